From an optimization exercise on the open Yosys and OpenROAD flow, aimed at small area, a short achievable clock period and few clock cycles per item; shortcuts taken in it are not production practice.
In this exercise RTL edits were held to simulation tests only and were not proved equivalent to the original.
The runs stand in the order in which they began. Some may have run side by side, so a run need not build on the results above it, and the first need not be the original design.
The series may have gaps, and a smaller design here may also do less where the tests do not look.
Power and IR drop assume default switching activity.

### design/flow/run.sh
#!/bin/bash
# synth_recipe.tcl (not shown) runs the flow's synth.tcl, then flattens the netlist and writes it again
# the make line also repeats each setting of config.mk as NAME=value (left out here)
make -C /OpenROAD-flow-scripts/flow DESIGN_CONFIG=/design/flow/config.mk WORK_HOME=/design/flow/orfs CLKGATE_MAP_FILE= SYNTH_SCRIPT=/design/flow/synth_recipe.tcl finish
### design/flow/config.mk
export PLATFORM = sky130hd
export DESIGN_NAME = uop_core
export DESIGN_NICKNAME = uop_core
export VERILOG_FILES = /design/flow/design.v
export SDC_FILE = /design/flow/constraint.sdc
export NUM_CORES = 4
export LEC_CHECK = 0
export CAP_MARGIN = 20
export CORE_MARGIN = 2
export CORE_UTILIZATION = 40
export SLEW_MARGIN = 20
### design/flow/constraint.sdc
create_clock -name core_clock -period 5.5 [get_ports {clk}]
set_input_delay 1.1000 -clock core_clock [delete_from_list [all_inputs] [get_ports {clk}]]
set_output_delay 1.1000 -clock core_clock [all_outputs]
set_load 0.01 [all_outputs]
### design/flow/design.v
`timescale 1ns/10ps
package uop_pkg;
    typedef enum logic [5:0] {
        op_noop    = 6'd0,
        op_alu_reg = 6'd1,
        op_addi    = 6'd2,
        op_andi    = 6'd3,
        op_ori     = 6'd4,
        op_xori    = 6'd5
    } opcode_t;
    typedef enum logic [5:0] {
        fn_add = 6'd0,
        fn_sub = 6'd1,
        fn_and = 6'd2,
        fn_or  = 6'd3,
        fn_xor = 6'd4,
        fn_sll = 6'd5,
        fn_srl = 6'd6,
        fn_slt = 6'd7
    } alu_fn_t;
    typedef struct packed {
        logic [4:0] src_b;
        logic [4:0] pad;
        alu_fn_t    fn;
    } r_form_t;
    typedef union packed {
        r_form_t     r_form;
        logic [15:0] i_form;
    } operand_u;
    typedef struct packed {
        opcode_t    opcode;
        logic [4:0] target;
        logic [4:0] src_a;
        operand_u   operands;
    } uop_t;
    typedef struct packed {
        alu_fn_t                       fn;
        logic [$clog2(32)-1:0]  target;
        logic [32-1:0]              op_a;
        logic [32-1:0]              op_b;
    } rs_entry_t;
endpackage
`timescale 1ns/10ps
package core_pkg;
    typedef logic [$clog2(32)-1:0] reg_idx_t;
    typedef logic [32-1:0] data_t;
endpackage
`timescale 1ns/10ps
module register_file (
    input  logic        clk,
    input  logic        reset,
    input  logic [4:0]  rd_addr_a,
    input  logic [4:0]  rd_addr_b,
    input  logic        wr_en,
    input  logic [4:0]  wr_addr,
    input  logic [31:0] wr_data,
    output logic [31:0] rd_data_a,
    output logic [31:0] rd_data_b
);
    logic [31:0] regs [1:31];
    logic [31:1] vld;
    always_ff @(posedge clk) begin
        if (wr_en && wr_addr != 5'd0) begin
            regs[wr_addr] <= wr_data;
        end
    end
    always_ff @(posedge clk) begin
        if (reset) begin
            vld <= '0;
        end else if (wr_en && wr_addr != 5'd0) begin
            vld[wr_addr] <= 1'b1;
        end
    end
    always_comb begin
        rd_data_a = '0;
        rd_data_b = '0;
        for (int i = 1; i < 32; i++) begin
            if (rd_addr_a == 5'(i) && vld[i]) rd_data_a = regs[i];
            if (rd_addr_b == 5'(i) && vld[i]) rd_data_b = regs[i];
        end
    end
endmodule
`timescale 1ns/10ps
module alu_exec (
    input  logic [31:0] a,
    input  logic [31:0] b,
    input  logic        sel_add,    
    input  logic        sub,        
    input  logic        sel_and,
    input  logic        sel_or,
    input  logic        sel_xor,
    input  logic        sel_sll,
    input  logic        sel_srl,
    input  logic        sel_slt,
    output logic [31:0] y
);
    logic [31:0] sum;
    logic        lt;
    assign sum = a + (sub ? ~b : b) + {31'd0, sub};
    assign lt  = (a[31] != b[31]) ? a[31] : sum[31];
    assign y = ({32{sel_add}} & sum)
             | ({32{sel_and}} & (a & b))
             | ({32{sel_or}}  & (a | b))
             | ({32{sel_xor}} & (a ^ b))
             | ({32{sel_sll}} & (a << b[4:0]))
             | ({32{sel_srl}} & (a >> b[4:0]))
             | {31'd0, sel_slt & lt};
endmodule
`timescale 1ns/10ps
module uop_core (
    input  logic               clk,
    input  logic               reset,
    input  logic               uop_valid,
    input  logic [31:0]        uop,
    output logic               uop_ready,
    output logic               result_valid,
    output logic [4:0]         result_reg,
    output logic [31:0]        result_value
);
    logic       rdy;
    logic       take;
    logic [5:0] opc;
    logic [5:0] fn;
    logic       is_reg;
    logic       is_res;
    always_ff @(posedge clk) begin
        rdy <= !reset;
    end
    assign uop_ready = rdy;
    assign take      = uop_valid && rdy && !reset;
    assign opc       = uop[31:26];
    assign fn        = uop[5:0];
    assign is_reg    = (opc == 6'd1);
    assign is_res    = (opc >= 6'd1) && (opc <= 6'd5);
    logic        d_v;
    logic [4:0]  d_t;
    logic [4:0]  d_a;
    logic [4:0]  d_b;
    logic        d_reg;
    logic [15:0] d_imm;
    logic        d_sext;
    logic        d_add, d_sub, d_and, d_or, d_xor, d_sll, d_srl, d_slt;
    always_ff @(posedge clk) begin
        if (reset) begin
            d_v <= 1'b0;
        end else begin
            d_v <= take && is_res;
        end
    end
    always_ff @(posedge clk) begin
        d_t    <= uop[25:21];
        d_a    <= uop[20:16];
        d_b    <= uop[15:11];
        d_reg  <= is_reg;
        d_imm  <= uop[15:0];
        d_sext <= (opc == 6'd2) && uop[15];
        d_add  <= (opc == 6'd2) || (is_reg && (fn == 6'd0 || fn == 6'd1));
        d_sub  <= is_reg && (fn == 6'd1 || fn == 6'd7);
        d_and  <= (opc == 6'd3) || (is_reg && fn == 6'd2);
        d_or   <= (opc == 6'd4) || (is_reg && fn == 6'd3);
        d_xor  <= (opc == 6'd5) || (is_reg && fn == 6'd4);
        d_sll  <= is_reg && fn == 6'd5;
        d_srl  <= is_reg && fn == 6'd6;
        d_slt  <= is_reg && fn == 6'd7;
    end
    logic        e_v;
    logic        e_wr;
    logic [4:0]  e_t;
    logic        w_v;
    logic        w_wr;
    logic [4:0]  w_t;
    logic [31:0] w_val;
    logic [31:0] rf_a;
    logic [31:0] rf_b;
    register_file rf0 (
        .clk, .reset,
        .rd_addr_a(d_a), .rd_addr_b(d_b),
        .wr_en(w_wr), .wr_addr(w_t), .wr_data(w_val),
        .rd_data_a(rf_a), .rd_data_b(rf_b)
    );
    logic        hit_e_a, hit_e_b, hit_w_a, hit_w_b;
    logic [31:0] r_op_a;
    logic [31:0] r_op_b;
    assign hit_e_a = e_wr && (e_t == d_a);
    assign hit_w_a = w_wr && (w_t == d_a);
    assign hit_e_b = d_reg && e_wr && (e_t == d_b);
    assign hit_w_b = d_reg && w_wr && (w_t == d_b);
    assign r_op_a = hit_w_a ? w_val : rf_a;
    assign r_op_b = !d_reg  ? {{16{d_sext}}, d_imm} :
                    hit_w_b ? w_val : rf_b;
    logic        e_fa, e_fb;
    logic [31:0] e_a, e_b;
    logic        e_add, e_sub, e_and, e_or, e_xor, e_sll, e_srl, e_slt;
    always_ff @(posedge clk) begin
        if (reset) begin
            e_v  <= 1'b0;
            e_wr <= 1'b0;
        end else begin
            e_v  <= d_v;
            e_wr <= d_v && (d_t != 5'd0);
        end
    end
    always_ff @(posedge clk) begin
        e_t   <= d_t;
        e_fa  <= hit_e_a;
        e_fb  <= hit_e_b;
        e_a   <= r_op_a;
        e_b   <= r_op_b;
        e_add <= d_add;
        e_sub <= d_sub;
        e_and <= d_and;
        e_or  <= d_or;
        e_xor <= d_xor;
        e_sll <= d_sll;
        e_srl <= d_srl;
        e_slt <= d_slt;
    end
    logic [31:0] x_a, x_b, x_y;
    assign x_a = e_fa ? w_val : e_a;
    assign x_b = e_fb ? w_val : e_b;
    alu_exec alu0 (
        .a(x_a), .b(x_b),
        .sel_add(e_add), .sub(e_sub), .sel_and(e_and), .sel_or(e_or),
        .sel_xor(e_xor), .sel_sll(e_sll), .sel_srl(e_srl), .sel_slt(e_slt),
        .y(x_y)
    );
    always_ff @(posedge clk) begin
        if (reset) begin
            w_v  <= 1'b0;
            w_wr <= 1'b0;
        end else begin
            w_v  <= e_v;
            w_wr <= e_wr;
        end
    end
    always_ff @(posedge clk) begin
        w_t   <= e_t;
        w_val <= x_y;
    end
    assign result_valid = w_v;
    assign result_reg   = w_t;
    assign result_value = w_val;
endmodule
==> impl_metrics.py, run 1 <==
metrics = {
    "logic_synthesis": {
        "async_reset_ff_frac": 0,
        "ys_warn_count": 2,
        "synth_seq_cells": 1181,
        "syn_area_sq_um": 55800,
        "yosysMostFrequentCell": "edfxtp_1",
        "synth.avg_cell_area_sq_um": 11.8,
        "synth_cell_type_count": 77,
        "ys.flop_type": "edfxtp_1",
        "yosysTopAreaCellShare": 0.534,
        "netlist_top_cells_count": "992 x edfxtp_1, 347 x nor2_1, 346 x clkbuf_1, 323 x a21oi_1, 289 x a22oi_1",
        "synth_seq_area_share": 0.602,
        "synth_top_cell_by_area": "edfxtp_1",
        "syn_inst": 4749,
        "synth_edf_count": 992,
        "synthTopCellsByArea": "edfxtp_1 53%, dfxtp_1 6.8%, a22oi_1 3.9%",
        "syn-num-nets": 4892,
    },
    "critical_path": {
        "critPathBufInv": 2,
        "rr_worst_depth": 13,
        "start_kind": "flop",
        "end_kind": "flop",
        "cp.arrival_ps": 5370,
        "crit_top_cell": "mux2i_1",
        "regToRegSetupSlack_ps": 770,
        "path_class": "flop to flop",
        "cp_top_family": "compound AO/OA/AOI/OAI gates",
        "crit_fanout": 21,
        "crit_path_cell_trace": "buf_4, mux2i_1, inv_1, ha_1, or3_1, a2111o_1, or4_1, a211oi_2, o21ai_1, a21o_1, o22ai_2, mux2i_1, a311o_1",
        "critPathMaxStageDelay_ps": 550,
        "rr_startpoint": "e_fa$_DFF_P_",
        "required_ps": 6130,
        "cp_slowest_cell": "dfxtp_2",
        "timing.rr.end": "w_val[0]$_DFF_P_",
    },
    "placed_design": {
        "dp_hpwl_um": 145000,
        "gp_congestion": 0.999,
        "pre_cts_ws_ps": 903,
        "io_buffers": 73,
    },
    "timing": {
        "relSlewSlack": 0.252,
        "fin_crit_ps": 4730,
        "final-setup-viol-count": 0,
        "setup_slack_ps": 767,
        "worst_slew_pin_slew_ps": 1120,
        "setup_tns_ps": 0,
        "finalHoldViolations": 0,
        "skew_ps": 34.6,
        "fin_crit_sh": 0.861,
        "slew_violations": 0,
        "max_freq_mhz": 211,
        "rsz0062_at_grt": "false",
    },
    "min_path": {
        "hold_depth": 0,
        "hold_class": "flop to flop",
        "hold_path_end": "e_or$_DFF_P_",
        "hold_path.startpoint": "d_or$_DFF_P_",
    },
    "finish": {
        "final_util": 0.459,
        "regMostFlops": "rf0.regs",
        "area_growth_pct": 14.4,
        "layout.nets": 4922,
        "largest_reg_flops": 992,
        "layout-drive-gt1-share": 0.110,
    },
    "cts": {
        "numCtsBuffers": 131,
        "cts_hold_buffers": 0,
        "clk_pin_slew_ps": 60,
        "htree_levels": 4,
        "cts_resized": 0,
        "post_cts_buffers": 0,
        "clk_latency_ps": 770,
        "cts_root_buf": "clkbuf_16",
        "clkSinkCount": 1181,
        "clock_path_buffers": 3,
        "cts_tree": "built",
    },
    "detailed_routing": {
        "postRouteWirelength_um": 217000,
        "ant_nets": 0,
        "vias_per_cell": 6.77,
        "avgRoutedWirePerCell_um": 32.1,
        "vias": 45800,
        "drt_first_pass_iters": 13,
        "drtIter0Drc": 8326,
        "drc": 0,
    },
    "status": {
        "status": "complete, no violations",
    },
    "floorplanning": {
        "core_sq_um": 139000,
        "die_h_um": 378,
        "start_util": 0.401,
        "ios": 74,
        "placementRows": 137,
        "design.die.area_sq_um": 143000,
        "die_w_um": 378,
    },
    "global_route": {
        "grt_use_total": 0.296,
        "met3_usage": 0.0596,
        "grt_pass1_wl_um": 307000,
        "busiest_layer": "met2",
        "grt_max_degree": 61,
        "first_global_vias": 43400,
        "grt_use_met2": 0.442,
        "use_met1": 0.406,
        "antenna_found_initial": 2,
        "globalRoute.totalOverflow": 0,
    },
    "run": {
        "cap_viol_max_count": 0,
    },
    "power_and_ir_drop": {
        "ir_worst_vdd_uv": 299,
        "powerDensity_nw_per_um2": 300,
        "finalPower_mw": 19.2,
        "p_leak_nw": 21.7,
    },
}
[per-stage QoR]
stage          std cells  area, sq um  hold WS (ps)
4_1_cts             6758        63700           327
5_1_grt             6763        63800           338
3_3_place_gp        6516        59300           312
3_5_place_dp        6517        59400           315
2_1_floorplan       4749        55800           310
6_report            6764        63800           326
[logic make-up after synthesis]
group | Yosys count | synth area share
DFF | 1181 | 0.602
xor gates and xnor gates | 76 | 0.0119
muxes | 163 | 0.0298
AOI/OAI and AO/OA | 1608 | 0.204
adders and majority gates | 108 | 0.0243
buffers and inverters | 478 | 0.0324
and+or+nand+nor | 1135 | 0.0965
[worst max path at each step]
stage | from | endpoint | slack, ps | cells past startpoint
floorplan | e_fb$_DFF_P_ | w_val[30]$_DFF_P_ | 1000 | 17
global placement | e_fb$_DFF_P_ | w_val[30]$_DFF_P_ | 940 | 12
detailed placement | e_fa$_DFF_P_ | w_val[0]$_DFF_P_ | 900 | 13
CTS | e_fa$_DFF_P_ | w_val[0]$_DFF_P_ | 870 | 13
global route | e_fa$_DFF_P_ | w_val[30]$_DFF_P_ | 420 | 13
finish | e_fa$_DFF_P_ | w_val[0]$_DFF_P_ | 770 | 13
[metal layers]
| metal | share of wire | vias to the layer above | routed length [um] |
|---|---|---|---|
| li1 | - | 19000 | - |
| met1 | 0.39 | 22600 | 84700 |
| met2 | 0.43 | 3579 | 93800 |
| met3 | 0.12 | 637 | 25800 |
| met4 | 0.060 | 4 | 13000 |
| met5 | 0.00014 | - | 30 |
[cell type report]
class,count,area (sq um)
fill,12400,75200
sequential,1181,33600
multi-input combinational,3090,20800
clock buffer,166,3560
timing repair buffer,277,2400
tap,1876,2350
clock inverter,75,828
inverter,98,368
antenna,1,2.50
[power breakdown]
group / switching (mW) / internal, mW
sequential: 0.0444 / 9.61
clock: 3.75 / 5.28
combinational: 0.326 / 0.159
total: 4.12 / 15.0
[layout by cell type (no fill, tap or decap), drive strengths merged, types with 18 or more instances in the layout]
master / netlist / final
or3: 36 / 36
clkinv: 1 / 48
nor2: 347 / 347
a31o: 30 / 30
mux2: 25 / 25
nand2b: 19 / 19
a22oi: 289 / 289
clkbuf: 346 / 166
a221oi: 114 / 114
mux2i: 138 / 138
o221ai: 60 / 60
nand2: 229 / 229
xnor2: 50 / 50
o221a: 30 / 30
and3: 104 / 104
a222oi: 100 / 100
nand3: 249 / 249
edfxtp: 992 / 992
o22ai: 219 / 219
o21ai: 160 / 160
a21oi: 323 / 323
a22o: 51 / 51
nor3: 47 / 47
a31oi: 43 / 43
a2111oi: 18 / 18
xor2: 26 / 26
clkdlybuf4s50: 0 / 73
a211oi: 48 / 48
o211ai: 21 / 21
dfxtp: 189 / 189
ha: 107 / 107
inv: 97 / 104
buf: 34 / 204
Testbench counts, summed over its fixed seeds: cycles 16,031, items 16,000.
==> run 2: changes to the inputs <==
--- a/design/flow/design.v
+++ b/design/flow/design.v
@@ -71,14 +71,15 @@
             vld[wr_addr] <= 1'b1;
         end
     end
+    logic [31:0] rv [0:31];
+    logic [31:0] vv;
     always_comb begin
-        rd_data_a = '0;
-        rd_data_b = '0;
-        for (int i = 1; i < 32; i++) begin
-            if (rd_addr_a == 5'(i) && vld[i]) rd_data_a = regs[i];
-            if (rd_addr_b == 5'(i) && vld[i]) rd_data_b = regs[i];
-        end
-    end
+        rv[0] = '0;
+        for (int i = 1; i < 32; i++) rv[i] = regs[i];
+    end
+    assign vv = {vld, 1'b0};
+    assign rd_data_a = vv[rd_addr_a] ? rv[rd_addr_a] : '0;
+    assign rd_data_b = vv[rd_addr_b] ? rv[rd_addr_b] : '0;
 endmodule
 `timescale 1ns/10ps
 module alu_exec (
@@ -94,9 +95,31 @@
     input  logic        sel_slt,
     output logic [31:0] y
 );
+    logic [31:0] bx;
+    logic [31:0] p;
+    logic [31:0] g [0:5];
+    logic [31:0] pp [0:5];
     logic [31:0] sum;
     logic        lt;
-    assign sum = a + (sub ? ~b : b) + {31'd0, sub};
+    assign bx = b ^ {32{sub}};
+    assign p  = a ^ bx;
+    always_comb begin
+        g[0]  = a & bx;
+        g[0][0] = g[0][0] | (p[0] & sub);
+        pp[0] = p;
+        for (int l = 0; l < 5; l++) begin
+            for (int i = 0; i < 32; i++) begin
+                if (i >= (1 << l)) begin
+                    g[l+1][i]  = g[l][i] | (pp[l][i] & g[l][i - (1 << l)]);
+                    pp[l+1][i] = pp[l][i] & pp[l][i - (1 << l)];
+                end else begin
+                    g[l+1][i]  = g[l][i];
+                    pp[l+1][i] = pp[l][i];
+                end
+            end
+        end
+    end
+    assign sum = p ^ {g[5][30:0], sub};
     assign lt  = (a[31] != b[31]) ? a[31] : sum[31];
     assign y = ({32{sel_add}} & sum)
              | ({32{sel_and}} & (a & b))
@@ -140,29 +163,21 @@
     logic [15:0] d_imm;
     logic        d_sext;
     logic        d_add, d_sub, d_and, d_or, d_xor, d_sll, d_srl, d_slt;
-    always_ff @(posedge clk) begin
-        if (reset) begin
-            d_v <= 1'b0;
-        end else begin
-            d_v <= take && is_res;
-        end
-    end
-    always_ff @(posedge clk) begin
-        d_t    <= uop[25:21];
-        d_a    <= uop[20:16];
-        d_b    <= uop[15:11];
-        d_reg  <= is_reg;
-        d_imm  <= uop[15:0];
-        d_sext <= (opc == 6'd2) && uop[15];
-        d_add  <= (opc == 6'd2) || (is_reg && (fn == 6'd0 || fn == 6'd1));
-        d_sub  <= is_reg && (fn == 6'd1 || fn == 6'd7);
-        d_and  <= (opc == 6'd3) || (is_reg && fn == 6'd2);
-        d_or   <= (opc == 6'd4) || (is_reg && fn == 6'd3);
-        d_xor  <= (opc == 6'd5) || (is_reg && fn == 6'd4);
-        d_sll  <= is_reg && fn == 6'd5;
-        d_srl  <= is_reg && fn == 6'd6;
-        d_slt  <= is_reg && fn == 6'd7;
-    end
+    assign d_v    = take && is_res;
+    assign d_t    = uop[25:21];
+    assign d_a    = uop[20:16];
+    assign d_b    = uop[15:11];
+    assign d_reg  = is_reg;
+    assign d_imm  = uop[15:0];
+    assign d_sext = (opc == 6'd2) && uop[15];
+    assign d_add  = (opc == 6'd2) || (is_reg && (fn == 6'd0 || fn == 6'd1));
+    assign d_sub  = is_reg && (fn == 6'd1 || fn == 6'd7);
+    assign d_and  = (opc == 6'd3) || (is_reg && fn == 6'd2);
+    assign d_or   = (opc == 6'd4) || (is_reg && fn == 6'd3);
+    assign d_xor  = (opc == 6'd5) || (is_reg && fn == 6'd4);
+    assign d_sll  = is_reg && fn == 6'd5;
+    assign d_srl  = is_reg && fn == 6'd6;
+    assign d_slt  = is_reg && fn == 6'd7;
     logic        e_v;
     logic        e_wr;
     logic [4:0]  e_t;
@@ -188,8 +203,8 @@
     assign r_op_a = hit_w_a ? w_val : rf_a;
     assign r_op_b = !d_reg  ? {{16{d_sext}}, d_imm} :
                     hit_w_b ? w_val : rf_b;
-    logic        e_fa, e_fb;
     logic [31:0] e_a, e_b;
+    logic [31:0] x_y;
     logic        e_add, e_sub, e_and, e_or, e_xor, e_sll, e_srl, e_slt;
     always_ff @(posedge clk) begin
         if (reset) begin
@@ -202,10 +217,8 @@
     end
     always_ff @(posedge clk) begin
         e_t   <= d_t;
-        e_fa  <= hit_e_a;
-        e_fb  <= hit_e_b;
-        e_a   <= r_op_a;
-        e_b   <= r_op_b;
+        e_a   <= hit_e_a ? x_y : r_op_a;
+        e_b   <= hit_e_b ? x_y : r_op_b;
         e_add <= d_add;
         e_sub <= d_sub;
         e_and <= d_and;
@@ -215,11 +228,8 @@
         e_srl <= d_srl;
         e_slt <= d_slt;
     end
-    logic [31:0] x_a, x_b, x_y;
-    assign x_a = e_fa ? w_val : e_a;
-    assign x_b = e_fb ? w_val : e_b;
     alu_exec alu0 (
-        .a(x_a), .b(x_b),
+        .a(e_a), .b(e_b),
         .sel_add(e_add), .sub(e_sub), .sel_and(e_and), .sel_or(e_or),
         .sel_xor(e_xor), .sel_sll(e_sll), .sel_srl(e_srl), .sel_slt(e_slt),
         .y(x_y)
--- a/design/flow/config.mk
+++ b/design/flow/config.mk
@@ -8,4 +8,5 @@
 export CAP_MARGIN = 20
 export CORE_MARGIN = 2
 export CORE_UTILIZATION = 40
+export SETUP_SLACK_MARGIN = 2.5
 export SLEW_MARGIN = 20
==> run 2 against run 1 <==
- clock skew up 39 ps
- still clean on timing, DRC and antenna
- clock power down 9.2%
- final cell count up 0.49%
- highest routed layer unchanged
- final area up 7.7%
- largest power group unchanged
==> impl_metrics.py, run 2 <==
metrics = {
    "status": {
        "status": "complete, no violations",
    },
    "detailed_routing": {
        "drc": 0,
        "vias": 51300,
        "drt_first_pass_iters": 13,
        "postRouteWirelength_um": 303000,
        "drtIter0Drc": 12900,
        "ant_nets": 0,
        "vias_per_cell": 7.55,
        "avgRoutedWirePerCell_um": 44.6,
    },
    "cts": {
        "cts_root_buf": "clkbuf_16",
        "clkSinkCount": 1142,
        "clk_latency_ps": 810,
        "cts_tree": "built",
        "clk_pin_slew_ps": 70,
        "clock_path_buffers": 3,
        "htree_levels": 3,
        "numCtsBuffers": 117,
    },
    "placed_design": {
        "dp_hpwl_um": 183000,
        "gp_congestion": 1.05,
        "io_buffers": 73,
    },
    "finish": {
        "largest_reg_flops": 992,
        "final_common_cell": "edfxtp_1",
        "area_growth_pct": 26.3,
        "mostFrequentLayoutCells": "992 x edfxtp_1, 877 x a22oi_1, 374 x buf_4, 343 x nand2_1, 193 x nor2_1",
        "layout.nets": 5052,
        "layout-drive-gt1-share": 0.244,
        "final_util": 0.508,
        "regMostFlops": "rf0.regs",
    },
    "min_path": {
        "hold_depth": 0,
        "hold_class": "flop to flop",
    },
    "logic_synthesis": {
        "synth_edf_count": 992,
        "synth_seq_area_share": 0.602,
        "synth_top_cell_by_area": "edfxtp_1",
        "synth_cell_type_count": 79,
        "async_reset_ff_frac": 0,
        "syn_area_sq_um": 54400,
        "ys_warn_count": 6,
        "syn_inst": 4465,
        "synthTopCellsByArea": "edfxtp_1 55%, a22oi_1 12%, dfxtp_1 5.5%",
        "yosysMostFrequentCell": "edfxtp_1",
        "yosysTopAreaCellShare": 0.547,
        "syn-num-nets": 4608,
        "netlist_top_cells_count": "992 x edfxtp_1, 883 x a22oi_1, 354 x nand2_1, 289 x nor2_1, 239 x clkbuf_1",
        "synth_seq_cells": 1142,
        "ys.flop_type": "edfxtp_1",
        "synth.avg_cell_area_sq_um": 12.2,
    },
    "global_route": {
        "grt_max_degree": 61,
        "globalRoute.totalOverflow": 0,
        "use_met1": 0.503,
        "met3_usage": 0.197,
        "first_global_vias": 47300,
        "grt_use_met2": 0.584,
        "grt_pass1_wl_um": 403000,
        "antenna_found_initial": 15,
        "busiest_layer": "met2",
        "grt_use_total": 0.421,
    },
    "floorplanning": {
        "core_sq_um": 135000,
        "design.die.area_sq_um": 139000,
        "die_w_um": 373,
        "start_util": 0.402,
        "placementRows": 135,
        "ios": 74,
        "die_h_um": 373,
    },
    "timing": {
        "final-setup-viol-count": 0,
        "fin_crit_ps": 3370,
        "fin_crit_sh": 0.612,
        "setup_tns_ps": 0,
        "slew_violations": 0,
        "max_freq_mhz": 297,
        "relSlewSlack": 0.155,
        "timing.hold.ws_ps": 395,
        "skew_ps": 73.6,
        "rsz0062_at_grt": "true",
        "finalHoldViolations": 0,
        "worst_slew_pin_slew_ps": 1260,
    },
    "power_and_ir_drop": {
        "ir_worst_vdd_uv": 263,
        "powerDensity_nw_per_um2": 274,
        "p_leak_nw": 22.4,
    },
    "critical_path": {
        "critPathBufInv": 1,
        "critPathMaxStageDelay_ps": 530,
        "crit_path_cell_trace": "buf_12, xor2_2, ha_4, nand2_2, o211ai_1, or3b_4, a21oi_4, nand4b_1, o31ai_2, a221o_1, mux2_4",
        "start_kind": "flop",
        "crit_cells": 11,
        "cp_top_family": "compound AO/OA/AOI/OAI gates",
        "rr_worst_depth": 11,
        "cp_slowest_cell": "or3b_4",
        "crit_fanout": 7,
        "cp.arrival_ps": 4060,
        "end_kind": "flop",
        "path_class": "flop to flop",
        "required_ps": 6190,
    },
    "run": {
        "cap_viol_max_count": 0,
    },
}
run 2: area by class of cell:
class / instances / area (sq um)
Clock buffer: 153 / 3140
Sequential cell: 1142 / 32900
Fill cell: 11500 / 66600
Tap cell: 1781 / 2230
Antenna cell: 4 / 10.0
Inverter: 108 / 414
Multi-Input combinational cell: 2897 / 22200
Clock inverter: 69 / 747
Timing Repair Buffer: 643 / 7130
run 2: metal layers:
metal	part of all wire	vias up	wire length, um
li1	-	18800	-
met1	0.33	24700	99400
met5	0.00083	-	252
met3	0.17	1871	52600
met4	0.10	28	30900
met2	0.40	5975	120000
run 2: cell families after synthesis:
logic type / after synthesis / synth area share
fa+ha+maj: 108 / 0.0250
buf+inv: 426 / 0.0315
simple gates: 1095 / 0.0932
mux: 132 / 0.0398
xor+xnor: 74 / 0.0119
flops: 1142 / 0.602
compound gates: 1488 / 0.196
run 2: final timing paths:
path	start	slack [ps]	endpoint
setup / recovery	e_sub$_DFF_P_	2130	e_a[15]$_DFF_P_
hold / removal	e_t[4]$_DFF_P_	400	w_t[4]$_DFF_P_
setup reg to reg	e_sub$_DFF_P_	2130	e_a[15]$_DFF_P_
hold reg to reg	e_t[4]$_DFF_P_	400	w_t[4]$_DFF_P_
run 2: worst reg2reg max path, stage by stage (launching register included):
cell and delay (ps):
dfxtp_4 420, buf_12 180, xor2_2 210, ha_4 300, nand2_2 60, o211ai_1 260
or3b_4 530, a21oi_4 280, nand4b_1 160, o31ai_2 90, a221o_1 460, mux2_4 300
run 2: report_power, final:
group,internal [mW],total [mW],switching (mW)
clock network,4.50,8.19,3.69
registers,9.31,9.34,0.0337
logic,0.488,1.33,0.838
total,14.3,18.9,4.56
run 2: what timing repair did:
item,4_1_cts,5_1_grt
pin swaps,132,57
gates resized for setup,425,106
hold buffers,0,0
endpoints found under the setup margin,475,203
setup buffers,216,44
cloned,7,1
run 2: stage by stage:
stage | power, mW | worst slack (ps) | instance area (sq um) | cells
after global routing | 19.2 | 2140 | 68700 | 6793
after CTS | 18.7 | 2260 | 67800 | 6746
after global placement | 10.6 | 315 | 60000 | 6299
after detailed placement | 10.6 | 229 | 60000 | 6301
after floorplan | 10.1 | 2230 | 54900 | 4465
final | 18.9 | 2130 | 68700 | 6797
Testbench counts for the RTL of run 2, summed over its fixed seeds: cycles 16,023, items 16,000.
==> run 3: changes to the inputs <==
==> design/flow/design.v (replaced) <==
`timescale 1ns/10ps
package uop_pkg;
    typedef enum logic [5:0] {
        op_noop    = 6'd0,
        op_alu_reg = 6'd1,
        op_addi    = 6'd2,
        op_andi    = 6'd3,
        op_ori     = 6'd4,
        op_xori    = 6'd5
    } opcode_t;
    typedef enum logic [5:0] {
        fn_add = 6'd0,
        fn_sub = 6'd1,
        fn_and = 6'd2,
        fn_or  = 6'd3,
        fn_xor = 6'd4,
        fn_sll = 6'd5,
        fn_srl = 6'd6,
        fn_slt = 6'd7
    } alu_fn_t;
    typedef struct packed {
        logic [4:0] src_b;
        logic [4:0] pad;
        alu_fn_t    fn;
    } r_form_t;
    typedef union packed {
        r_form_t     r_form;
        logic [15:0] i_form;
    } operand_u;
    typedef struct packed {
        opcode_t    opcode;
        logic [4:0] target;
        logic [4:0] src_a;
        operand_u   operands;
    } uop_t;
    typedef struct packed {
        alu_fn_t                       fn;
        logic [$clog2(32)-1:0]  target;
        logic [32-1:0]              op_a;
        logic [32-1:0]              op_b;
    } rs_entry_t;
endpackage
`timescale 1ns/10ps
package core_pkg;
    typedef logic [$clog2(32)-1:0] reg_idx_t;
    typedef logic [32-1:0] data_t;
endpackage
`timescale 1ns/10ps
module rf_aoi222 (
    input  logic s0, d0, s1, d1, s2, d2,
    output logic y
);
    assign y = !((s0 && d0) || (s1 && d1) || (s2 && d2));
endmodule
module rf_nand2 (
    input  logic s0, d0,
    output logic y
);
    assign y = !(s0 && d0);
endmodule
module rf_nor_nand (
    input  logic [10:0] x,
    output logic        y
);
    logic n0, n1, n2;
    rf_nand4 g0 (.x(x[3:0]),  .y(n0));
    rf_nand4 g1 (.x(x[7:4]),  .y(n1));
    rf_nand3 g2 (.x(x[10:8]), .y(n2));
    rf_nor3  g3 (.a(n0), .b(n1), .c(n2), .y(y));
endmodule
module rf_nand4 (input logic [3:0] x, output logic y);
    assign y = !(&x);
endmodule
module rf_nand3 (input logic [2:0] x, output logic y);
    assign y = !(&x);
endmodule
module rf_nor3 (input logic a, b, c, output logic y);
    assign y = !(a || b || c);
endmodule
module rf_port (
    input  logic [31:1]     sel,
    input  logic [31*32-1:0] regs,    
    output logic [31:0]     q_n
);
    for (genvar k = 0; k < 32; k++) begin : g_bit
        logic [10:0] t;
        for (genvar j = 0; j < 10; j++) begin : g_aoi
            rf_aoi222 u (
                .s0(sel[3*j+1]), .d0(regs[32*(3*j+1)-32+k]),
                .s1(sel[3*j+2]), .d1(regs[32*(3*j+2)-32+k]),
                .s2(sel[3*j+3]), .d2(regs[32*(3*j+3)-32+k]),
                .y(t[j])
            );
        end
        rf_nand2 u_last (.s0(sel[31]), .d0(regs[32*31-32+k]), .y(t[10]));
        rf_nor_nand u_or (.x(t), .y(q_n[k]));
    end
endmodule
`timescale 1ns/10ps
module uop_core (
    input  logic               clk,
    input  logic               reset,
    input  logic               uop_valid,
    input  logic [31:0]        uop,
    output logic               uop_ready,
    output logic               result_valid,
    output logic [4:0]         result_reg,
    output logic [31:0]        result_value
);
    logic        ready_q;
    logic        stall_q;
    logic        d_v, d_wr, d_late, d_reg, d_sext;
    logic [4:0]  d_t;
    logic [31:1] d_sa, d_sb;
    logic [15:0] d_imm;
    logic        d_add, d_sub, d_and, d_or, d_xor, d_sll, d_srl, d_slt;
    logic        d_h1a, d_h2a, d_h3a, d_h1b, d_h2b, d_h3b;
    logic        p_v, p_wr;
    logic [4:0]  p_t;
    logic        p_add, p_sub, p_and, p_or, p_xor, p_sll, p_srl, p_slt;
    logic [31:0] p_a, p_b;
    logic        p_pa, p_pb;
    logic        q_v, q_wr;
    logic [4:0]  q_t;
    logic        q_add, q_sub, q_and, q_or, q_xor, q_sll, q_srl, q_slt;
    logic [31:0] q_a;
    logic [15:0] q_bh;
    logic [4:0]  q_sh;
    logic [15:0] q_lo;
    logic        q_c;
    logic        w_v, w_wr;
    logic [4:0]  w_t;
    logic [31:0] w_val;
    logic [15:0] x1_lo;
    logic        x1_c;
    logic [31:0] x2_y;
    logic       take;
    logic [5:0] opc;
    logic [5:0] fn;
    logic [4:0] u_t, u_a, u_b;
    logic       is_reg, is_res, is_late;
    logic       ha1, ha2, ha3, hb1, hb2, hb3;
    logic       hz_late;
    assign uop_ready = ready_q;
    assign take      = uop_valid && ready_q && !reset;
    assign opc       = uop[31:26];
    assign fn        = uop[5:0];
    assign u_t       = uop[25:21];
    assign u_a       = uop[20:16];
    assign u_b       = uop[15:11];
    assign is_reg    = (opc == 6'd1);
    assign is_res    = (opc >= 6'd1) && (opc <= 6'd5);
    assign is_late   = is_reg && (fn == 6'd6 || fn == 6'd7);
    assign ha1 = d_wr && (d_t == u_a);
    assign ha2 = p_wr && (p_t == u_a);
    assign ha3 = q_wr && (q_t == u_a);
    assign hb1 = is_reg && d_wr && (d_t == u_b);
    assign hb2 = is_reg && p_wr && (p_t == u_b);
    assign hb3 = is_reg && q_wr && (q_t == u_b);
    assign hz_late = is_res && d_late && (ha1 || hb1);
    always_ff @(posedge clk) begin
        if (reset) begin
            ready_q <= 1'b0;
            stall_q <= 1'b0;
        end else begin
            ready_q <= !(take && hz_late);
            stall_q <= take && hz_late;
        end
    end
    always_ff @(posedge clk) begin
        if (reset) begin
            d_v  <= 1'b0;
            d_wr <= 1'b0;
        end else if (!stall_q) begin
            d_v  <= take && is_res;
            d_wr <= take && is_res && (u_t != 5'd0);
        end
    end
    always_ff @(posedge clk) begin
        if (!stall_q) begin
            d_t    <= u_t;
            for (int i = 1; i < 32; i++) begin
                d_sa[i] <= (u_a == 5'(i));
                d_sb[i] <= (u_b == 5'(i));
            end
            d_reg  <= is_reg;
            d_imm  <= uop[15:0];
            d_sext <= (opc == 6'd2) && uop[15];
            d_late <= is_late;
            d_add  <= (opc == 6'd2) || (is_reg && (fn == 6'd0 || fn == 6'd1));
            d_sub  <= is_reg && (fn == 6'd1 || fn == 6'd7);
            d_and  <= (opc == 6'd3) || (is_reg && fn == 6'd2);
            d_or   <= (opc == 6'd4) || (is_reg && fn == 6'd3);
            d_xor  <= (opc == 6'd5) || (is_reg && fn == 6'd4);
            d_sll  <= is_reg && fn == 6'd5;
            d_srl  <= is_reg && fn == 6'd6;
            d_slt  <= is_reg && fn == 6'd7;
            d_h1a  <= ha1;
            d_h2a  <= !ha1 && ha2;
            d_h3a  <= !ha1 && !ha2 && ha3;
            d_h1b  <= hb1;
            d_h2b  <= !hb1 && hb2;
            d_h3b  <= !hb1 && !hb2 && hb3;
        end else begin
            d_h1a  <= 1'b0;
            d_h2a  <= d_h1a;
            d_h3a  <= d_h2a;
            d_h1b  <= 1'b0;
            d_h2b  <= d_h1b;
            d_h3b  <= d_h2b;
        end
    end
    logic [31:0] r_a, r_b;
    logic [31:0]      regs [1:31];
    logic [31:1]      vld;
    logic [31*32-1:0] rf_flat;
    logic [31:0]      rf_a_n, rf_b_n;
    logic             vld_a, vld_b;
    always_ff @(posedge clk) begin
        for (int i = 1; i < 32; i++) begin
            if (w_wr && w_t == 5'(i)) begin
                regs[i] <= w_val;
            end
        end
    end
    always_ff @(posedge clk) begin
        for (int i = 1; i < 32; i++) begin
            if (reset) begin
                vld[i] <= 1'b0;
            end else if (w_wr && w_t == 5'(i)) begin
                vld[i] <= 1'b1;
            end
        end
    end
    always_comb begin
        for (int i = 1; i < 32; i++) begin
            rf_flat[32*i-1 -: 32] = regs[i];
        end
    end
    assign vld_a = |(d_sa & vld);
    assign vld_b = |(d_sb & vld);
    rf_port rd_a (.sel(d_sa), .regs(rf_flat), .q_n(rf_a_n));
    rf_port rd_b (.sel(d_sb), .regs(rf_flat), .q_n(rf_b_n));
    logic f_a1, f_a2, f_a3, f_arf;
    logic f_b1, f_b2, f_b3, f_brf, f_bim;
    assign f_a1  = d_h1a;
    assign f_a2  = d_h2a;
    assign f_a3  = d_h3a;
    assign f_arf = !d_h1a && !d_h2a && !d_h3a && vld_a;
    assign f_b1  = d_reg && d_h1b;
    assign f_b2  = d_reg && d_h2b;
    assign f_b3  = d_reg && d_h3b;
    assign f_brf = d_reg && !d_h1b && !d_h2b && !d_h3b && vld_b;
    assign f_bim = !d_reg;
    assign r_a[31:16] = ({16{f_a2}}  & x2_y[31:16])
                      | ({16{f_a3}}  & w_val[31:16])
                      | ({16{f_arf}} & ~rf_a_n[31:16]);
    assign r_a[15:0]  = ({16{f_a1}}  & x1_lo)
                      | ({16{f_a2}}  & x2_y[15:0])
                      | ({16{f_a3}}  & w_val[15:0])
                      | ({16{f_arf}} & ~rf_a_n[15:0]);
    assign r_b[31:16] = ({16{f_bim}} & {16{d_sext}})
                      | ({16{f_b2}}  & x2_y[31:16])
                      | ({16{f_b3}}  & w_val[31:16])
                      | ({16{f_brf}} & ~rf_b_n[31:16]);
    assign r_b[15:0]  = ({16{f_bim}} & d_imm)
                      | ({16{f_b1}}  & x1_lo)
                      | ({16{f_b2}}  & x2_y[15:0])
                      | ({16{f_b3}}  & w_val[15:0])
                      | ({16{f_brf}} & ~rf_b_n[15:0]);
    always_ff @(posedge clk) begin
        if (reset) begin
            p_v  <= 1'b0;
            p_wr <= 1'b0;
        end else begin
            p_v  <= d_v && !stall_q;
            p_wr <= d_wr && !stall_q;
        end
    end
    always_ff @(posedge clk) begin
        p_t   <= d_t;
        p_add <= d_add;
        p_sub <= d_sub;
        p_and <= d_and;
        p_or  <= d_or;
        p_xor <= d_xor;
        p_sll <= d_sll;
        p_srl <= d_srl;
        p_slt <= d_slt;
        p_a   <= r_a;
        p_b   <= r_b;
        p_pa  <= d_h1a;
        p_pb  <= d_h1b;
    end
    logic [15:0] x1_sum;
    assign {x1_c, x1_sum} = {1'b0, p_a[15:0]} + {1'b0, p_b[15:0] ^ {16{p_sub}}} + {16'd0, p_sub};
    assign x1_lo = ({16{p_add}} & x1_sum)
                 | ({16{p_and}} & (p_a[15:0] & p_b[15:0]))
                 | ({16{p_or}}  & (p_a[15:0] | p_b[15:0]))
                 | ({16{p_xor}} & (p_a[15:0] ^ p_b[15:0]))
                 | ({16{p_sll}} & (p_a[15:0] << p_b[3:0]) & {16{!p_b[4]}});
    always_ff @(posedge clk) begin
        if (reset) begin
            q_v  <= 1'b0;
            q_wr <= 1'b0;
        end else begin
            q_v  <= p_v;
            q_wr <= p_wr;
        end
    end
    always_ff @(posedge clk) begin
        q_t   <= p_t;
        q_add <= p_add;
        q_sub <= p_sub;
        q_and <= p_and;
        q_or  <= p_or;
        q_xor <= p_xor;
        q_sll <= p_sll;
        q_srl <= p_srl;
        q_slt <= p_slt;
        q_lo  <= x1_lo;
        q_c   <= x1_c;
        q_a   <= {p_pa ? x2_y[31:16] : p_a[31:16], p_a[15:0]};
        q_bh  <= p_pb ? x2_y[31:16] : p_b[31:16];
        q_sh  <= p_b[4:0];
    end
    logic [15:0] x2_sum;
    logic [31:0] x2_sll, x2_srl;
    logic        x2_lt;
    assign x2_sum = q_a[31:16] + (q_bh ^ {16{q_sub}}) + {15'd0, q_c};
    assign x2_sll = q_a << q_sh;
    assign x2_srl = q_a >> q_sh;
    assign x2_lt  = (q_a[31] != q_bh[15]) ? q_a[31] : x2_sum[15];
    assign x2_y[31:16] = ({16{q_add}} & x2_sum)
                       | ({16{q_and}} & (q_a[31:16] & q_bh))
                       | ({16{q_or}}  & (q_a[31:16] | q_bh))
                       | ({16{q_xor}} & (q_a[31:16] ^ q_bh))
                       | ({16{q_sll}} & x2_sll[31:16])
                       | ({16{q_srl}} & x2_srl[31:16]);
    assign x2_y[15:0]  = q_lo
                       | ({16{q_srl}} & x2_srl[15:0])
                       | {15'd0, q_slt & x2_lt};
    always_ff @(posedge clk) begin
        if (reset) begin
            w_v  <= 1'b0;
            w_wr <= 1'b0;
        end else begin
            w_v  <= q_v;
            w_wr <= q_wr;
        end
    end
    always_ff @(posedge clk) begin
        w_t   <= q_t;
        w_val <= x2_y;
    end
    assign result_valid = w_v;
    assign result_reg   = w_t;
    assign result_value = w_val;
endmodule
--- a/design/flow/config.mk
+++ b/design/flow/config.mk
@@ -7,6 +7,9 @@
 export LEC_CHECK = 0
 export CAP_MARGIN = 20
 export CORE_MARGIN = 2
-export CORE_UTILIZATION = 40
-export SETUP_SLACK_MARGIN = 2.5
+export CORE_UTILIZATION = 30
+export SETUP_SLACK_MARGIN = 3.0
 export SLEW_MARGIN = 20
+export SYNTH_HIERARCHICAL = 1
+export SYNTH_MINIMUM_KEEP_SIZE = 0
+export TNS_END_PERCENT = 5
==> run 3 against run 2 <==
- still clean
- clock skew shrank 45 ps
- setup slack gained 470 ps
- die area grew 40%
- sequential share of layout area grew 6.7 points
- via count shrank 12%
- first-iteration DRC count shrank 30%
- critical path type unchanged
- global-route usage shrank 21 points
- sequential power grew 17%
- worst hold slack lost 65 ps
==> impl_metrics.py, run 3 <==
metrics = {
    "finish": {
        "area_growth_pct": 20.0,
        "final_util": 0.362,
        "regMostFlops": "regs",
        "final_common_cell": "edfxtp_1",
        "stdcell_count": 7000,
        "regArea_sq_um": 37600,
        "fill_cells": 18100,
        "layout.nets": 4508,
        "multi_input_area_sq_um": 19900,
        "mostFrequentLayoutCells": "1086 x edfxtp_1, 647 x a222oi_1, 268 x nor2_1, 207 x nand2_1, 203 x dfxtp_1",
        "layout-drive-gt1-share": 0.175,
        "largest_reg_flops": 992,
    },
    "logic_synthesis": {
        "syn_inst": 4042,
        "synth_edf_count": 1086,
        "synth_seq_cells": 1332,
        "yosysTopAreaCellShare": 0.567,
        "async_reset_ff_frac": 0,
        "syn_area_sq_um": 57500,
        "synth_cell_type_count": 80,
        "netlist_top_cells_count": "1086 x edfxtp_1, 647 x a222oi_1, 303 x nor2_1, 246 x dfxtp_1, 209 x nand2_1",
        "synthTopCellsByArea": "edfxtp_1 57%, a222oi_1 11%, dfxtp_1 8.6%",
        "synth_seq_area_share": 0.653,
        "ys_warn_count": 8,
        "syn-num-nets": 4174,
        "synth_top_cell_by_area": "edfxtp_1",
        "synth.avg_cell_area_sq_um": 14.2,
        "ys.flop_type": "edfxtp_1",
        "yosysMostFrequentCell": "edfxtp_1",
    },
    "global_route": {
        "first_global_vias": 42700,
        "busiest_layer": "met2",
        "use_met1": 0.269,
        "grt_use_total": 0.213,
        "antenna_found_initial": 6,
        "grt_max_degree": 64,
        "globalRoute.totalOverflow": 0,
        "met3_usage": 0.0561,
        "grt_use_met2": 0.341,
        "grt_pass1_wl_um": 307000,
    },
    "critical_path": {
        "end_kind": "flop",
        "crit_path_cell_trace": "nor2b_1, nand3_1, nor2_4, buf_4",
        "critPathMaxStageDelay_ps": 800,
        "regToRegSetupSlack_ps": 2600,
        "crit_fanout": 18,
        "cp_top_family": "simple AND/OR/NAND/NOR gates",
        "cp.arrival_ps": 3330,
        "start_kind": "flop",
        "required_ps": 5930,
        "cp_slowest_cell": "nor2_4",
        "critPathBufInv": 1,
        "path_class": "flop to flop",
    },
    "detailed_routing": {
        "vias": 45200,
        "vias_per_cell": 6.45,
        "drc": 0,
        "avgRoutedWirePerCell_um": 32.1,
        "drtIter0Drc": 9003,
        "ant_nets": 0,
        "postRouteWirelength_um": 225000,
        "drt_first_pass_iters": 12,
    },
    "timing": {
        "finalHoldViolations": 0,
        "slew_violations": 0,
        "rsz0062_at_grt": "true",
        "setup_tns_ps": 0,
        "fin_crit_ps": 2900,
        "worst_slew_pin_slew_ps": 1040,
        "max_freq_mhz": 345,
        "fin_crit_sh": 0.526,
        "final-setup-viol-count": 0,
        "relSlewSlack": 0.309,
        "skew_ps": 28.8,
    },
    "cts": {
        "clock_path_buffers": 3,
        "cts_hold_buffers": 0,
        "numCtsBuffers": 137,
        "cts_root_buf": "clkbuf_16",
        "clk_pin_slew_ps": 60,
        "htree_levels": 4,
        "cts_tree": "built",
        "clk_latency_ps": 780,
        "clkSinkCount": 1332,
    },
    "floorplanning": {
        "placementRows": 160,
        "die_h_um": 442,
        "die_w_um": 442,
        "design.die.area_sq_um": 195000,
        "ios": 74,
        "core_sq_um": 190000,
        "start_util": 0.302,
    },
    "power_and_ir_drop": {
        "pwr-share-comb": 0.039,
        "power.internal_mw": 16.2,
        "clock_power_share": 0.436,
        "powerDensity_nw_per_um2": 300,
        "swShare": 0.218,
        "ir_worst_vdd_uv": 255,
        "switchingPower_mw": 4.51,
        "finalPower_mw": 20.7,
        "p_leak_nw": 24.4,
        "pwr-share-seq": 0.525,
    },
    "placed_design": {
        "dpl.cell_count": 6637,
        "gp_congestion": 0.910,
        "io_buffers": 73,
        "dp_hpwl_um": 130000,
    },
    "status": {
        "status": "complete, no violations",
    },
    "run": {
        "cap_viol_max_count": 0,
    },
    "min_path": {
        "hold_class": "flop to flop",
    },
}
run 3: area by class of cell:
class | instances | area share
antenna | 2 | 0.0000725
clock buffer | 192 | 0.0562
clock inverter | 58 | 0.00642
inverter | 112 | 0.00624
multi-input combinational | 2461 | 0.288
sequential | 1332 | 0.545
tap | 2511 | 0.0455
timing repair buffer | 332 | 0.0517
run 3: worst paths after layout:
check                  startpoint                      to  depth (start not counted)
setup reg to reg  w_wr$_SDFF_PP0_  regs[12][30]$_DFFE_PP_                          4
hold reg to reg     p_srl$_DFF_P_           q_srl$_DFF_P_                          0
setup / recovery  w_wr$_SDFF_PP0_  regs[12][30]$_DFFE_PP_                          4
hold / removal      p_srl$_DFF_P_           q_srl$_DFF_P_                          0
run 3: worst reg2reg max path: stages, from the launching register on:
cell and delay [ps]:
dfxtp_1 490, nor2b_1 330, nand3_1 440, nor2_4 800, buf_4 470
run 3: Yosys stat by module, one instance, submodules excluded, excerpt:
module     cells inside  flip-flops and latches  copies in the design  area, sq um
rf_nand2              1                       0                    64         3.75
uop_core           3082                    1332                     1        49100
rf_nor3               1                       0                    64         10.0
rf_nand3              1                       0                    64         5.00
rf_aoi222             1                       0                   640         10.0
rf_nand4              1                       0                   128         6.26
run 3: routing by layer:
| metal | vias to the layer above | part of all wire |
|---|---|---|
| met5 | - | 0.00020 |
| met4 | 6 | 0.055 |
| met3 | 667 | 0.13 |
| met2 | 3641 | 0.45 |
| met1 | 22600 | 0.36 |
| li1 | 18300 | - |
run 3: cells by family (layout without fill, tap and decap cells):
| family | count (synthesis) | after routing | share of synthesized area |
|---|---|---|---|
| flip-flops | 1332 | 1332 | 0.653 |
| AO/OA/AOI/OAI | 1194 | 1194 | 0.177 |
| AND/OR/NAND/NOR | 957 | 957 | 0.0836 |
| buffers and inverters | 249 | 694 | 0.0177 |
| multiplexers | 133 | 133 | 0.0353 |
| adder cells (fa/ha/maj) | 97 | 97 | 0.0215 |
| XOR/XNOR | 80 | 80 | 0.0122 |
| other | 0 | 2 | 0 |
run 3: per-stage QoR:
| stage | worst slack [ps] | instance area (sq um) | hold slack [ps] |
|---|---|---|---|
| 2_1_floorplan | 2770 | 57700 | 310 |
| 3_3_place_gp | 1770 | 62300 | 321 |
| 3_5_place_dp | 1790 | 62300 | 316 |
| 4_1_cts | 2660 | 67400 | 335 |
| 5_1_grt | 2540 | 69000 | 344 |
| 6_report | 2600 | 69000 | 330 |
run 3: power groups by stage:
stage          logic, mW  clock network (mW)  registers [mW]
4_1_cts            0.712                9.10            10.9
3_5_place_dp       0.668                   0            11.1
2_1_floorplan      0.336                   0            11.1
3_3_place_gp       0.665                   0            11.1
5_1_grt            0.819                9.52            10.9
6_report           0.799                9.04            10.9
run 3: what timing repair did:
item | 4_1_cts | 5_1_grt
pin swaps | 24 | 60
endpoints found under the setup margin | 403 | 452
resized for setup | 208 | 181
setup buffers | 31 | 64
cloned | 1 | 14
Testbench counts for the RTL of run 3, summed over its fixed seeds: cycles 16,473, items 16,000.
==> run 4: changes to the inputs <==
--- a/design/flow/design.v
+++ b/design/flow/design.v
@@ -97,6 +97,65 @@
     end
 endmodule
 `timescale 1ns/10ps
+module ks_and2 (input logic a, b, output logic y);
+    assign y = a && b;
+endmodule
+module ks_xor2 (input logic a, b, output logic y);
+    assign y = a ^ b;
+endmodule
+module ks_ao21 (input logic g, p, gl, output logic y);
+    assign y = g || (p && gl);
+endmodule
+module ks_add16 (
+    input  logic [15:0] a,
+    input  logic [15:0] b,
+    input  logic        cin,
+    output logic [15:0] s,
+    output logic        cout
+);
+    logic [15:0] g0, p0;
+    logic [15:0] g [0:4];
+    logic [15:0] p [0:4];
+    for (genvar i = 0; i < 16; i++) begin : g_pg
+        ks_and2 u_g (.a(a[i]), .b(b[i]), .y(g0[i]));
+        ks_xor2 u_p (.a(a[i]), .b(b[i]), .y(p0[i]));
+    end
+    ks_ao21 u_c0 (.g(g0[0]), .p(p0[0]), .gl(cin), .y(g[0][0]));
+    assign g[0][15:1] = g0[15:1];
+    assign p[0]       = p0;
+    for (genvar l = 0; l < 4; l++) begin : g_lvl
+        localparam int D = 1 << l;
+        for (genvar i = 0; i < 16; i++) begin : g_node
+            if (i >= D) begin : g_op
+                ks_ao21 u_g (.g(g[l][i]), .p(p[l][i]), .gl(g[l][i-D]), .y(g[l+1][i]));
+                if (i >= 2 * D && l < 3) begin : g_pp
+                    ks_and2 u_p (.a(p[l][i]), .b(p[l][i-D]), .y(p[l+1][i]));
+                end else begin : g_pn
+                    assign p[l+1][i] = 1'b0;    
+                end
+            end else begin : g_pass
+                assign g[l+1][i] = g[l][i];
+                assign p[l+1][i] = p[l][i];
+            end
+        end
+    end
+    ks_xor2 u_s0 (.a(p0[0]), .b(cin), .y(s[0]));
+    for (genvar i = 1; i < 16; i++) begin : g_sum
+        ks_xor2 u_s (.a(p0[i]), .b(g[4][i-1]), .y(s[i]));
+    end
+    assign cout = g[4][15];
+endmodule
+module ks_merge16 (
+    input  logic [15:0] rest,
+    input  logic [15:0] sum,
+    input  logic        en,
+    output logic [15:0] y
+);
+    for (genvar i = 0; i < 16; i++) begin : g_bit
+        ks_ao21 u (.g(rest[i]), .p(sum[i]), .gl(en), .y(y[i]));
+    end
+endmodule
+`timescale 1ns/10ps
 module uop_core (
     input  logic               clk,
     input  logic               reset,
@@ -112,6 +171,10 @@
     logic        d_v, d_wr, d_late, d_reg, d_sext;
     logic [4:0]  d_t;
     logic [31:1] d_sa, d_sb;
+    logic        d_va, d_vb;       
+    logic [31:1] vld;
+    logic [31:1] vld_nx;
+    logic [31:0] vld_nx0;          
     logic [15:0] d_imm;
     logic        d_add, d_sub, d_and, d_or, d_xor, d_sll, d_srl, d_slt;
     logic        d_h1a, d_h2a, d_h3a, d_h1b, d_h2b, d_h3b;
@@ -132,6 +195,11 @@
     logic [4:0]  w_t;
     logic [31:0] w_val;
     logic [15:0] x1_lo;
+    logic [15:0] x1_sum;             
+    logic [15:0] x1_oth;             
+    logic [15:0] x2_sum;             
+    logic [15:0] x2_oth;             
+    logic [15:0] q_a_hi_nx, q_bh_nx;
     logic        x1_c;
     logic [31:0] x2_y;
     logic       take;
@@ -183,6 +251,8 @@
                 d_sa[i] <= (u_a == 5'(i));
                 d_sb[i] <= (u_b == 5'(i));
             end
+            d_va   <= vld_nx0[u_a];
+            d_vb   <= vld_nx0[u_b];
             d_reg  <= is_reg;
             d_imm  <= uop[15:0];
             d_sext <= (opc == 6'd2) && uop[15];
@@ -202,6 +272,8 @@
             d_h2b  <= !hb1 && hb2;
             d_h3b  <= !hb1 && !hb2 && hb3;
         end else begin
+            d_va   <= |(d_sa & vld_nx);
+            d_vb   <= |(d_sb & vld_nx);
             d_h1a  <= 1'b0;
             d_h2a  <= d_h1a;
             d_h3a  <= d_h2a;
@@ -212,7 +284,6 @@
     end
     logic [31:0] r_a, r_b;
     logic [31:0]      regs [1:31];
-    logic [31:1]      vld;
     logic [31*32-1:0] rf_flat;
     logic [31:0]      rf_a_n, rf_b_n;
     logic             vld_a, vld_b;
@@ -237,8 +308,14 @@
             rf_flat[32*i-1 -: 32] = regs[i];
         end
     end
-    assign vld_a = |(d_sa & vld);
-    assign vld_b = |(d_sb & vld);
+    always_comb begin
+        for (int i = 1; i < 32; i++) begin
+            vld_nx[i] = vld[i] || (w_wr && w_t == 5'(i));
+        end
+    end
+    assign vld_nx0 = {vld_nx, 1'b0};
+    assign vld_a = d_va;
+    assign vld_b = d_vb;
     rf_port rd_a (.sel(d_sa), .regs(rf_flat), .q_n(rf_a_n));
     rf_port rd_b (.sel(d_sb), .regs(rf_flat), .q_n(rf_b_n));
     logic f_a1, f_a2, f_a3, f_arf;
@@ -252,22 +329,34 @@
     assign f_b3  = d_reg && d_h3b;
     assign f_brf = d_reg && !d_h1b && !d_h2b && !d_h3b && vld_b;
     assign f_bim = !d_reg;
-    assign r_a[31:16] = ({16{f_a2}}  & x2_y[31:16])
-                      | ({16{f_a3}}  & w_val[31:16])
-                      | ({16{f_arf}} & ~rf_a_n[31:16]);
-    assign r_a[15:0]  = ({16{f_a1}}  & x1_lo)
-                      | ({16{f_a2}}  & x2_y[15:0])
-                      | ({16{f_a3}}  & w_val[15:0])
-                      | ({16{f_arf}} & ~rf_a_n[15:0]);
-    assign r_b[31:16] = ({16{f_bim}} & {16{d_sext}})
-                      | ({16{f_b2}}  & x2_y[31:16])
-                      | ({16{f_b3}}  & w_val[31:16])
-                      | ({16{f_brf}} & ~rf_b_n[31:16]);
-    assign r_b[15:0]  = ({16{f_bim}} & d_imm)
-                      | ({16{f_b1}}  & x1_lo)
-                      | ({16{f_b2}}  & x2_y[15:0])
-                      | ({16{f_b3}}  & w_val[15:0])
-                      | ({16{f_brf}} & ~rf_b_n[15:0]);
+    logic [31:0] r_a_rest, r_b_rest;
+    assign r_a_rest[31:16] = ({16{f_a2}}  & x2_oth)
+                           | ({16{f_a3}}  & w_val[31:16])
+                           | ({16{f_arf}} & ~rf_a_n[31:16]);
+    assign r_a_rest[15:0]  = ({16{f_a1}}  & x1_oth)
+                           | ({16{f_a2}}  & x2_lo_oth)
+                           | ({16{f_a3}}  & w_val[15:0])
+                           | ({16{f_arf}} & ~rf_a_n[15:0]);
+    assign r_b_rest[31:16] = ({16{f_bim}} & {16{d_sext}})
+                           | ({16{f_b2}}  & x2_oth)
+                           | ({16{f_b3}}  & w_val[31:16])
+                           | ({16{f_brf}} & ~rf_b_n[31:16]);
+    assign r_b_rest[15:0]  = ({16{f_bim}} & d_imm)
+                           | ({16{f_b1}}  & x1_oth)
+                           | ({16{f_b2}}  & x2_lo_oth)
+                           | ({16{f_b3}}  & w_val[15:0])
+                           | ({16{f_brf}} & ~rf_b_n[15:0]);
+    ks_merge16 m_ra_hi (.rest(r_a_rest[31:16]), .sum(x2_sum), .en(f_a2 && q_add), .y(r_a[31:16]));
+    logic r_a_rest0, r_b_rest0;
+    ks_ao21 m_ra_0 (.g(r_a_rest[0]), .p(x2_sum[15]), .gl(f_a2 && x2_slt_eq), .y(r_a_rest0));
+    ks_ao21 m_rb_0 (.g(r_b_rest[0]), .p(x2_sum[15]), .gl(f_b2 && x2_slt_eq), .y(r_b_rest0));
+    ks_merge16 m_ra_lo (
+        .rest({r_a_rest[15:1], r_a_rest0}), .sum(x1_sum), .en(f_a1 && p_add), .y(r_a[15:0])
+    );
+    ks_merge16 m_rb_hi (.rest(r_b_rest[31:16]), .sum(x2_sum), .en(f_b2 && q_add), .y(r_b[31:16]));
+    ks_merge16 m_rb_lo (
+        .rest({r_b_rest[15:1], r_b_rest0}), .sum(x1_sum), .en(f_b1 && p_add), .y(r_b[15:0])
+    );
     always_ff @(posedge clk) begin
         if (reset) begin
             p_v  <= 1'b0;
@@ -292,13 +381,15 @@
         p_pa  <= d_h1a;
         p_pb  <= d_h1b;
     end
-    logic [15:0] x1_sum;
-    assign {x1_c, x1_sum} = {1'b0, p_a[15:0]} + {1'b0, p_b[15:0] ^ {16{p_sub}}} + {16'd0, p_sub};
-    assign x1_lo = ({16{p_add}} & x1_sum)
-                 | ({16{p_and}} & (p_a[15:0] & p_b[15:0]))
-                 | ({16{p_or}}  & (p_a[15:0] | p_b[15:0]))
-                 | ({16{p_xor}} & (p_a[15:0] ^ p_b[15:0]))
-                 | ({16{p_sll}} & (p_a[15:0] << p_b[3:0]) & {16{!p_b[4]}});
+    ks_add16 add_lo (
+        .a(p_a[15:0]), .b(p_b[15:0] ^ {16{p_sub}}), .cin(p_sub),
+        .s(x1_sum), .cout(x1_c)
+    );
+    assign x1_oth = ({16{p_and}} & (p_a[15:0] & p_b[15:0]))
+                  | ({16{p_or}}  & (p_a[15:0] | p_b[15:0]))
+                  | ({16{p_xor}} & (p_a[15:0] ^ p_b[15:0]))
+                  | ({16{p_sll}} & (p_a[15:0] << p_b[3:0]) & {16{!p_b[4]}});
+    ks_merge16 m_x1 (.rest(x1_oth), .sum(x1_sum), .en(p_add), .y(x1_lo));
     always_ff @(posedge clk) begin
         if (reset) begin
             q_v  <= 1'b0;
@@ -320,26 +411,40 @@
         q_slt <= p_slt;
         q_lo  <= x1_lo;
         q_c   <= x1_c;
-        q_a   <= {p_pa ? x2_y[31:16] : p_a[31:16], p_a[15:0]};
-        q_bh  <= p_pb ? x2_y[31:16] : p_b[31:16];
+        q_a   <= {q_a_hi_nx, p_a[15:0]};
+        q_bh  <= q_bh_nx;
         q_sh  <= p_b[4:0];
     end
-    logic [15:0] x2_sum;
     logic [31:0] x2_sll, x2_srl;
-    logic        x2_lt;
-    assign x2_sum = q_a[31:16] + (q_bh ^ {16{q_sub}}) + {15'd0, q_c};
+    logic        x2_co;
+    ks_add16 add_hi (
+        .a(q_a[31:16]), .b(q_bh ^ {16{q_sub}}), .cin(q_c),
+        .s(x2_sum), .cout(x2_co)
+    );
     assign x2_sll = q_a << q_sh;
     assign x2_srl = q_a >> q_sh;
-    assign x2_lt  = (q_a[31] != q_bh[15]) ? q_a[31] : x2_sum[15];
-    assign x2_y[31:16] = ({16{q_add}} & x2_sum)
-                       | ({16{q_and}} & (q_a[31:16] & q_bh))
-                       | ({16{q_or}}  & (q_a[31:16] | q_bh))
-                       | ({16{q_xor}} & (q_a[31:16] ^ q_bh))
-                       | ({16{q_sll}} & x2_sll[31:16])
-                       | ({16{q_srl}} & x2_srl[31:16]);
-    assign x2_y[15:0]  = q_lo
-                       | ({16{q_srl}} & x2_srl[15:0])
-                       | {15'd0, q_slt & x2_lt};
+    logic        x2_slt_ne;          
+    logic        x2_slt_eq;          
+    logic [15:0] x2_lo_oth;          
+    assign x2_slt_ne = q_slt && (q_a[31] != q_bh[15]);
+    assign x2_slt_eq = q_slt && (q_a[31] == q_bh[15]);
+    assign x2_oth = ({16{q_and}} & (q_a[31:16] & q_bh))
+                  | ({16{q_or}}  & (q_a[31:16] | q_bh))
+                  | ({16{q_xor}} & (q_a[31:16] ^ q_bh))
+                  | ({16{q_sll}} & x2_sll[31:16])
+                  | ({16{q_srl}} & x2_srl[31:16]);
+    ks_merge16 m_x2 (.rest(x2_oth), .sum(x2_sum), .en(q_add), .y(x2_y[31:16]));
+    ks_merge16 m_qa (
+        .rest(p_pa ? x2_oth : p_a[31:16]), .sum(x2_sum), .en(p_pa && q_add), .y(q_a_hi_nx)
+    );
+    ks_merge16 m_qb (
+        .rest(p_pb ? x2_oth : p_b[31:16]), .sum(x2_sum), .en(p_pb && q_add), .y(q_bh_nx)
+    );
+    assign x2_lo_oth = q_lo
+                     | ({16{q_srl}} & x2_srl[15:0])
+                     | {15'd0, x2_slt_ne && q_a[31]};
+    assign x2_y[15:1] = x2_lo_oth[15:1];
+    ks_ao21 m_x2_0 (.g(x2_lo_oth[0]), .p(x2_sum[15]), .gl(x2_slt_eq), .y(x2_y[0]));
     always_ff @(posedge clk) begin
         if (reset) begin
             w_v  <= 1'b0;
--- a/design/flow/config.mk
+++ b/design/flow/config.mk
@@ -8,7 +8,7 @@
 export CAP_MARGIN = 20
 export CORE_MARGIN = 2
 export CORE_UTILIZATION = 30
-export SETUP_SLACK_MARGIN = 3.0
+export SETUP_SLACK_MARGIN = 3.3
 export SLEW_MARGIN = 20
 export SYNTH_HIERARCHICAL = 1
 export SYNTH_MINIMUM_KEEP_SIZE = 0
==> run 4 against run 3 <==
- die area grew 3.0%
- critical path depth grew 4
- core utilization is 1.3 points higher
- clock skew down 1.2 ps
- via count grew 5.6%
- global-route usage up 0.95 points
- sequential share of layout area decreased by 3.4 points
- non-clock buffer count is 170 higher
- clock-buffer cell count down 8
==> impl_metrics.py, run 4 <==
metrics = {
    "status": {
        "status": "complete, no violations",
    },
    "logic_synthesis": {
        "syn_area_sq_um": 59200,
        "syn-num-nets": 4361,
        "ys_warn_count": 13,
        "syn_inst": 4260,
        "synth.avg_cell_area_sq_um": 13.9,
    },
    "run": {
        "cap_viol_max_count": 0,
    },
    "detailed_routing": {
        "ant_nets": 0,
        "drtIter0Drc": 10300,
        "postRouteWirelength_um": 244000,
        "drt_first_pass_iters": 14,
        "avgRoutedWirePerCell_um": 32.4,
        "vias": 47700,
        "vias_per_cell": 6.34,
        "drc": 0,
    },
    "global_route": {
        "busiest_layer": "met2",
        "grt_use_total": 0.223,
        "met3_usage": 0.0704,
        "grt_pass1_wl_um": 325000,
        "use_met1": 0.288,
        "globalRoute.totalOverflow": 0,
        "grt_max_degree": 60,
        "grt_use_met2": 0.344,
        "first_global_vias": 44600,
        "antenna_found_initial": 7,
    },
    "timing": {
        "rsz0062_at_grt": "true",
        "fin_crit_ps": 2830,
        "setup_tns_ps": 0,
        "skew_ps": 27.6,
        "max_freq_mhz": 354,
        "slew_violations": 0,
        "fin_crit_sh": 0.514,
        "worst_slew_pin_slew_ps": 1120,
        "finalHoldViolations": 0,
        "final-setup-viol-count": 0,
        "relSlewSlack": 0.255,
    },
    "critical_path": {
        "rr_startpoint": "d_sb[19]$_DFFE_PN_",
        "critPathMaxStageDelay_ps": 530,
        "cp.arrival_ps": 3500,
        "crit_fanout": 7,
        "start_kind": "flop",
        "critPathBufInv": 2,
        "path_class": "flop to flop",
        "cp-startpoint": "d_sb[19]$_DFFE_PN_",
        "cp_top_family": "compound AO/OA/AOI/OAI gates",
        "end_kind": "flop",
        "cp_slowest_cell": "nand4_1",
        "crit_path_cell_trace": "buf_4, clkbuf_16, a222oi_1, nand4_1, nor3_4, o21ai_1, a221o_1, a21o_1",
        "required_ps": 6170,
    },
    "power_and_ir_drop": {
        "finalPower_mw": 21.9,
        "powerDensity_nw_per_um2": 297,
        "ir_worst_vdd_uv": 326,
        "p_leak_nw": 27.4,
    },
    "floorplanning": {
        "die_w_um": 448,
        "design.die.area_sq_um": 201000,
        "die_h_um": 448,
        "core_sq_um": 197000,
        "ios": 74,
        "start_util": 0.301,
        "placementRows": 163,
    },
    "placed_design": {
        "gp_congestion": 0.897,
        "dp_hpwl_um": 138000,
        "io_buffers": 73,
    },
    "cts": {
        "numCtsBuffers": 140,
        "cts_root_buf": "clkbuf_16",
        "clk_pin_slew_ps": 60,
        "cts_hold_buffers": 0,
        "clock_path_buffers": 3,
        "clk_latency_ps": 790,
        "htree_levels": 4,
        "cts_tree": "built",
        "clkSinkCount": 1334,
    },
    "finish": {
        "layout.nets": 4874,
        "regMostFlops": "regs",
        "fill_cells": 18500,
        "mostFrequentLayoutCells": "1086 x edfxtp_1, 644 x a222oi_1, 265 x buf_4, 236 x a21o_1, 231 x nand2_1",
        "final_common_cell": "edfxtp_1",
        "layout-drive-gt1-share": 0.220,
        "largest_reg_flops": 992,
        "area_growth_pct": 24.7,
    },
    "min_path": {
        "hold_path.startpoint": "p_slt$_DFF_P_",
        "hold_class": "flop to flop",
    },
}
run 4: metal layers:
metal	wire, um	share of wire	vias to the layer above
met5	40	0.00016	-
met4	12800	0.053	6
met3	35100	0.14	663
met2	108000	0.45	3791
met1	87100	0.36	23900
li1	-	-	19300
run 4: stage by stage:
step | hold WS (ps) | util | instances | cell area (sq um) | setup WS [ps]
global route | 332 | 0.375 | 7519 | 73900 | 2680
finish | 328 | 0.375 | 7522 | 73900 | 2670
detailed placement | 318 | 0.326 | 6993 | 64100 | 1930
global placement | 315 | 0.326 | 6993 | 64100 | 1880
floorplan | 310 | - | 4260 | 59500 | 2960
CTS | 330 | 0.362 | 7352 | 71200 | 2790
run 4: worst paths after layout:
check,to,slack [ps],cells after the start
worst max-delay path,p_b[8]$_DFF_P_,2670,8
worst min-delay path,q_slt$_DFF_P_,330,0
worst max register to register,p_b[8]$_DFF_P_,2670,8
worst min register to register,q_slt$_DFF_P_,330,0
run 4: worst register-to-register path: stages, from the launching register on:
cell	delay (ps)
edfxtp_1	460
buf_4	230
clkbuf_16	190
a222oi_1	380
nand4_1	530
nor3_4	370
o21ai_1	130
a221o_1	280
a21o_1	150
run 4: area by class of cell:
cell class,instances,area [sq um],share of cell area
diodes,4,10.0,0.000136
clock buffers,184,3880,0.0525
clock inverters,63,488,0.00661
inverters,95,369,0.00500
multi-input cells,2699,22200,0.301
flip-flops and latches,1334,37700,0.511
well taps,2640,3300,0.0447
repair buffers,502,5870,0.0795
repair inverters,1,7.51,0.000102
run 4: power by group:
part | switching, mW | total (mW) | internal, mW | leakage (nW)
Combinational | 1.02 | 1.65 | 0.627 | 12.4
Clock | 3.99 | 9.23 | 5.23 | 2.14
Sequential | 0.159 | 11.0 | 10.9 | 12.9
Total | 5.17 | 21.9 | 16.7 | 27.4
run 4: timing repair:
| item | 4_1_cts | 5_1_grt |
|---|---|---|
| endpoints found under the hold margin | 0 | 0 |
| cloned | 25 | 24 |
| endpoints found under the setup margin | 1176 | 662 |
| pin swaps | 68 | 124 |
| gates resized for setup | 433 | 246 |
| setup buffers | 87 | 141 |
Testbench counts for the RTL of run 4, summed over its fixed seeds: cycles 16,473, items 16,000.
==> run 5: changes to the inputs <==
--- a/design/flow/config.mk
+++ b/design/flow/config.mk
@@ -7,7 +7,8 @@
 export LEC_CHECK = 0
 export CAP_MARGIN = 20
 export CORE_MARGIN = 2
-export CORE_UTILIZATION = 30
+export CORE_UTILIZATION = 45
+export CTS_BUF_LIST = sky130_fd_sc_hd__clkbuf_8
 export SETUP_SLACK_MARGIN = 3.3
 export SLEW_MARGIN = 20
 export SYNTH_HIERARCHICAL = 1
==> run 5 against run 4 <==
- worst hold slack better by 1.1 ps
- register-to-register slack worse by 130 ps
- fmax shrank 4.5%
- wire length increased by 1.6%
- clock skew is 40 ps higher
- non-clock buffer count fell by 27
- critical path depth did not move
- sequential share of layout area grew 1.4 points
- final cell count decreased by 10%
- total power down 3.7%
- synthesized cell count stayed put
- combinational power barely moved
- critical path type unchanged
==> impl_metrics.py, run 5 <==
metrics = {
    "finish": {
        "layout.nets": 4918,
        "regMostFlops": "regs",
        "area_growth_pct": 21.5,
        "layout-drive-gt1-share": 0.222,
        "stdcell_count": 6756,
        "largest_reg_flops": 992,
        "final_common_cell": "edfxtp_1",
        "final_util": 0.549,
        "design_area_sq_um": 72000,
        "mostFrequentLayoutCells": "1086 x edfxtp_1, 644 x a222oi_1, 274 x buf_4, 234 x nand2_1",
    },
    "placed_design": {
        "dp_hpwl_um": 139000,
        "dpl.cell_count": 6106,
        "postPlaceCellArea_sq_um": 63000,
        "gp_congestion": 0.922,
        "io_buffers": 73,
    },
    "status": {
        "status": "complete, no violations",
    },
    "critical_path": {
        "end_kind": "flop",
        "start_kind": "flop",
        "cp.arrival_ps": 3790,
        "crit_fanout": 7,
        "required_ps": 6330,
        "path_class": "flop to flop",
    },
    "floorplanning": {
        "start_util": 0.452,
        "design.die.area_sq_um": 135000,
        "ios": 74,
        "die_h_um": 367,
        "die_w_um": 367,
        "core_sq_um": 131000,
        "placementRows": 133,
    },
    "logic_synthesis": {
        "syn-num-nets": 4361,
        "syn_inst": 4260,
        "syn_area_sq_um": 59200,
        "synth.avg_cell_area_sq_um": 13.9,
        "ys_warn_count": 13,
    },
    "cts": {
        "cts_root_buf": "clkbuf_8",
        "cts_tree": "built",
        "clkSinkCount": 1334,
        "htree_levels": 4,
        "clk_pin_slew_ps": 60,
        "clock_path_buffers": 3,
        "clk_latency_ps": 960,
        "numCtsBuffers": 212,
    },
    "detailed_routing": {
        "drt_first_pass_iters": 15,
        "vias_per_cell": 7.14,
        "vias": 48200,
        "drc": 0,
        "avgRoutedWirePerCell_um": 36.6,
        "drtIter0Drc": 10900,
        "ant_nets": 0,
        "postRouteWirelength_um": 247000,
    },
    "power_and_ir_drop": {
        "powerDensity_nw_per_um2": 293,
        "pwr-share-comb": 0.079,
        "power.internal_mw": 15.8,
        "ir_worst_vdd_uv": 263,
        "clock_power_share": 0.398,
        "pwr-share-seq": 0.523,
        "swShare": 0.253,
        "p_leak_nw": 27.3,
        "switchingPower_mw": 5.35,
    },
    "timing": {
        "finalHoldViolations": 0,
        "max_freq_mhz": 338,
        "worst_slew_pin_slew_ps": 994,
        "setup_tns_ps": 0,
        "final-setup-viol-count": 0,
        "timing.hold.ws_ps": 329,
        "fin_crit_sh": 0.538,
        "slew_violations": 0,
        "relSlewSlack": 0.336,
        "rsz0062_at_grt": "true",
        "fin_crit_ps": 2960,
        "skew_ps": 67.5,
    },
    "global_route": {
        "globalRoute.totalOverflow": 0,
        "first_global_vias": 45300,
        "grt_pass1_wl_um": 335000,
        "antenna_found_initial": 10,
        "grt_max_degree": 66,
        "grt_use_total": 0.348,
    },
    "min_path": {
        "hold_class": "flop to flop",
    },
    "run": {
        "cap_viol_max_count": 0,
    },
}
## run 5: layout make-up
type / instances / area (sq um)
Antenna cell: 4 / 10.0
Clock buffer: 233 / 3210
Clock inverter: 161 / 941
Fill cell: 11000 / 59200
Inverter: 95 / 367
Multi-Input combinational cell: 2697 / 22100
Sequential cell: 1334 / 37700
Tap cell: 1755 / 2200
Timing Repair Buffer: 475 / 5410
Timing Repair inverter: 2 / 12.5
## run 5: worst paths after layout
| check | start | endpoint | slack (ps) | cells after the start |
|---|---|---|---|---|
| max | d_sa[14]$_DFFE_PN_ | p_a[5]$_DFF_P_ | 2540 | 8 |
| min | p_slt$_DFF_P_ | q_slt$_DFF_P_ | 330 | 0 |
| max reg2reg | d_sa[14]$_DFFE_PN_ | p_a[5]$_DFF_P_ | 2540 | 8 |
| min reg2reg | p_slt$_DFF_P_ | q_slt$_DFF_P_ | 330 | 0 |
## run 5: timing repair
item	4_1_cts	5_1_grt
gates cloned	22	15
pin swaps	62	105
setup buffers	113	102
gates resized for setup	393	268
endpoints found under the setup margin	1165	678
hold endpoints to repair	0	0
hold buffers	0	0
## run 5: routing by layer
metal	GRT usage	wire length [um]	up-vias
met4	0.156	12100	4
met3	0.128	39300	709
met2	0.516	107000	4028
met5	0	32	-
met1	0.456	88900	24000
li1	-	-	19500
## run 5: worst max-delay path, cell delays in order (launching register included)
cell and delay, ps:
edfxtp_1 510, buf_6 200, buf_4 180, a222oi_1 370
nand4_1 600, nor3_2 360, o21ai_0 170, a221o_1 280
a21o_1 160
## run 5: power groups by stage
stage | combinational (mW) | clock (mW) | sequential, mW
finish | 1.67 | 8.40 | 11.0
global route | 1.72 | 8.85 | 11.0
CTS | 1.46 | 8.40 | 11.0
detailed placement | 1.32 | 0 | 11.3
global placement | 1.32 | 0 | 11.3
floorplan | 0.759 | 0 | 11.2
## run 5: metrics by stage
stage / setup WS (ps) / power (mW)
final: 2540 / 21.1
after global routing: 2530 / 21.6
after CTS: 2740 / 20.9
after detailed placement: 1850 / 12.6
after global placement: 1850 / 12.6
after floorplan: 2960 / 12.0
==> run 6: changes to the inputs <==
==> design/flow/design.v: back to that of run 3 <==
--- a/design/flow/config.mk
+++ b/design/flow/config.mk
@@ -9,7 +9,7 @@
 export CORE_MARGIN = 2
 export CORE_UTILIZATION = 45
 export CTS_BUF_LIST = sky130_fd_sc_hd__clkbuf_8
-export SETUP_SLACK_MARGIN = 3.3
+export SETUP_SLACK_MARGIN = 3.0
 export SLEW_MARGIN = 20
 export SYNTH_HIERARCHICAL = 1
 export SYNTH_MINIMUM_KEEP_SIZE = 0
==> run 6 against run 5 <==
- still clean on timing, DRC and antenna
- die area decreased by 2.9%
- sequential share of layout area up 3.3 points
- global-route usage is 1.0 points lower
- setup slack better by 62 ps
- wire length down 6.1%
- first-iteration DRC count decreased by 4.4%
- non-clock buffer count fell by 119
==> impl_metrics.py, run 6 <==
metrics = {
    "status": {
        "status": "complete, no violations",
    },
    "global_route": {
        "grt_max_degree": 66,
        "globalRoute.totalOverflow": 0,
        "grt_pass1_wl_um": 315000,
        "grt_use_total": 0.337,
        "antenna_found_initial": 18,
        "first_global_vias": 43200,
    },
    "critical_path": {
        "crit_fanout": 31,
        "end_kind": "flop",
        "cp-startpoint": "d_sa[25]$_DFFE_PN_",
        "path_class": "flop to flop",
        "cp.arrival_ps": 3700,
        "rr_startpoint": "d_sa[25]$_DFFE_PN_",
        "rr_worst_depth": 6,
        "start_kind": "flop",
        "timing.rr.end": "p_a[7]$_DFF_P_",
        "regToRegSetupSlack_ps": 2600,
        "required_ps": 6300,
        "critical_path.endpoint": "p_a[7]$_DFF_P_",
    },
    "power_and_ir_drop": {
        "finalPower_mw": 19.6,
        "p_leak_nw": 24.8,
        "powerDensity_nw_per_um2": 289,
        "ir_worst_vdd_uv": 244,
    },
    "detailed_routing": {
        "postRouteWirelength_um": 232000,
        "drt_first_pass_iters": 14,
        "ant_nets": 0,
        "drc": 0,
        "vias": 46000,
        "avgRoutedWirePerCell_um": 36.8,
        "drtIter0Drc": 10400,
        "vias_per_cell": 7.29,
    },
    "placed_design": {
        "io_buffers": 73,
        "dp_hpwl_um": 132000,
        "gp_congestion": 0.956,
        "postPlaceCellArea_sq_um": 61200,
    },
    "finish": {
        "regMostFlops": "regs",
        "area_growth_pct": 17.7,
        "layout.nets": 4604,
        "final_util": 0.532,
        "fill_cells": 10700,
        "final_common_cell": "edfxtp_1",
        "layout-drive-gt1-share": 0.190,
        "regArea_sq_um": 37700,
        "largest_reg_flops": 992,
        "design_area_sq_um": 67700,
        "multi_input_area_sq_um": 19800,
        "mostFrequentLayoutCells": "1086 x edfxtp_1, 647 x a222oi_1, 269 x nor2_1, 233 x clkbuf_8, 208 x nand2_1",
    },
    "cts": {
        "numCtsBuffers": 209,
        "clock_path_buffers": 3,
        "clk_pin_slew_ps": 90,
        "clkSinkCount": 1332,
        "cts_hold_buffers": 0,
        "htree_levels": 4,
        "clk_latency_ps": 940,
        "cts_tree": "built",
        "cts_root_buf": "clkbuf_8",
    },
    "logic_synthesis": {
        "synthTopCellsByArea": "edfxtp_1 57%, a222oi_1 11%, dfxtp_1 8.6%",
        "syn_inst": 4042,
        "synth_seq_area_share": 0.653,
        "syn_area_sq_um": 57500,
        "synth.avg_cell_area_sq_um": 14.2,
        "ys.flop_type": "edfxtp_1",
        "synth_cell_type_count": 80,
        "synth_top_cell_by_area": "edfxtp_1",
        "netlist_top_cells_count": "1086 x edfxtp_1, 647 x a222oi_1, 303 x nor2_1, 246 x dfxtp_1, 209 x nand2_1",
        "ys_warn_count": 8,
        "syn-num-nets": 4174,
        "yosysMostFrequentCell": "edfxtp_1",
        "synth_edf_count": 1086,
        "synth_seq_cells": 1332,
        "yosysTopAreaCellShare": 0.567,
        "async_reset_ff_frac": 0,
    },
    "timing": {
        "finalHoldViolations": 0,
        "fin_crit_ps": 2900,
        "max_freq_mhz": 345,
        "worst_slew_pin_slew_ps": 1030,
        "rsz0062_at_grt": "true",
        "setup_tns_ps": 0,
        "skew_ps": 70.1,
        "fin_crit_sh": 0.527,
        "final-setup-viol-count": 0,
        "slew_violations": 0,
        "relSlewSlack": 0.313,
    },
    "floorplanning": {
        "die_w_um": 361,
        "ios": 74,
        "design.die.area_sq_um": 131000,
        "placementRows": 131,
        "core_sq_um": 127000,
        "start_util": 0.452,
        "die_h_um": 361,
    },
    "min_path": {
        "hold_class": "flop to flop",
        "hold_depth": 0,
    },
    "run": {
        "cap_viol_max_count": 0,
    },
}
==> run 6: power breakdown <==
part	internal (mW)	switching [mW]	leakage [nW]
logic	0.246	0.556	8.47
registers	10.8	0.0573	14.0
clock network	3.90	4.01	2.29
==> run 6: what timing repair did <==
| item | 4_1_cts | 5_1_grt |
|---|---|---|
| endpoints found under the setup margin | 423 | 424 |
| setup buffers | 70 | 46 |
| gates resized for setup | 263 | 110 |
| gates cloned | 8 | 12 |
| pin swaps | 31 | 37 |
==> run 6: logic make-up (layout without fill, tap and decap cells) <==
kind of cell,after synthesis,after routing,share of synthesized area
AND/OR/NAND/NOR,957,957,0.0836
adder cells (fa/ha/maj),97,97,0.0215
XOR/XNOR,80,80,0.0122
multiplexers,133,133,0.0353
AO/OA/AOI/OAI,1194,1194,0.177
buffers and inverters,249,854,0.0177
flip-flops,1332,1332,0.653
other,0,4,0
==> run 6: worst min path at each step <==
stage	startpoint	end	slack (ps)
floorplan	p_slt$_DFF_P_	q_slt$_DFF_P_	310
global placement	p_srl$_DFF_P_	q_srl$_DFF_P_	310
detailed placement	p_srl$_DFF_P_	q_srl$_DFF_P_	310
CTS	d_and$_DFFE_PN_	p_and$_DFF_P_	310
global route	p_srl$_DFF_P_	q_srl$_DFF_P_	330
finish	d_and$_DFFE_PN_	p_and$_DFF_P_	310
==> run 6: worst max-delay path, stage by stage, from the launching register on <==
cell	delay, ps
edfxtp_1	620
buf_4	380
a222oi_1	400
nand3_1	280
nor3_2	460
o21ai_0	260
a221o_1	320
==> run 6: layout make-up <==
class / count / area share
diodes: 4 / 0.000148
clock buffers: 233 / 0.0474
clock inverters: 153 / 0.0105
inverters: 112 / 0.00633
multi-input cells: 2461 / 0.292
flip-flops and latches: 1332 / 0.557
well taps: 1662 / 0.0307
repair buffers: 356 / 0.0557
==> run 6: metal layers <==
metal	track usage	up-vias	routed length (um)
met5	0	-	273
met1	0.451	22800	84500
met4	0.143	16	11700
li1	-	18500	-
met3	0.120	711	37000
met2	0.498	3992	98700
==> run 6: modules after synthesis (local to each module, per instance), excerpt <==
module	flops+latches	times used	cell area [sq um]	cells inside
rf_nand3	0	64	5.00	1
rf_aoi222	0	640	10.0	1
rf_nor3	0	64	10.0	1
rf_nand2	0	64	3.75	1
uop_core	1332	1	49100	3082
rf_nand4	0	128	6.26	1
==> run 6: stage by stage <==
| step | std cells | hold WS (ps) | setup slack (ps) |
|---|---|---|---|
| floorplan | 4042 | 310 | 2770 |
| global placement | 5787 | 312 | 1870 |
| detailed placement | 5787 | 314 | 1970 |
| CTS | 6251 | 312 | 2640 |
| global route | 6310 | 329 | 2540 |
| finish | 6313 | 312 | 2600 |
Testbench counts for the RTL of run 6, summed over its fixed seeds: cycles 16,473, items 16,000.
==> run 7: changes to the inputs <==
--- a/design/flow/design.v
+++ b/design/flow/design.v
@@ -58,29 +58,16 @@
 );
     assign y = !(s0 && d0);
 endmodule
-module rf_nor_nand (
-    input  logic [10:0] x,
-    output logic        y
-);
-    logic n0, n1, n2;
-    rf_nand4 g0 (.x(x[3:0]),  .y(n0));
-    rf_nand4 g1 (.x(x[7:4]),  .y(n1));
-    rf_nand3 g2 (.x(x[10:8]), .y(n2));
-    rf_nor3  g3 (.a(n0), .b(n1), .c(n2), .y(y));
-endmodule
 module rf_nand4 (input logic [3:0] x, output logic y);
     assign y = !(&x);
 endmodule
 module rf_nand3 (input logic [2:0] x, output logic y);
     assign y = !(&x);
 endmodule
-module rf_nor3 (input logic a, b, c, output logic y);
-    assign y = !(a || b || c);
-endmodule
 module rf_port (
-    input  logic [31:1]     sel,
+    input  logic [31:1]      sel,
     input  logic [31*32-1:0] regs,    
-    output logic [31:0]     q_n
+    output logic [3*32-1:0]  part     
 );
     for (genvar k = 0; k < 32; k++) begin : g_bit
         logic [10:0] t;
@@ -93,7 +80,81 @@
             );
         end
         rf_nand2 u_last (.s0(sel[31]), .d0(regs[32*31-32+k]), .y(t[10]));
-        rf_nor_nand u_or (.x(t), .y(q_n[k]));
+        rf_nand4 g0 (.x(t[3:0]),  .y(part[3*k]));
+        rf_nand4 g1 (.x(t[7:4]),  .y(part[3*k+1]));
+        rf_nand3 g2 (.x(t[10:8]), .y(part[3*k+2]));
+    end
+endmodule
+module rf_fin (
+    input  logic       f,
+    input  logic [2:0] p,
+    input  logic       rest_n,
+    input  logic       en,
+    input  logic       sum,
+    output logic       y
+);
+    logic rf_n, sum_n;
+    rf_aoi222 u_rf (.s0(f), .d0(p[0]), .s1(f), .d1(p[1]), .s2(f), .d2(p[2]), .y(rf_n));
+    rf_nand2  u_sm (.s0(en), .d0(sum), .y(sum_n));
+    rf_nand3  u_y  (.x({rf_n, rest_n, sum_n}), .y(y));
+endmodule
+`timescale 1ns/10ps
+module ks_and2 (input logic a, b, output logic y);
+    assign y = a && b;
+endmodule
+module ks_xor2 (input logic a, b, output logic y);
+    assign y = a ^ b;
+endmodule
+module ks_ao21 (input logic g, p, gl, output logic y);
+    assign y = g || (p && gl);
+endmodule
+module ks_add16 (
+    input  logic [15:0] a,
+    input  logic [15:0] b,
+    input  logic        cin,
+    output logic [15:0] s,
+    output logic        cout
+);
+    logic [15:0] g0, p0;
+    logic [15:0] g [0:4];
+    logic [15:0] p [0:4];
+    for (genvar i = 0; i < 16; i++) begin : g_pg
+        ks_and2 u_g (.a(a[i]), .b(b[i]), .y(g0[i]));
+        ks_xor2 u_p (.a(a[i]), .b(b[i]), .y(p0[i]));
+    end
+    ks_ao21 u_c0 (.g(g0[0]), .p(p0[0]), .gl(cin), .y(g[0][0]));
+    assign g[0][15:1] = g0[15:1];
+    assign p[0]       = p0;
+    for (genvar l = 0; l < 4; l++) begin : g_lvl
+        localparam int D = 1 << l;
+        for (genvar i = 0; i < 16; i++) begin : g_node
+            if (i >= D) begin : g_op
+                ks_ao21 u_g (.g(g[l][i]), .p(p[l][i]), .gl(g[l][i-D]), .y(g[l+1][i]));
+                if (i >= 2 * D && l < 3) begin : g_pp
+                    ks_and2 u_p (.a(p[l][i]), .b(p[l][i-D]), .y(p[l+1][i]));
+                end else begin : g_pn
+                    assign p[l+1][i] = 1'b0;    
+                end
+            end else begin : g_pass
+                assign g[l+1][i] = g[l][i];
+                assign p[l+1][i] = p[l][i];
+            end
+        end
+    end
+    ks_xor2 u_s0 (.a(p0[0]), .b(cin), .y(s[0]));
+    for (genvar i = 1; i < 16; i++) begin : g_sum
+        ks_xor2 u_s (.a(p0[i]), .b(g[4][i-1]), .y(s[i]));
+    end
+    assign cout = g[4][15];
+endmodule
+module ks_merge16 (
+    input  logic [15:0] rest,
+    input  logic [15:0] sum,
+    input  logic        en,
+    output logic [15:0] y
+);
+    for (genvar i = 0; i < 16; i++) begin : g_bit
+        ks_ao21 u (.g(rest[i]), .p(sum[i]), .gl(en), .y(y[i]));
     end
 endmodule
 `timescale 1ns/10ps
@@ -111,7 +172,12 @@
     logic        stall_q;
     logic        d_v, d_wr, d_late, d_reg, d_sext;
     logic [4:0]  d_t;
-    logic [31:1] d_sa, d_sb;
+    logic [31:1] d_sa, d_sb;       
+    logic [4:0]  d_a, d_b;
+    logic        d_va, d_vb;       
+    logic [31:1] vld;
+    logic [31:1] vld_nx;
+    logic [31:0] vld_nx0;          
     logic [15:0] d_imm;
     logic        d_add, d_sub, d_and, d_or, d_xor, d_sll, d_srl, d_slt;
     logic        d_h1a, d_h2a, d_h3a, d_h1b, d_h2b, d_h3b;
@@ -132,6 +198,11 @@
     logic [4:0]  w_t;
     logic [31:0] w_val;
     logic [15:0] x1_lo;
+    logic [15:0] x1_sum;             
+    logic [15:0] x1_oth;             
+    logic [15:0] x2_sum;             
+    logic [15:0] x2_oth;             
+    logic [15:0] q_a_hi_nx, q_bh_nx;
     logic        x1_c;
     logic [31:0] x2_y;
     logic       take;
@@ -177,12 +248,18 @@
         end
     end
     always_ff @(posedge clk) begin
+        for (int i = 1; i < 32; i++) begin
+            d_sa[i] <= ((stall_q ? d_a : u_a) == 5'(i));
+            d_sb[i] <= ((stall_q ? d_b : u_b) == 5'(i));
+        end
+    end
+    always_ff @(posedge clk) begin
         if (!stall_q) begin
             d_t    <= u_t;
-            for (int i = 1; i < 32; i++) begin
-                d_sa[i] <= (u_a == 5'(i));
-                d_sb[i] <= (u_b == 5'(i));
-            end
+            d_a    <= u_a;
+            d_b    <= u_b;
+            d_va   <= vld_nx0[u_a];
+            d_vb   <= vld_nx0[u_b];
             d_reg  <= is_reg;
             d_imm  <= uop[15:0];
             d_sext <= (opc == 6'd2) && uop[15];
@@ -202,6 +279,8 @@
             d_h2b  <= !hb1 && hb2;
             d_h3b  <= !hb1 && !hb2 && hb3;
         end else begin
+            d_va   <= |(d_sa & vld_nx);
+            d_vb   <= |(d_sb & vld_nx);
             d_h1a  <= 1'b0;
             d_h2a  <= d_h1a;
             d_h3a  <= d_h2a;
@@ -212,9 +291,8 @@
     end
     logic [31:0] r_a, r_b;
     logic [31:0]      regs [1:31];
-    logic [31:1]      vld;
     logic [31*32-1:0] rf_flat;
-    logic [31:0]      rf_a_n, rf_b_n;
+    logic [3*32-1:0]  rf_a_p, rf_b_p;
     logic             vld_a, vld_b;
     always_ff @(posedge clk) begin
         for (int i = 1; i < 32; i++) begin
@@ -237,10 +315,16 @@
             rf_flat[32*i-1 -: 32] = regs[i];
         end
     end
-    assign vld_a = |(d_sa & vld);
-    assign vld_b = |(d_sb & vld);
-    rf_port rd_a (.sel(d_sa), .regs(rf_flat), .q_n(rf_a_n));
-    rf_port rd_b (.sel(d_sb), .regs(rf_flat), .q_n(rf_b_n));
+    always_comb begin
+        for (int i = 1; i < 32; i++) begin
+            vld_nx[i] = vld[i] || (w_wr && w_t == 5'(i));
+        end
+    end
+    assign vld_nx0 = {vld_nx, 1'b0};
+    assign vld_a = d_va;
+    assign vld_b = d_vb;
+    rf_port rd_a (.sel(d_sa), .regs(rf_flat), .part(rf_a_p));
+    rf_port rd_b (.sel(d_sb), .regs(rf_flat), .part(rf_b_p));
     logic f_a1, f_a2, f_a3, f_arf;
     logic f_b1, f_b2, f_b3, f_brf, f_bim;
     assign f_a1  = d_h1a;
@@ -252,22 +336,42 @@
     assign f_b3  = d_reg && d_h3b;
     assign f_brf = d_reg && !d_h1b && !d_h2b && !d_h3b && vld_b;
     assign f_bim = !d_reg;
-    assign r_a[31:16] = ({16{f_a2}}  & x2_y[31:16])
-                      | ({16{f_a3}}  & w_val[31:16])
-                      | ({16{f_arf}} & ~rf_a_n[31:16]);
-    assign r_a[15:0]  = ({16{f_a1}}  & x1_lo)
-                      | ({16{f_a2}}  & x2_y[15:0])
-                      | ({16{f_a3}}  & w_val[15:0])
-                      | ({16{f_arf}} & ~rf_a_n[15:0]);
-    assign r_b[31:16] = ({16{f_bim}} & {16{d_sext}})
-                      | ({16{f_b2}}  & x2_y[31:16])
-                      | ({16{f_b3}}  & w_val[31:16])
-                      | ({16{f_brf}} & ~rf_b_n[31:16]);
-    assign r_b[15:0]  = ({16{f_bim}} & d_imm)
-                      | ({16{f_b1}}  & x1_lo)
-                      | ({16{f_b2}}  & x2_y[15:0])
-                      | ({16{f_b3}}  & w_val[15:0])
-                      | ({16{f_brf}} & ~rf_b_n[15:0]);
+    logic [31:0] r_a_rest, r_b_rest;
+    assign r_a_rest[31:16] = ({16{f_a2}}  & x2_oth)
+                           | ({16{f_a3}}  & w_val[31:16]);
+    assign r_a_rest[15:0]  = ({16{f_a1}}  & x1_oth)
+                           | ({16{f_a2}}  & x2_lo_oth)
+                           | ({16{f_a3}}  & w_val[15:0]);
+    assign r_b_rest[31:16] = ({16{f_bim}} & {16{d_sext}})
+                           | ({16{f_b2}}  & x2_oth)
+                           | ({16{f_b3}}  & w_val[31:16]);
+    assign r_b_rest[15:0]  = ({16{f_bim}} & d_imm)
+                           | ({16{f_b1}}  & x1_oth)
+                           | ({16{f_b2}}  & x2_lo_oth)
+                           | ({16{f_b3}}  & w_val[15:0]);
+    logic r_a_rest0, r_b_rest0;
+    ks_ao21 m_ra_0 (.g(r_a_rest[0]), .p(x2_sum[15]), .gl(f_a2 && x2_slt_eq), .y(r_a_rest0));
+    ks_ao21 m_rb_0 (.g(r_b_rest[0]), .p(x2_sum[15]), .gl(f_b2 && x2_slt_eq), .y(r_b_rest0));
+    logic [31:0] r_a_rest_n, r_b_rest_n;
+    logic [31:0] x_sum;
+    logic        en_a_hi, en_a_lo, en_b_hi, en_b_lo;
+    assign r_a_rest_n = ~{r_a_rest[31:1], r_a_rest0};
+    assign r_b_rest_n = ~{r_b_rest[31:1], r_b_rest0};
+    assign x_sum      = {x2_sum, x1_sum};
+    assign en_a_hi    = f_a2 && q_add;
+    assign en_a_lo    = f_a1 && p_add;
+    assign en_b_hi    = f_b2 && q_add;
+    assign en_b_lo    = f_b1 && p_add;
+    for (genvar k = 0; k < 32; k++) begin : g_opnd
+        rf_fin fa (
+            .f(f_arf), .p(rf_a_p[3*k+2 -: 3]), .rest_n(r_a_rest_n[k]),
+            .en(k >= 16 ? en_a_hi : en_a_lo), .sum(x_sum[k]), .y(r_a[k])
+        );
+        rf_fin fb (
+            .f(f_brf), .p(rf_b_p[3*k+2 -: 3]), .rest_n(r_b_rest_n[k]),
+            .en(k >= 16 ? en_b_hi : en_b_lo), .sum(x_sum[k]), .y(r_b[k])
+        );
+    end
     always_ff @(posedge clk) begin
         if (reset) begin
             p_v  <= 1'b0;
@@ -292,13 +396,15 @@
         p_pa  <= d_h1a;
         p_pb  <= d_h1b;
     end
-    logic [15:0] x1_sum;
-    assign {x1_c, x1_sum} = {1'b0, p_a[15:0]} + {1'b0, p_b[15:0] ^ {16{p_sub}}} + {16'd0, p_sub};
-    assign x1_lo = ({16{p_add}} & x1_sum)
-                 | ({16{p_and}} & (p_a[15:0] & p_b[15:0]))
-                 | ({16{p_or}}  & (p_a[15:0] | p_b[15:0]))
-                 | ({16{p_xor}} & (p_a[15:0] ^ p_b[15:0]))
-                 | ({16{p_sll}} & (p_a[15:0] << p_b[3:0]) & {16{!p_b[4]}});
+    ks_add16 add_lo (
+        .a(p_a[15:0]), .b(p_b[15:0] ^ {16{p_sub}}), .cin(p_sub),
+        .s(x1_sum), .cout(x1_c)
+    );
+    assign x1_oth = ({16{p_and}} & (p_a[15:0] & p_b[15:0]))
+                  | ({16{p_or}}  & (p_a[15:0] | p_b[15:0]))
+                  | ({16{p_xor}} & (p_a[15:0] ^ p_b[15:0]))
+                  | ({16{p_sll}} & (p_a[15:0] << p_b[3:0]) & {16{!p_b[4]}});
+    ks_merge16 m_x1 (.rest(x1_oth), .sum(x1_sum), .en(p_add), .y(x1_lo));
     always_ff @(posedge clk) begin
         if (reset) begin
             q_v  <= 1'b0;
@@ -320,26 +426,40 @@
         q_slt <= p_slt;
         q_lo  <= x1_lo;
         q_c   <= x1_c;
-        q_a   <= {p_pa ? x2_y[31:16] : p_a[31:16], p_a[15:0]};
-        q_bh  <= p_pb ? x2_y[31:16] : p_b[31:16];
+        q_a   <= {q_a_hi_nx, p_a[15:0]};
+        q_bh  <= q_bh_nx;
         q_sh  <= p_b[4:0];
     end
-    logic [15:0] x2_sum;
     logic [31:0] x2_sll, x2_srl;
-    logic        x2_lt;
-    assign x2_sum = q_a[31:16] + (q_bh ^ {16{q_sub}}) + {15'd0, q_c};
+    logic        x2_co;
+    ks_add16 add_hi (
+        .a(q_a[31:16]), .b(q_bh ^ {16{q_sub}}), .cin(q_c),
+        .s(x2_sum), .cout(x2_co)
+    );
     assign x2_sll = q_a << q_sh;
     assign x2_srl = q_a >> q_sh;
-    assign x2_lt  = (q_a[31] != q_bh[15]) ? q_a[31] : x2_sum[15];
-    assign x2_y[31:16] = ({16{q_add}} & x2_sum)
-                       | ({16{q_and}} & (q_a[31:16] & q_bh))
-                       | ({16{q_or}}  & (q_a[31:16] | q_bh))
-                       | ({16{q_xor}} & (q_a[31:16] ^ q_bh))
-                       | ({16{q_sll}} & x2_sll[31:16])
-                       | ({16{q_srl}} & x2_srl[31:16]);
-    assign x2_y[15:0]  = q_lo
-                       | ({16{q_srl}} & x2_srl[15:0])
-                       | {15'd0, q_slt & x2_lt};
+    logic        x2_slt_ne;          
+    logic        x2_slt_eq;          
+    logic [15:0] x2_lo_oth;          
+    assign x2_slt_ne = q_slt && (q_a[31] != q_bh[15]);
+    assign x2_slt_eq = q_slt && (q_a[31] == q_bh[15]);
+    assign x2_oth = ({16{q_and}} & (q_a[31:16] & q_bh))
+                  | ({16{q_or}}  & (q_a[31:16] | q_bh))
+                  | ({16{q_xor}} & (q_a[31:16] ^ q_bh))
+                  | ({16{q_sll}} & x2_sll[31:16])
+                  | ({16{q_srl}} & x2_srl[31:16]);
+    ks_merge16 m_x2 (.rest(x2_oth), .sum(x2_sum), .en(q_add), .y(x2_y[31:16]));
+    ks_merge16 m_qa (
+        .rest(p_pa ? x2_oth : p_a[31:16]), .sum(x2_sum), .en(p_pa && q_add), .y(q_a_hi_nx)
+    );
+    ks_merge16 m_qb (
+        .rest(p_pb ? x2_oth : p_b[31:16]), .sum(x2_sum), .en(p_pb && q_add), .y(q_bh_nx)
+    );
+    assign x2_lo_oth = q_lo
+                     | ({16{q_srl}} & x2_srl[15:0])
+                     | {15'd0, x2_slt_ne && q_a[31]};
+    assign x2_y[15:1] = x2_lo_oth[15:1];
+    ks_ao21 m_x2_0 (.g(x2_lo_oth[0]), .p(x2_sum[15]), .gl(x2_slt_eq), .y(x2_y[0]));
     always_ff @(posedge clk) begin
         if (reset) begin
             w_v  <= 1'b0;
--- a/design/flow/config.mk
+++ b/design/flow/config.mk
@@ -7,8 +7,7 @@
 export LEC_CHECK = 0
 export CAP_MARGIN = 20
 export CORE_MARGIN = 2
-export CORE_UTILIZATION = 45
-export CTS_BUF_LIST = sky130_fd_sc_hd__clkbuf_8
+export CORE_UTILIZATION = 30
 export SETUP_SLACK_MARGIN = 3.0
 export SLEW_MARGIN = 20
 export SYNTH_HIERARCHICAL = 1
==> run 7 against run 6 <==
- die area increased by 54%
- sequential power is essentially flat
- final area rose by 3.8%
- area after synthesis is 3.1% higher
- critical endpoint is now regs[3][19]$_DFFE_PP_
- largest power group unchanged
- highest routed layer unchanged
==> impl_metrics.py, run 7 <==
metrics = {
    "status": {
        "status": "complete, no violations",
    },
    "global_route": {
        "antenna_found_initial": 10,
        "first_global_vias": 45400,
        "globalRoute.totalOverflow": 0,
        "grt_use_total": 0.227,
        "grt_max_degree": 97,
        "grt_pass1_wl_um": 336000,
    },
    "timing": {
        "fin_crit_ps": 2930,
        "setup_tns_ps": 0,
        "setup_slack_ps": 2570,
        "fin_crit_sh": 0.533,
        "skew_ps": 37.2,
        "worst_slew_pin_slew_ps": 1060,
        "final-setup-viol-count": 0,
        "slew_violations": 0,
        "max_freq_mhz": 341,
        "finalHoldViolations": 0,
        "relSlewSlack": 0.295,
        "rsz0062_at_grt": "true",
    },
    "placed_design": {
        "pre_cts_ws_ps": 1780,
        "gp_congestion": 0.938,
        "dp_hpwl_um": 143000,
        "io_buffers": 73,
    },
    "cts": {
        "cts_root_buf": "clkbuf_16",
        "clkSinkCount": 1344,
        "numCtsBuffers": 134,
        "htree_levels": 4,
        "clk_latency_ps": 800,
        "clk_pin_slew_ps": 60,
        "clock_path_buffers": 3,
        "cts_hold_buffers": 0,
        "cts_tree": "built",
    },
    "finish": {
        "area_growth_pct": 18.4,
        "regMostFlops": "regs",
        "layout-drive-gt1-share": 0.160,
        "mostFrequentLayoutCells": "1024 x edfxtp_1, 757 x a222oi_1, 283 x dfxtp_1, 231 x nand2_1, 185 x buf_4",
        "fill_cells": 18700,
        "final_common_cell": "edfxtp_1",
        "largest_reg_flops": 992,
        "layout.nets": 4604,
    },
    "power_and_ir_drop": {
        "powerDensity_nw_per_um2": 303,
        "ir_worst_vdd_uv": 232,
        "p_leak_nw": 25.7,
    },
    "logic_synthesis": {
        "ys_warn_count": 13,
        "syn_area_sq_um": 59300,
        "syn_inst": 4171,
        "syn-num-nets": 4272,
        "synth.avg_cell_area_sq_um": 14.2,
    },
    "floorplanning": {
        "ios": 74,
        "start_util": 0.301,
        "core_sq_um": 197000,
        "placementRows": 163,
        "design.die.area_sq_um": 201000,
        "die_h_um": 449,
        "die_w_um": 449,
    },
    "critical_path": {
        "cp_top_family": "simple AND/OR/NAND/NOR gates",
        "required_ps": 5920,
        "cp.arrival_ps": 3350,
        "crit_path_cell_trace": "nor2b_1, nand2_1, nor2_4, buf_4",
        "crit_fanout": 19,
        "end_kind": "flop",
        "critPathBufInv": 1,
        "cp_slowest_cell": "dfxtp_1",
        "critPathMaxStageDelay_ps": 730,
        "start_kind": "flop",
        "path_class": "flop to flop",
    },
    "detailed_routing": {
        "drt_first_pass_iters": 15,
        "vias": 47300,
        "avgRoutedWirePerCell_um": 33.1,
        "drc": 0,
        "vias_per_cell": 6.52,
        "drtIter0Drc": 11800,
        "ant_nets": 0,
        "postRouteWirelength_um": 240000,
    },
    "min_path": {
        "hold_class": "flop to flop",
    },
    "run": {
        "cap_viol_max_count": 0,
    },
}
[run 7: cell type report]
class	count	area, sq um	share of cell area
sequential	1344	37200	0.531
multi-input combinational	2581	21900	0.312
clock buffer	184	3590	0.0512
tap	2640	3300	0.0471
timing repair buffer	315	3160	0.0450
clock inverter	61	538	0.00766
inverter	127	482	0.00686
antenna	4	10.0	0.000143
[run 7: power by group]
part	switching [mW]	internal [mW]
sequential	0.153	10.9
clock	4.04	4.83
combinational	0.863	0.509
[run 7: per-stage QoR]
| stage | utilization | instance area (sq um) | instances | hold slack, ps | total power [mW] |
|---|---|---|---|---|---|
| CTS | 0.355 | 69900 | 7234 | 337 | 21.3 |
| finish | 0.357 | 70200 | 7256 | 336 | 21.3 |
| floorplan | - | 59400 | 4171 | 310 | 11.9 |
| global placement | 0.327 | 64300 | 6930 | 315 | 12.5 |
| global route | 0.357 | 70200 | 7253 | 339 | 21.8 |
| detailed placement | 0.327 | 64300 | 6930 | 313 | 12.5 |
[run 7: per-layer routing]
| layer | wire (um) | GRT usage | up-vias |
|---|---|---|---|
| li1 | - | - | 18900 |
| met1 | 85200 | 0.287 | 23600 |
| met2 | 107000 | 0.351 | 3992 |
| met3 | 34800 | 0.0702 | 753 |
| met4 | 13000 | 0.114 | 8 |
| met5 | 53 | 0 | - |
[run 7: what timing repair did]
item	in CTS	in global routing
setup endpoints to repair	1143	755
resized for setup	234	29
pin swaps	21	9
setup buffers	50	18
cloned	9	0
[run 7: path summary, 6_finish.rpt]
kind / from / end / slack (ps) / cells after the start
worst max-delay path: w_wr$_SDFF_PP0_ / regs[3][19]$_DFFE_PP_ / 2570 / 4
worst min-delay path: p_srl$_DFF_P_ / q_srl$_DFF_P_ / 340 / 0
worst max register to register: w_wr$_SDFF_PP0_ / regs[3][19]$_DFFE_PP_ / 2570 / 4
worst min register to register: p_srl$_DFF_P_ / q_srl$_DFF_P_ / 340 / 0
Testbench counts for the RTL of run 7, summed over its fixed seeds: cycles 16,473, items 16,000.
==> run 8: changes to the inputs <==
--- a/design/flow/design.v
+++ b/design/flow/design.v
@@ -195,6 +195,7 @@
     logic [15:0] q_lo;
     logic        q_c;
     logic        w_v, w_wr;
+    logic [31:1] w_we;             
     logic [4:0]  w_t;
     logic [31:0] w_val;
     logic [15:0] x1_lo;
@@ -296,7 +297,7 @@
     logic             vld_a, vld_b;
     always_ff @(posedge clk) begin
         for (int i = 1; i < 32; i++) begin
-            if (w_wr && w_t == 5'(i)) begin
+            if (w_we[i]) begin
                 regs[i] <= w_val;
             end
         end
@@ -305,7 +306,7 @@
         for (int i = 1; i < 32; i++) begin
             if (reset) begin
                 vld[i] <= 1'b0;
-            end else if (w_wr && w_t == 5'(i)) begin
+            end else if (w_we[i]) begin
                 vld[i] <= 1'b1;
             end
         end
@@ -317,7 +318,7 @@
     end
     always_comb begin
         for (int i = 1; i < 32; i++) begin
-            vld_nx[i] = vld[i] || (w_wr && w_t == 5'(i));
+            vld_nx[i] = vld[i] || w_we[i];
         end
     end
     assign vld_nx0 = {vld_nx, 1'b0};
@@ -464,9 +465,13 @@
         if (reset) begin
             w_v  <= 1'b0;
             w_wr <= 1'b0;
+            w_we <= '0;
         end else begin
             w_v  <= q_v;
             w_wr <= q_wr;
+            for (int i = 1; i < 32; i++) begin
+                w_we[i] <= q_wr && (q_t == 5'(i));
+            end
         end
     end
     always_ff @(posedge clk) begin
==> run 8 against run 7 <==
- final cell count increased by 2.1%
- combinational power increased by 31%
- total power increased by 7.3%
- first-iteration DRC count decreased by 4.5%
- sequential share of layout area decreased by 0.37 points
- critical path type unchanged
- via count increased by 1.6%
==> impl_metrics.py, run 8 <==
metrics = {
    "critical_path": {
        "path_class": "flop to flop",
        "start_kind": "flop",
        "cp.arrival_ps": 3490,
        "cp-startpoint": "q_sh[0]$_DFF_P_",
        "rr_startpoint": "q_sh[0]$_DFF_P_",
        "end_kind": "flop",
        "rr_worst_depth": 9,
        "crit_fanout": 12,
        "required_ps": 6150,
    },
    "status": {
        "status": "complete, no violations",
    },
    "logic_synthesis": {
        "synth.avg_cell_area_sq_um": 14.0,
        "syn_area_sq_um": 59700,
        "syn_inst": 4263,
        "ys_warn_count": 13,
        "syn-num-nets": 4364,
    },
    "timing": {
        "slew_violations": 0,
        "fin_crit_sh": 0.516,
        "setup_tns_ps": 0,
        "worst_slew_pin_slew_ps": 1170,
        "skew_ps": 26.7,
        "max_freq_mhz": 352,
        "rsz0062_at_grt": "true",
        "setup_slack_ps": 2660,
        "relSlewSlack": 0.217,
        "final-setup-viol-count": 0,
        "timing.hold.ws_ps": 340,
        "finalHoldViolations": 0,
        "fin_crit_ps": 2840,
    },
    "floorplanning": {
        "design.die.area_sq_um": 203000,
        "die_h_um": 450,
        "start_util": 0.302,
        "placementRows": 163,
        "die_w_um": 450,
        "core_sq_um": 198000,
        "ios": 74,
    },
    "cts": {
        "clock_path_buffers": 3,
        "cts_hold_buffers": 0,
        "numCtsBuffers": 140,
        "clk_latency_ps": 780,
        "clk_pin_slew_ps": 60,
        "cts_root_buf": "clkbuf_16",
        "htree_levels": 4,
        "clkSinkCount": 1374,
        "cts_tree": "built",
    },
    "finish": {
        "largest_reg_flops": 992,
        "layout-drive-gt1-share": 0.174,
        "mostFrequentLayoutCells": "1024 x edfxtp_1, 724 x a222oi_1, 265 x nand2_1, 259 x dfxtp_1, 225 x nor2_1",
        "layout.nets": 4745,
        "final_util": 0.365,
        "regMostFlops": "regs",
        "design_area_sq_um": 72100,
        "final_common_cell": "edfxtp_1",
        "area_growth_pct": 20.7,
    },
    "min_path": {
        "hold_path.startpoint": "d_srl$_DFFE_PN_",
        "hold_class": "flop to flop",
        "hold_depth": 0,
    },
    "global_route": {
        "globalRoute.totalOverflow": 0,
        "antenna_found_initial": 7,
        "grt_use_total": 0.224,
        "grt_max_degree": 97,
        "first_global_vias": 45600,
        "grt_pass1_wl_um": 333000,
    },
    "placed_design": {
        "postPlaceCellArea_sq_um": 64500,
        "gp_congestion": 0.960,
        "io_buffers": 73,
        "dp_hpwl_um": 140000,
        "pre_cts_ws_ps": 1980,
    },
    "power_and_ir_drop": {
        "ir_worst_vdd_uv": 337,
        "p_leak_nw": 25.4,
        "powerDensity_nw_per_um2": 317,
    },
    "detailed_routing": {
        "drc": 0,
        "ant_nets": 0,
        "drt_first_pass_iters": 13,
        "postRouteWirelength_um": 244000,
        "avgRoutedWirePerCell_um": 32.9,
        "vias_per_cell": 6.48,
        "drtIter0Drc": 11300,
        "vias": 48000,
    },
    "run": {
        "cap_viol_max_count": 0,
    },
}
## run 8: layout make-up
| type | count | area (sq um) |
|---|---|---|
| inverter | 90 | 342 |
| fill | 18700 | 126000 |
| clock inverter | 51 | 513 |
| sequential | 1374 | 38000 |
| multi-input combinational | 2675 | 21500 |
| timing repair buffer | 363 | 4280 |
| antenna | 6 | 15.0 |
| tap | 2640 | 3300 |
| clock buffer | 207 | 4130 |
## run 8: metrics by stage
step | total power [mW] | std cells
finish | 22.8 | 7406
global route | 23.4 | 7400
CTS | 22.7 | 7303
detailed placement | 13.1 | 7012
global placement | 13.1 | 7012
floorplan | 12.4 | 4263
## run 8: timing repair
item / 4_1_cts / 5_1_grt
endpoints found under the setup margin: 186 / 207
resized for setup: 224 / 245
setup buffers: 22 / 81
pin swaps: 15 / 51
gates cloned: 11 / 15
## run 8: where the power goes
group / switching (mW) / internal (mW) / total [mW]
Clock: 4.05 / 5.63 / 9.69
Combinational: 1.09 / 0.701 / 1.79
Sequential: 0.229 / 11.1 / 11.4
Total: 5.37 / 17.5 / 22.8
## run 8: worst max-delay path, stage by stage, from the launching register on
cell,delay [ps]
dfxtp_4,440
buf_4,140
buf_4,100
bufbuf_16,280
mux2_2,340
mux4_2,520
nand3_1,150
nand4_2,250
mux2_2,350
a21o_1,150
## run 8: final timing paths
| path | endpoint | slack (ps) |
|---|---|---|
| worst min register to register | p_srl$_DFF_P_ | 340 |
| worst max-delay path | q_bh[2]$_DFF_P_ | 2660 |
| worst max register to register | q_bh[2]$_DFF_P_ | 2660 |
| worst min-delay path | p_srl$_DFF_P_ | 340 |
## run 8: routing by layer
layer,wire [um],up-vias,track usage,part of all wire
met5,55,-,0,0.00023
met1,86800,23800,0.284,0.36
met3,37000,796,0.0785,0.15
met4,12800,8,0.0968,0.052
met2,107000,4178,0.346,0.44
li1,-,19200,-,-
Testbench counts for the RTL of run 8, summed over its fixed seeds: cycles 16,473, items 16,000.

## static timing again, ports no longer ideal
In the flow no input, the clock included, has a driving cell. The finished layouts below were timed again as built, in two steps.
Step 1 assumes that a clkbuf_16 drives the clock port and a buf_2 every other input.
Step 2 also shifts input and output timing later by t, the mid clock arrival at the registers, as if the neighbouring blocks saw the same clock.
Slacks: ideal ports / drivers / drivers and shift; pairs: ideal ports / drivers.
run | t, ns | setup WS [ns] | worst setup path after step 2 | worst slew at a driven data input, ns
run 1 | 0.833 | 0.767 / 0.767 / 0.767 | register to register | 0.06
run 2 | 0.851 | 2.133 / 2.133 / 1.468 | input to register | 0.10
run 3 | 0.829 | 2.604 / 2.604 / 2.079 | input to register | 0.08
run 4 | 0.862 | 2.673 / 2.673 / 2.503 | input to register | 0.07
run 5 | 0.996 | 2.540 / 2.540 / 2.278 | input to register | 0.03
run 6 | 0.970 | 2.601 / 2.594 / 2.071 | input to register | 0.04
run 7 | 0.858 | 2.569 / 2.569 / 1.964 | input to register | 0.05
run 8 | 0.841 | 2.661 / 2.661 / 1.974 | input to register | 0.16
After both steps setup and hold are still met in every run listed. For run 8, which loses most, drivers alone change the setup slack by 0.000 ns; drivers and shift together by -0.687 ns.
